This design comes from an exercise in tuning for a short achievable clock period and few clock cycles on the open sky130 flow, not from production work. RTL that was checked went through simulation tests only; none was proved equivalent to the original. The runs stand in the order in which they began. Some may have run side by side, so a run need not build on the results above it, and the first need not be the original design. Not every run is shown, and edits may drop behaviour that the tests do not exercise. The RTL of runs 2 and 3 was laid out without a check of its function. No activity file was given, so power comes from the tool's default toggle rates.

===== run.sh =====
#!/bin/bash
# synth_recipe.tcl (not shown) runs the flow's synth.tcl, then flattens the netlist and writes it again
# the make line also repeats each setting of config.mk as NAME=value (left out here)
make -C /OpenROAD-flow-scripts/flow DESIGN_CONFIG=/design/flow/config.mk WORK_HOME=/design/flow/orfs CLKGATE_MAP_FILE= SYNTH_SCRIPT=/design/flow/synth_recipe.tcl finish

===== config.mk =====
export PLATFORM = sky130hd
export DESIGN_NAME = riscv_core
export DESIGN_NICKNAME = riscv_core
export VERILOG_FILES = /design/flow/design.v
export SDC_FILE = /design/flow/constraint.sdc
export NUM_CORES = 4
export LEC_CHECK = 0
export CAP_MARGIN = 20
export CORE_MARGIN = 2
export CORE_UTILIZATION = 30
export PLACE_DENSITY = 0.5
export SLEW_MARGIN = 20

===== constraint.sdc =====
create_clock -name core_clock -period 5.5 [get_ports {clk}]
set_input_delay 1.1000 -clock core_clock [delete_from_list [all_inputs] [get_ports {clk}]]
set_output_delay 1.1000 -clock core_clock [all_outputs]
set_load 0.01 [all_outputs]

===== design.v =====
package rv_pkg;
  typedef logic [31:0] data_t;
  typedef logic [31:0] addr_t;
  typedef logic [4:0]  reg_t;
  typedef enum logic [6:0] {
    OPC_OP     = 7'b0110011,
    OPC_OP_IMM = 7'b0010011,
    OPC_LUI    = 7'b0110111,
    OPC_LOAD   = 7'b0000011,
    OPC_STORE  = 7'b0100011,
    OPC_BRANCH = 7'b1100011,
    OPC_JAL    = 7'b1101111,
    OPC_SYSTEM = 7'b1110011
  } opcode_e;
  typedef enum logic [2:0] {
    ALU_ADD,
    ALU_SUB,
    ALU_AND,
    ALU_OR,
    ALU_XOR,
    ALU_SLT,
    ALU_PASS_B
  } alu_op_e;
  typedef enum logic [1:0] {
    MEM_NONE,
    MEM_LOAD,
    MEM_STORE
  } mem_op_e;
  typedef enum logic [1:0] {
    BR_NONE,
    BR_BEQ,
    BR_BNE,
    BR_JUMP
  } branch_e;
  localparam data_t NOP_INSN = 32'h0000_0013;  
  localparam data_t WFI_INSN = 32'h1050_0073;
  localparam logic [2:0] F3_ADD  = 3'b000;
  localparam logic [2:0] F3_SLT  = 3'b010;
  localparam logic [2:0] F3_XOR  = 3'b100;
  localparam logic [2:0] F3_OR   = 3'b110;
  localparam logic [2:0] F3_AND  = 3'b111;
  localparam logic [2:0] F3_WORD = 3'b010;  
  localparam logic [2:0] F3_BEQ  = 3'b000;
  localparam logic [2:0] F3_BNE  = 3'b001;
  localparam logic [6:0] F7_BASE = 7'b0000000;
  localparam logic [6:0] F7_SUB  = 7'b0100000;
endpackage
module riscv_core #(
  parameter rv_pkg::addr_t reset_pc = '0
) (
  input  logic          clk,
  input  logic          rst_n,
  output rv_pkg::addr_t imem_addr,
  output logic          imem_valid,
  input  rv_pkg::data_t imem_data,
  output logic          dmem_valid,
  output logic          dmem_we,
  output rv_pkg::addr_t dmem_addr,
  output rv_pkg::data_t dmem_wdata,
  input  logic          dmem_ready,
  input  rv_pkg::data_t dmem_rdata,
  output logic          halted
);
  localparam int QN = 4;  
  logic [31:0] pc;
  logic        id_valid;
  logic [31:0] id_insn;
  logic [31:0] id_pc;
  logic [31:0] id_alt;    
  logic        id_pred;
  logic        ex_valid;
  logic [31:0] ex_a, ex_b, ex_sd, ex_alt;
  logic [4:0]  ex_rd;
  logic        ex_we;     
  logic        ex_load, ex_store, ex_br, ex_bne, ex_pred, ex_halt;
  logic        ex_s_add, ex_s_sub, ex_s_and, ex_s_or, ex_s_xor, ex_s_slt, ex_s_b, ex_s_link;
  logic [31:0] rf [32];
  logic        qv    [QN];
  logic        qwe   [QN];
  logic [31:0] qaddr [QN];
  logic [31:0] qdata [QN];
  logic [4:0]  qrd   [QN];
  logic        halt_pend;
  logic [31:0] sum, diff, ex_res;
  logic        slt, eq, taken, mispredict, ex_mem, stall_ex, flush;
  assign sum  = ex_a + ex_b;
  assign diff = ex_a - ex_b;
  assign slt  = (ex_a[31] != ex_b[31]) ? ex_a[31] : diff[31];
  assign ex_res = ({32{ex_s_add}}  & sum)
                | ({32{ex_s_sub}}  & diff)
                | ({32{ex_s_and}}  & (ex_a & ex_b))
                | ({32{ex_s_or}}   & (ex_a | ex_b))
                | ({32{ex_s_xor}}  & (ex_a ^ ex_b))
                | ({31'b0, ex_s_slt & slt})
                | ({32{ex_s_b}}    & ex_b)
                | ({32{ex_s_link}} & ex_alt);
  assign eq         = (ex_a == ex_b);
  assign taken      = ex_bne ? ~eq : eq;
  assign mispredict = ex_valid & ex_br & (taken != ex_pred);
  assign ex_mem     = ex_load | ex_store;
  assign stall_ex   = ex_valid & ex_mem & qv[QN-1];
  assign flush      = mispredict | (ex_valid & ex_halt) | halt_pend;
  logic [6:0]  opc, f7;
  logic [2:0]  f3;
  logic [4:0]  rs1, rs2, rd;
  logic [31:0] imm_i, imm_s, imm_u;
  logic        d_op, d_opi, d_lui, d_load, d_store, d_br, d_jal, d_legal, d_alu_ok;
  logic        use1, use2, b_rs2, d_writes;
  logic [31:0] rf1, rf2, imm_sel;
  logic        fwd1, fwd2, haz, stall_id;
  assign opc = id_insn[6:0];
  assign f3  = id_insn[14:12];
  assign f7  = id_insn[31:25];
  assign rs1 = id_insn[19:15];
  assign rs2 = id_insn[24:20];
  assign rd  = id_insn[11:7];
  assign imm_i = {{20{id_insn[31]}}, id_insn[31:20]};
  assign imm_s = {{20{id_insn[31]}}, id_insn[31:25], id_insn[11:7]};
  assign imm_u = {id_insn[31:12], 12'b0};
  assign d_op    = (opc == 7'b0110011);
  assign d_opi   = (opc == 7'b0010011);
  assign d_lui   = (opc == 7'b0110111);
  assign d_load  = (opc == 7'b0000011);
  assign d_store = (opc == 7'b0100011);
  assign d_br    = (opc == 7'b1100011);
  assign d_jal   = (opc == 7'b1101111);
  assign d_alu_ok = (f3 == 3'b000) || (f3 == 3'b010) || (f3 == 3'b100) ||
                    (f3 == 3'b110) || (f3 == 3'b111);
  assign d_legal = (d_op && ((f7 == 7'b0000000 && d_alu_ok) || (f7 == 7'b0100000 && f3 == 3'b000)))
                || (d_opi && d_alu_ok)
                || d_lui
                || ((d_load || d_store) && f3 == 3'b010)
                || (d_br && f3[2:1] == 2'b00)
                || d_jal;
  assign use1     = d_op | d_opi | d_load | d_store | d_br;
  assign use2     = d_op | d_store | d_br;
  assign b_rs2    = d_op | d_br;
  assign d_writes = (d_op | d_opi | d_lui | d_load | d_jal) && (rd != 5'd0);
  assign imm_sel = d_lui ? imm_u : (d_store ? imm_s : imm_i);
  assign rf1 = (rs1 == 5'd0) ? 32'd0 : rf[rs1];
  assign rf2 = (rs2 == 5'd0) ? 32'd0 : rf[rs2];
  assign fwd1 = ex_valid & ex_we & (ex_rd == rs1);
  assign fwd2 = ex_valid & ex_we & (ex_rd == rs2);
  logic busy1, busy2, busyd;
  always_comb begin
    busy1 = ex_valid & ex_load & (ex_rd == rs1);
    busy2 = ex_valid & ex_load & (ex_rd == rs2);
    busyd = ex_valid & ex_load & (ex_rd == rd);
    for (int i = 0; i < QN; i++) begin
      busy1 = busy1 | (qv[i] & ~qwe[i] & (qrd[i] == rs1));
      busy2 = busy2 | (qv[i] & ~qwe[i] & (qrd[i] == rs2));
      busyd = busyd | (qv[i] & ~qwe[i] & (qrd[i] == rd));
    end
    busy1 = busy1 & (rs1 != 5'd0);
    busy2 = busy2 & (rs2 != 5'd0);
  end
  assign haz = id_valid & ((use1 & busy1) | (use2 & busy2) | (d_writes & ~d_load & busyd));
  assign stall_id = stall_ex | haz;
  logic [31:0] f_insn, f_imm, f_target, f_pc4;
  logic        f_jal, f_br, f_same, f_pred;
  assign f_insn   = imem_data;
  assign f_jal    = (f_insn[6:0] == 7'b1101111);
  assign f_br     = (f_insn[6:0] == 7'b1100011);
  assign f_same   = (f_insn[19:15] == f_insn[24:20]);
  assign f_pred   = f_jal | (f_br & (f_insn[12] ? (f_insn[31] & ~f_same) : (f_insn[31] | f_same)));
  assign f_imm    = f_jal ? {{11{f_insn[31]}}, f_insn[31], f_insn[19:12], f_insn[20], f_insn[30:21], 1'b0}
                          : {{19{f_insn[31]}}, f_insn[31], f_insn[7], f_insn[30:25], f_insn[11:8], 1'b0};
  assign f_target = pc + f_imm;
  assign f_pc4    = pc + 32'd4;
  assign imem_addr  = pc;
  assign imem_valid = ~halted;
  always_ff @(posedge clk or negedge rst_n) begin
    if (!rst_n) begin
      pc <= reset_pc;
    end else if (mispredict) begin
      pc <= ex_alt;
    end else if (!(flush || stall_id)) begin
      pc <= f_pred ? f_target : f_pc4;
    end
  end
  always_ff @(posedge clk or negedge rst_n) begin
    if (!rst_n) begin
      id_valid <= 1'b0;
    end else if (flush) begin
      id_valid <= 1'b0;
    end else if (!stall_id) begin
      id_valid <= 1'b1;
    end
  end
  always_ff @(posedge clk) begin
    if (!stall_id) begin
      id_insn <= f_insn;
      id_pc   <= pc;
      id_pred <= f_pred;
      id_alt  <= f_pred ? f_pc4 : f_target;
    end
  end
  always_ff @(posedge clk or negedge rst_n) begin
    if (!rst_n) begin
      ex_valid <= 1'b0;
    end else if (!stall_ex) begin
      ex_valid <= id_valid & ~haz & ~flush;
    end
  end
  always_ff @(posedge clk) begin
    if (!stall_ex) begin
      ex_a      <= fwd1 ? ex_res : rf1;
      ex_sd     <= fwd2 ? ex_res : rf2;
      ex_b      <= (b_rs2 & fwd2) ? ex_res : (b_rs2 ? rf2 : imm_sel);
      ex_alt    <= id_alt;
      ex_rd     <= rd;
      ex_we     <= d_legal & d_writes & ~d_load;
      ex_load   <= d_legal & d_load;
      ex_store  <= d_legal & d_store;
      ex_br     <= d_legal & d_br;
      ex_bne    <= f3[0];
      ex_pred   <= id_pred;
      ex_halt   <= ~d_legal;
      ex_s_add  <= d_load | d_store | ((d_op | d_opi) & f3 == 3'b000 & ~(d_op & f7[5]));
      ex_s_sub  <= d_op & f3 == 3'b000 & f7[5];
      ex_s_and  <= (d_op | d_opi) & f3 == 3'b111;
      ex_s_or   <= (d_op | d_opi) & f3 == 3'b110;
      ex_s_xor  <= (d_op | d_opi) & f3 == 3'b100;
      ex_s_slt  <= (d_op | d_opi) & f3 == 3'b010;
      ex_s_b    <= d_lui;
      ex_s_link <= d_jal;
    end
  end
  logic deq, enq;
  logic cv [QN];
  logic place [QN];
  assign deq = qv[0] & dmem_ready;
  assign enq = ex_valid & ex_mem & ~qv[QN-1];
  always_comb begin
    for (int i = 0; i < QN; i++) begin
      if (i == QN - 1) cv[i] = deq ? 1'b0 : qv[i];
      else             cv[i] = deq ? qv[i+1] : qv[i];
    end
    for (int i = 0; i < QN; i++) begin
      if (i == 0) place[i] = enq & ~cv[0];
      else        place[i] = enq & ~cv[i] & cv[i-1];
    end
  end
  always_ff @(posedge clk or negedge rst_n) begin
    if (!rst_n) begin
      for (int i = 0; i < QN; i++) qv[i] <= 1'b0;
    end else begin
      for (int i = 0; i < QN; i++) qv[i] <= cv[i] | place[i];
    end
  end
  always_ff @(posedge clk) begin
    for (int i = 0; i < QN; i++) begin
      if (place[i]) begin
        qwe[i]   <= ex_store;
        qaddr[i] <= sum;
        qdata[i] <= ex_sd;
        qrd[i]   <= ex_rd;
      end else if (deq && i < QN - 1) begin
        qwe[i]   <= qwe[i+1];
        qaddr[i] <= qaddr[i+1];
        qdata[i] <= qdata[i+1];
        qrd[i]   <= qrd[i+1];
      end
    end
  end
  assign dmem_valid = qv[0];
  assign dmem_we    = qwe[0];
  assign dmem_addr  = qaddr[0];
  assign dmem_wdata = qdata[0];
  logic        ld_wr;
  assign ld_wr = deq & ~qwe[0];
  always_ff @(posedge clk or negedge rst_n) begin
    if (!rst_n) begin
      for (int i = 0; i < 32; i++) rf[i] <= 32'd0;
    end else begin
      for (int i = 1; i < 32; i++) begin
        if (ex_valid && ex_we && ex_rd == 5'(i)) rf[i] <= ex_res;
        else if (ld_wr && qrd[0] == 5'(i))      rf[i] <= dmem_rdata;
      end
    end
  end
  logic halt_now;
  assign halt_now = halt_pend | (ex_valid & ex_halt);
  always_ff @(posedge clk or negedge rst_n) begin
    if (!rst_n) begin
      halt_pend <= 1'b0;
      halted    <= 1'b0;
    end else begin
      halt_pend <= halt_now;
      if (halt_now && !cv[0]) halted <= 1'b1;
    end
  end
endmodule

==> results of run 1 <==
==> critical path: stages (launching register included) <==
cell,delay [ns]
edfxtp_1,0.49
inv_1,0.08
ha_1,0.37
o21bai_1,0.34
a2111oi_2,0.19
nor4b_2,0.39
o21ai_1,0.22
a211o_1,0.41
a21o_1,0.19
a21oi_1,0.20
nor2_1,0.12
o21bai_1,0.22
fa_1,0.45
a22oi_1,0.17
o211ai_1,0.11
a221oi_1,0.30
and2_1,0.24
buf_12,0.21
o21ai_0,0.11
==> logic make-up after synthesis <==
family          synth area share, %
simple gates                   12.3
compound gates                 22.3
mux                            11.2
buf+inv                        4.60
xor+xnor                       1.70
flops                          46.0
fa+ha+maj                      1.88
==> cells in the mapped netlist (100+ instances only) <==
cell	count
dfrtp_1	1032
nand2_1	901
clkbuf_1	741
o21ai_0	737
a21oi_1	724
a22oi_1	623
nor2_1	573
mux2i_1	514
edfxtp_1	493
mux2_2	419
a211oi_1	252
nor2b_1	250
nand4_1	148
nand3_1	143
inv_1	141
a221oi_1	128
ha_1	126
a22o_1	122
nor3_1	112
xnor2_1	103
buf_1	100
==> cell type report <==
type	instances	area share, %
Inverter	144	0.525
Sequential cell	1525	39.2
Tap cell	3919	4.73
Multi-Input combinational cell	6606	43.1
Clock buffer	256	5.12
Timing Repair Buffer	702	6.41
Antenna cell	48	0.116
Clock inverter	73	0.790
==> power by group <==
group          switching, µW  internal, µW
registers                570         12100
logic                   3150          1350
clock network           5420          7410
==> metrics by stage <==
stage,power [µW],cells,cell area (µm²),setup TNS (ns),hold WS [ns]
floorplan,14800,9180,88300,-894.14,0.400
global placement,17200,12900,97200,0,0.402
detailed placement,17200,12900,97400,0,0.405
CTS,29900,13200,104000,0,0.320
global route,30800,13200,104000,0,0.350
finish,30000,13300,104000,0,0.305
==> final timing paths <==
kind | startpoint | depth (start not counted) | slack (ns) | endpoint
setup / recovery | ex_a[1] | 18 | 0.39 | ex_a[31]
hold / removal | rst_n | 1 | 0.31 | rf[5][0]
setup reg to reg | ex_a[1] | 18 | 0.39 | ex_a[31]
hold reg to reg | id_alt[19] | 0 | 0.42 | ex_alt[19]
max in group asynchronous | rst_n | 2 | 3.68 | rf[29][12]
min in group core_clock | id_alt[19] | 0 | 0.42 | ex_alt[19]
==> placed cells by master, fill, tap and decap left out, types with 35 or more instances in the layout <==
master / synthesis / final
dfrtp_1: 1032 / 1032
nand2_1: 901 / 884
o21ai_0: 737 / 736
a21oi_1: 724 / 721
a22oi_1: 623 / 623
mux2i_1: 514 / 514
edfxtp_1: 493 / 493
nor2_1: 573 / 475
buf_4: 6 / 462
mux2_2: 419 / 419
a211oi_1: 252 / 252
nor2b_1: 250 / 249
clkbuf_16: 0 / 190
clkdlybuf4s50_1: 0 / 160
nand4_1: 148 / 148
inv_1: 141 / 140
nand3_1: 143 / 136
a221oi_1: 128 / 128
ha_1: 126 / 126
a22o_1: 122 / 122
nor3_1: 112 / 104
xnor2_1: 103 / 103
nor2_4: 0 / 97
a222oi_1: 71 / 71
xor2_1: 68 / 68
buf_12: 0 / 67
a21o_1: 61 / 61
diode_2: 0 / 48
nor4_1: 42 / 41
clkbuf_1: 741 / 35
==> state kept, by name (all words and copies together) (netlist names), 32 cells and up <==
register,count
rf,992
qaddr,128
qdata,128
ex_a,32
ex_alt,32
ex_b,32
ex_sd,32
id_alt,32
id_insn,32
pc,32
==> routing by layer <==
layer / vias up / track usage (%)
met1: 42900 / 41.8
li1: 34100 / -
met2: 7560 / 45.0
met3: 2295 / 13.8
met5: - / 1.14
met4: 67 / 20.0
==> impl_metrics.yaml, run 1 <==
clocking:
  clock_latency_ns: 0.92
  cts_tree: "built"
  cts_inserted_buffers: 187
  cts.sinks: 1525
  cts_max_level: 4
  clkTransAtPathRegs_ns: 0.06
  root_buffer: "clkbuf_16"
  cts_buffer_depth: 4
  postCtsSetupRepairBufs: 0
  hold_buffers: 0
  cts_resized: 0
flow_run:
  maxCapViolations: 0
floorplanning:
  core.rowCount: 199
  start_util_pct: 30.1
  die_y_um: 546
  die_w_um: 546
  coreArea_um2: 293000
  io_pins: 167
  dieArea_um2: 298000
global_routing:
  grt-ovfl-total: 0
  grt_max_degree: 151
  first_global_vias: 80000
  grt_use_total_pct: 32.7
  grt_pass1_wl_um: 686000
  antenna_found_initial: 61
timing:
  worst_pin_slew_ns: 1.36
  setup_viol: 0
  grt_setup_unrepaired: "no"
  slew_violations: 0
  slew_headroom_pct: 9.45
  final-hold-violation-count: 0
  period_minus_slack_ns: 5.11
  fin_skew_ns: 0.103
  period_share_pct: 92.8
  max_freq_mhz: 196
  worst_slack_ns: 0.394
routing:
  vias_per_cell: 6.55
  ant_nets: 0
  wl_met2_um: 202000
  wire_per_inst_um: 38.2
  drtIter0Drc: 16800
  dr.max_layer_used: "met5"
  vias: 86900
  drt-pass1-iter-count: 14
  routed_wl_um: 508000
  wl_met3_um: 70900
  post-route-drc-count: 0
  met1Wirelength_um: 195000
logic_synthesis:
  yosysWarningCount: 9
  synth_edf_count: 493
  syn_avg_cell_area_um2: 9.61
  synth_top_area_share_pct: 29.3
  synth_ff_type: "dfrtp_1"
  synthArstFlopShare_pct: 67.7
  synth_area_leaders: "dfrtp_1 (29%), edfxtp_1 (17%), mux2i_1 (5.8%)"
  synth_area_um2: 88200
  ys_seq_area_share_pct: 46.0
  ys_ff_latch: 1525
  yosys.area.top_type: "dfrtp_1"
  postSynthCellCount: 9180
  ys_types: 91
place:
  dp_hpwl_um: 325000
  gp_congestion: 1.00
  place_ws_ns: 0.0739
  port_buffers: 166
layout:
  drive_gt1_share_pct: 15.9
  multi_input_area_um2: 44700
  fin_nets: 9363
  area.sequential_um2: 40600
  area_growth_syn_to_layout_pct: 17.5
  fin_util_pct: 35.4
  fill_cells: 29600
critical_path:
  cp_data_required_time_ns: 6.13
  crit_arrival_ns: 5.73
  cp_max_fo: 33
  endpoint_kind: "flip-flop"
  criticalPathCategory: "reg -> reg"
  crit_path_start_kind: "flip-flop"
power_and_ir_drop:
  p_leak_uw: 0.0409
  power_density_nw_per_um2: 289
  ir_worst_vdd_mv: 0.249
min_path:
  hold_class: "in -> async"
outcome:
  status: "complete, no violations"
Testbench counts, summed over its fixed seeds: cycles 22,958.
==> inputs of run 2 (changes only) <==
--- a/design.v
+++ b/design.v
@@ -47,2 +47,36 @@
 endpackage
+module ks_add #(
+  parameter int W = 32
+) (
+  input  logic [W-1:0] a,
+  input  logic [W-1:0] b,
+  input  logic         cin,
+  output logic [W-1:0] sum
+);
+  localparam int L = $clog2(W);
+  logic [W-1:0] g [L+1];
+  logic [W-1:0] p [L+1];
+  logic [W-1:0] hp;
+  logic [W:0]   c;
+  assign hp = a ^ b;
+  always_comb begin
+    g[0] = a & b;
+    p[0] = hp;
+    g[0][0] = (a[0] & b[0]) | (hp[0] & cin);
+    for (int l = 0; l < L; l++) begin
+      for (int j = 0; j < W; j++) begin
+        if (j >= (1 << l)) begin
+          g[l+1][j] = g[l][j] | (p[l][j] & g[l][j - (1 << l)]);
+          p[l+1][j] = p[l][j] & p[l][j - (1 << l)];
+        end else begin
+          g[l+1][j] = g[l][j];
+          p[l+1][j] = p[l][j];
+        end
+      end
+    end
+    c[0] = cin;
+    for (int j = 0; j < W; j++) c[j+1] = g[L][j];
+  end
+  assign sum = hp ^ c[W-1:0];
+endmodule
 module riscv_core #(
@@ -84,5 +118,5 @@
   logic [31:0] sum, diff, ex_res;
-  logic        slt, eq, taken, mispredict, ex_mem, stall_ex, flush;
-  assign sum  = ex_a + ex_b;
-  assign diff = ex_a - ex_b;
+  logic        slt, eq, taken, mispredict, ex_mem, flush;
+  ks_add #(.W(32)) add_i (.a(ex_a), .b(ex_b),  .cin(1'b0), .sum(sum));
+  ks_add #(.W(32)) sub_i (.a(ex_a), .b(~ex_b), .cin(1'b1), .sum(diff));
   assign slt  = (ex_a[31] != ex_b[31]) ? ex_a[31] : diff[31];
@@ -100,3 +134,2 @@
   assign ex_mem     = ex_load | ex_store;
-  assign stall_ex   = ex_valid & ex_mem & qv[QN-1];
   assign flush      = mispredict | (ex_valid & ex_halt) | halt_pend;
@@ -143,17 +176,24 @@
   assign fwd2 = ex_valid & ex_we & (ex_rd == rs2);
-  logic busy1, busy2, busyd;
+  logic oth1, oth2, othd, head1, head2, headd, ld_byp1, ld_byp2;
   always_comb begin
-    busy1 = ex_valid & ex_load & (ex_rd == rs1);
-    busy2 = ex_valid & ex_load & (ex_rd == rs2);
-    busyd = ex_valid & ex_load & (ex_rd == rd);
-    for (int i = 0; i < QN; i++) begin
-      busy1 = busy1 | (qv[i] & ~qwe[i] & (qrd[i] == rs1));
-      busy2 = busy2 | (qv[i] & ~qwe[i] & (qrd[i] == rs2));
-      busyd = busyd | (qv[i] & ~qwe[i] & (qrd[i] == rd));
-    end
-    busy1 = busy1 & (rs1 != 5'd0);
-    busy2 = busy2 & (rs2 != 5'd0);
-  end
-  assign haz = id_valid & ((use1 & busy1) | (use2 & busy2) | (d_writes & ~d_load & busyd));
-  assign stall_id = stall_ex | haz;
+    oth1 = ex_valid & ex_load & (ex_rd == rs1);
+    oth2 = ex_valid & ex_load & (ex_rd == rs2);
+    othd = ex_valid & ex_load & (ex_rd == rd);
+    for (int i = 1; i < QN; i++) begin
+      oth1 = oth1 | (qv[i] & ~qwe[i] & (qrd[i] == rs1));
+      oth2 = oth2 | (qv[i] & ~qwe[i] & (qrd[i] == rs2));
+      othd = othd | (qv[i] & ~qwe[i] & (qrd[i] == rd));
+    end
+    head1 = qv[0] & ~qwe[0] & (qrd[0] == rs1);
+    head2 = qv[0] & ~qwe[0] & (qrd[0] == rs2);
+    headd = qv[0] & ~qwe[0] & (qrd[0] == rd);
+  end
+  assign ld_byp1 = head1 & ~oth1 & dmem_ready & (rs1 != 5'd0);
+  assign ld_byp2 = head2 & ~oth2 & dmem_ready & (rs2 != 5'd0);
+  assign haz = id_valid & ((use1 & (rs1 != 5'd0) & (oth1 | (head1 & ~ld_byp1))) |
+                           (use2 & (rs2 != 5'd0) & (oth2 | (head2 & ~ld_byp2))) |
+                           (d_writes & ~d_load & (othd | (headd & ~dmem_ready))));
+  logic q_room;
+  assign q_room   = ~qv[QN-1] & ~(qv[QN-2] & ex_valid & ex_mem);
+  assign stall_id = haz | (id_valid & (d_load | d_store) & ~q_room);
   logic [31:0] f_insn, f_imm, f_target, f_pc4;
@@ -164,7 +204,16 @@
   assign f_same   = (f_insn[19:15] == f_insn[24:20]);
-  assign f_pred   = f_jal | (f_br & (f_insn[12] ? (f_insn[31] & ~f_same) : (f_insn[31] | f_same)));
+  localparam int BH = 6;
+  logic [BH-1:0] f_idx;
+  logic          f_hist, f_static;
+  logic          bv [1<<BH];
+  logic [1:0]    bc [1<<BH];
+  assign f_idx    = pc[BH+1:2];
+  assign f_static = f_insn[31];
+  assign f_hist   = bv[f_idx] ? bc[f_idx][1] : f_static;
+  assign f_pred   = f_jal | (f_br & (f_same ? ~f_insn[12] : f_hist));
   assign f_imm    = f_jal ? {{11{f_insn[31]}}, f_insn[31], f_insn[19:12], f_insn[20], f_insn[30:21], 1'b0}
                           : {{19{f_insn[31]}}, f_insn[31], f_insn[7], f_insn[30:25], f_insn[11:8], 1'b0};
-  assign f_target = pc + f_imm;
-  assign f_pc4    = pc + 32'd4;
+  ks_add #(.W(32)) tgt_i (.a(pc), .b(f_imm), .cin(1'b0), .sum(f_target));
+  ks_add #(.W(30)) inc_i (.a(pc[31:2]), .b(30'd0), .cin(1'b1), .sum(f_pc4[31:2]));
+  assign f_pc4[1:0] = pc[1:0];
   assign imem_addr  = pc;
@@ -197,2 +246,16 @@
   end
+  logic [BH-1:0] ex_idx;
+  always_ff @(posedge clk or negedge rst_n) begin
+    if (!rst_n) begin
+      for (int i = 0; i < (1<<BH); i++) begin
+        bv[i] <= 1'b0;
+        bc[i] <= 2'b00;
+      end
+    end else if (ex_valid && ex_br) begin
+      bv[ex_idx] <= 1'b1;
+      if (!bv[ex_idx])                 bc[ex_idx] <= taken ? 2'b11 : 2'b00;
+      else if (taken && bc[ex_idx] != 2'b11)  bc[ex_idx] <= bc[ex_idx] + 2'b01;
+      else if (!taken && bc[ex_idx] != 2'b00) bc[ex_idx] <= bc[ex_idx] - 2'b01;
+    end
+  end
   always_ff @(posedge clk or negedge rst_n) begin
@@ -200,4 +263,4 @@
       ex_valid <= 1'b0;
-    end else if (!stall_ex) begin
-      ex_valid <= id_valid & ~haz & ~flush;
+    end else begin
+      ex_valid <= id_valid & ~stall_id & ~flush;
     end
@@ -205,7 +268,8 @@
   always_ff @(posedge clk) begin
-    if (!stall_ex) begin
-      ex_a      <= fwd1 ? ex_res : rf1;
-      ex_sd     <= fwd2 ? ex_res : rf2;
-      ex_b      <= (b_rs2 & fwd2) ? ex_res : (b_rs2 ? rf2 : imm_sel);
+    begin
+      ex_a      <= ld_byp1 ? dmem_rdata : (fwd1 ? ex_res : rf1);
+      ex_sd     <= ld_byp2 ? dmem_rdata : (fwd2 ? ex_res : rf2);
+      ex_b      <= (b_rs2 & ld_byp2) ? dmem_rdata : (b_rs2 & fwd2) ? ex_res : (b_rs2 ? rf2 : imm_sel);
       ex_alt    <= id_alt;
+      ex_idx    <= id_pc[BH+1:2];
       ex_rd     <= rd;
@@ -232,3 +296,3 @@
   assign deq = qv[0] & dmem_ready;
-  assign enq = ex_valid & ex_mem & ~qv[QN-1];
+  assign enq = ex_valid & ex_mem;
   always_comb begin
--- a/config.mk
+++ b/config.mk
@@ -7,6 +7,9 @@
 export LEC_CHECK = 0
+export ABC_CLOCK_PERIOD_IN_PS = 2500
 export CAP_MARGIN = 20
 export CORE_MARGIN = 2
-export CORE_UTILIZATION = 30
-export PLACE_DENSITY = 0.5
+export CORE_UTILIZATION = 40
+export PLACE_DENSITY = 0.6
+export SETUP_SLACK_MARGIN = 2.0
 export SLEW_MARGIN = 20
+export TNS_END_PERCENT = 10
==> impl_metrics.yaml, run 2 <==
logic_synthesis:
  yosys.area.top_type: "dfrtp_1"
  synthArstFlopShare_pct: 70.8
  syn_avg_cell_area_um2: 9.49
  synth_area_um2: 97900
  synth_fa_ha_area_share_pct: 1.73
  yosys-top-cells-count: "dfrtp_1 (1224), nand2_1 (1122), o21ai_0 (955)"
  ys_types: 106
  synth_top_area_share_pct: 31.3
  synth_ff_type: "dfrtp_1"
  yosysWarningCount: 17
  synth.mux.area_fraction_pct: 11.8
  postSynthCellCount: 10300
  post-synth-top-count-cell: "dfrtp_1"
  synth-xor-area-share_pct: 1.50
  synth-compound-area-share_pct: 22.2
  ys_seq_area_share_pct: 45.2
  ys_ff_latch: 1729
  synth_edf_count: 351
  synth_area_leaders: "dfrtp_1 (31%), edfxtp_1 (11%), mux2i_1 (7.3%)"
  synth-simple-area-share_pct: 12.8
  synth_comb_area_leader: "compound AO/OA/AOI/OAI gates"
critical_path:
  crit_buf_inv: 4
  crit_path_start_kind: "flip-flop"
  worstReg2RegStart: "id_insn[23]"
  criticalPathCategory: "reg -> reg"
  cp_common_cell: "buf_4"
  slowest_delay_ns: 0.73
  slowest_stage: "edfxtp_1"
  cp_max_fo: 31
  endpoint_kind: "flip-flop"
  cp-startpoint: "id_insn[23]"
  crit_arrival_ns: 5.09
  cp_data_required_time_ns: 6.22
  path_cells: "buf_4, xor2_1, nor3_1, nand2_1, nor2_2, buf_4, nor2_2, buf_4, o21ai_0, a21oi_1, buf_4, nor2_1, o31ai_1, o21a_1"
  path_delay_family: "compound AO/OA/AOI/OAI gates"
floorplanning:
  start_util_pct: 40.3
  die_w_um: 499
  dieArea_um2: 249000
  core.rowCount: 181
  io_pins: 167
  die_y_um: 499
  coreArea_um2: 243000
clocking:
  clock_latency_ns: 0.92
  cts_tree: "built"
  cts.sinks: 1729
  cts_inserted_buffers: 196
  cts_buffer_depth: 3
  root_buffer: "clkbuf_16"
  cts_max_level: 4
  clkTransAtPathRegs_ns: 0.06
place:
  gp_congestion: 1.02
  dp_hpwl_um: 338000
  port_buffers: 166
  placed_area_um2: 106000
  place_inst: 13200
power_and_ir_drop:
  p_leak_uw: 0.0467
  ir_worst_vdd_mv: 0.323
  power_density_nw_per_um2: 295
routing:
  wire_per_inst_um: 39.0
  ant_nets: 0
  routed_wl_um: 542000
  drt-pass1-iter-count: 13
  post-route-drc-count: 0
  drtIter0Drc: 18900
  vias_per_cell: 7.11
  vias: 98900
layout:
  fin_util_pct: 48.7
  mostFrequentLayoutCells: "dfrtp_1 (1218), nand2_1 (1098), o21ai_0 (938), mux2i_1 (709), buf_4 (629)"
  area_growth_syn_to_layout_pct: 21.0
  largest_reg_flops: 992
  top_register: "rf"
  mostFrequentLayoutCell: "dfrtp_1"
  design_area_um2: 119000
  final_cell_count_no_fill: 13900
  drive_gt1_share_pct: 20.1
  fin_nets: 10700
global_routing:
  grt_pass1_wl_um: 739000
  grt_max_degree: 129
  antenna_found_initial: 80
  grt_use_total_pct: 41.8
  grt-ovfl-total: 0
  first_global_vias: 91900
flow_run:
  maxCapViolations: 0
timing:
  hold_slack_ns: 0.199
  worst_pin_slew_ns: 1.36
  setup_viol: 0
  setup_tns_ns: 0
  final-hold-violation-count: 0
  slew_headroom_pct: 8.88
  period_minus_slack_ns: 4.37
  fin_skew_ns: 0.0472
  max_freq_mhz: 229
  period_share_pct: 79.5
  slew_violations: 0
  grt_setup_unrepaired: "yes"
min_path:
  hold_class: "in -> async"
outcome:
  status: "complete, no violations"
[run 2: layer usage]
layer | wire length (µm) | share of wire (%) | global-route usage (%) | up-vias
met5 | 673 | 0.12 | 1.68 | -
met4 | 49300 | 9.1 | 28.9 | 54
met3 | 82000 | 15 | 18.9 | 2885
met2 | 212000 | 39 | 56.9 | 9068
met1 | 198000 | 37 | 52.1 | 48200
li1 | - | - | - | 38700
[run 2: kinds of logic (layout without fill, tap and decap cells)]
group                    after synthesis  count (layout)
AO/OA/AOI/OAI                       3305            3305
XOR/XNOR                             168             168
adder cells (fa/ha/maj)              133             133
buffers and inverters               1203            1534
flip-flops                          1729            1729
multiplexers                        1107            1107
other                                  0              51
AND/OR/NAND/NOR                     2678            2680
[run 2: final cells by class]
type | count | area (µm²)
Tap cell | 3202 | 4010
Sequential cell | 1729 | 44300
Multi-Input combinational cell | 7393 | 52200
Inverter | 171 | 666
Clock buffer | 268 | 5620
Fill cell | 22200 | 125000
Antenna cell | 51 | 128
Timing Repair inverter | 2 | 25.0
Clock inverter | 92 | 1170
Timing Repair Buffer | 1001 | 10400
[run 2: final timing paths]
path	end	slack, ns	depth (start not counted)
setup / recovery	ex_sd[16]	1.13	14
hold / removal	rf[26][22]	0.20	1
setup reg to reg	ex_sd[16]	1.13	14
hold reg to reg	ex_alt[28]	0.34	0
max in group asynchronous	rf[9][1]	3.75	2
min in group core_clock	ex_alt[28]	0.34	0
[run 2: power breakdown]
group / internal [µW] / switching, µW / leakage [µW]
clock: 8060 / 6000 / 0.00331
combinational: 2360 / 4430 / 0.0255
sequential: 13400 / 599 / 0.0180
total: 23900 / 11000 / 0.0467
[run 2: metrics by stage]
step	worst slack [ns]	power, µW
after CTS	1.22	34200
after global routing	1.07	35600
after floorplan	1.08	16900
after detailed placement	0.0433	19600
after global placement	0.0107	19600
final	1.13	34900
[run 2: timing repair]
item,CTS,global route
setup buffers,195,59
pin swaps,105,46
cloned,17,11
hold buffers,0,0
setup endpoints to repair,1123,1142
resized for setup,360,168
==> inputs of run 3 (changes only) <==
--- a/design.v
+++ b/design.v
@@ -98,2 +98,3 @@
   localparam int QN = 4;  
+  localparam int BH = 6;  
   logic [31:0] pc;
@@ -104,2 +105,4 @@
   logic        id_pred;
+  logic        id_bv;
+  logic [1:0]  id_bc;
   logic        ex_valid;
@@ -110,3 +113,14 @@
   logic        ex_s_add, ex_s_sub, ex_s_and, ex_s_or, ex_s_xor, ex_s_slt, ex_s_b, ex_s_link;
+  logic [BH-1:0] ex_idx;
+  logic        ex_bv;
+  logic [1:0]  ex_bc;
+  logic        wb_we;
+  logic [4:0]  wb_rd;
+  logic [31:0] wb_res;
+  logic        bu_valid;
+  logic [BH-1:0] bu_idx;
+  logic [1:0]  bu_bc;
   logic [31:0] rf [32];
+  logic        bv [1<<BH];
+  logic [1:0]  bc [1<<BH];
   logic        qv    [QN];
@@ -135,2 +149,13 @@
   assign flush      = mispredict | (ex_valid & ex_halt) | halt_pend;
+  always_ff @(posedge clk or negedge rst_n) begin
+    if (!rst_n) begin
+      wb_we <= 1'b0;
+    end else begin
+      wb_we <= ex_valid & ex_we;
+    end
+  end
+  always_ff @(posedge clk) begin
+    wb_rd  <= ex_rd;
+    wb_res <= ex_res;
+  end
   logic [6:0]  opc, f7;
@@ -141,4 +166,4 @@
   logic        use1, use2, b_rs2, d_writes;
-  logic [31:0] rf1, rf2, imm_sel;
-  logic        fwd1, fwd2, haz, stall_id;
+  logic [31:0] rf1, rf2, rd1, rd2, imm_sel;
+  logic        fwd1, fwd2, wfw1, wfw2, haz, stall_id;
   assign opc = id_insn[6:0];
@@ -176,2 +201,6 @@
   assign fwd2 = ex_valid & ex_we & (ex_rd == rs2);
+  assign wfw1 = wb_we & (wb_rd == rs1);
+  assign wfw2 = wb_we & (wb_rd == rs2);
+  assign rd1  = wfw1 ? wb_res : rf1;
+  assign rd2  = wfw2 ? wb_res : rf2;
   logic oth1, oth2, othd, head1, head2, headd, ld_byp1, ld_byp2;
@@ -198,22 +227,23 @@
   assign stall_id = haz | (id_valid & (d_load | d_store) & ~q_room);
-  logic [31:0] f_insn, f_imm, f_target, f_pc4;
-  logic        f_jal, f_br, f_same, f_pred;
-  assign f_insn   = imem_data;
-  assign f_jal    = (f_insn[6:0] == 7'b1101111);
-  assign f_br     = (f_insn[6:0] == 7'b1100011);
-  assign f_same   = (f_insn[19:15] == f_insn[24:20]);
-  localparam int BH = 6;
+  logic [31:0] f_insn, f_imm_b, f_imm_j, f_tgt_b, f_tgt_j, f_target, f_pc4, f_next;
+  logic        f_jal, f_br, f_same, f_pred, f_hist, f_bv;
+  logic [1:0]  f_bc;
   logic [BH-1:0] f_idx;
-  logic          f_hist, f_static;
-  logic          bv [1<<BH];
-  logic [1:0]    bc [1<<BH];
-  assign f_idx    = pc[BH+1:2];
-  assign f_static = f_insn[31];
-  assign f_hist   = bv[f_idx] ? bc[f_idx][1] : f_static;
-  assign f_pred   = f_jal | (f_br & (f_same ? ~f_insn[12] : f_hist));
-  assign f_imm    = f_jal ? {{11{f_insn[31]}}, f_insn[31], f_insn[19:12], f_insn[20], f_insn[30:21], 1'b0}
-                          : {{19{f_insn[31]}}, f_insn[31], f_insn[7], f_insn[30:25], f_insn[11:8], 1'b0};
-  ks_add #(.W(32)) tgt_i (.a(pc), .b(f_imm), .cin(1'b0), .sum(f_target));
+  assign f_insn  = imem_data;
+  assign f_jal   = (f_insn[6:0] == 7'b1101111);
+  assign f_br    = (f_insn[6:0] == 7'b1100011);
+  assign f_same  = (f_insn[19:15] == f_insn[24:20]);
+  assign f_idx   = pc[BH+1:2];
+  assign f_bv    = bv[f_idx];
+  assign f_bc    = bc[f_idx];
+  assign f_hist  = f_bv ? f_bc[1] : f_insn[31];
+  assign f_pred  = f_jal | (f_br & (f_same ? ~f_insn[12] : f_hist));
+  assign f_imm_j = {{11{f_insn[31]}}, f_insn[31], f_insn[19:12], f_insn[20], f_insn[30:21], 1'b0};
+  assign f_imm_b = {{19{f_insn[31]}}, f_insn[31], f_insn[7], f_insn[30:25], f_insn[11:8], 1'b0};
+  ks_add #(.W(32)) tgj_i (.a(pc), .b(f_imm_j), .cin(1'b0), .sum(f_tgt_j));
+  ks_add #(.W(32)) tgb_i (.a(pc), .b(f_imm_b), .cin(1'b0), .sum(f_tgt_b));
   ks_add #(.W(30)) inc_i (.a(pc[31:2]), .b(30'd0), .cin(1'b1), .sum(f_pc4[31:2]));
   assign f_pc4[1:0] = pc[1:0];
+  assign f_target   = f_jal ? f_tgt_j : f_tgt_b;
+  assign f_next     = f_pred ? f_target : f_pc4;
   assign imem_addr  = pc;
@@ -226,3 +256,3 @@
     end else if (!(flush || stall_id)) begin
-      pc <= f_pred ? f_target : f_pc4;
+      pc <= f_next;
     end
@@ -244,23 +274,43 @@
       id_alt  <= f_pred ? f_pc4 : f_target;
+      id_bv   <= f_bv;
+      id_bc   <= f_bc;
     end
   end
-  logic [BH-1:0] ex_idx;
   always_ff @(posedge clk or negedge rst_n) begin
     if (!rst_n) begin
-      for (int i = 0; i < (1<<BH); i++) begin
-        bv[i] <= 1'b0;
-        bc[i] <= 2'b00;
-      end
-    end else if (ex_valid && ex_br) begin
-      bv[ex_idx] <= 1'b1;
-      if (!bv[ex_idx])                 bc[ex_idx] <= taken ? 2'b11 : 2'b00;
-      else if (taken && bc[ex_idx] != 2'b11)  bc[ex_idx] <= bc[ex_idx] + 2'b01;
-      else if (!taken && bc[ex_idx] != 2'b00) bc[ex_idx] <= bc[ex_idx] - 2'b01;
+      ex_valid <= 1'b0;
+    end else begin
+      ex_valid <= id_valid & ~stall_id & ~flush;
     end
   end
+  always_ff @(posedge clk) begin
+    ex_a      <= ld_byp1 ? dmem_rdata : (fwd1 ? ex_res : rd1);
+    ex_sd     <= ld_byp2 ? dmem_rdata : (fwd2 ? ex_res : rd2);
+    ex_b      <= (b_rs2 & ld_byp2) ? dmem_rdata : (b_rs2 & fwd2) ? ex_res : (b_rs2 ? rd2 : imm_sel);
+    ex_alt    <= id_alt;
+    ex_idx    <= id_pc[BH+1:2];
+    ex_bv     <= id_bv;
+    ex_bc     <= id_bc;
+    ex_rd     <= rd;
+    ex_we     <= d_legal & d_writes & ~d_load;
+    ex_load   <= d_legal & d_load;
+    ex_store  <= d_legal & d_store;
+    ex_br     <= d_legal & d_br;
+    ex_bne    <= f3[0];
+    ex_pred   <= id_pred;
+    ex_halt   <= ~d_legal;
+    ex_s_add  <= d_load | d_store | ((d_op | d_opi) & f3 == 3'b000 & ~(d_op & f7[5]));
+    ex_s_sub  <= d_op & f3 == 3'b000 & f7[5];
+    ex_s_and  <= (d_op | d_opi) & f3 == 3'b111;
+    ex_s_or   <= (d_op | d_opi) & f3 == 3'b110;
+    ex_s_xor  <= (d_op | d_opi) & f3 == 3'b100;
+    ex_s_slt  <= (d_op | d_opi) & f3 == 3'b010;
+    ex_s_b    <= d_lui;
+    ex_s_link <= d_jal;
+  end
   always_ff @(posedge clk or negedge rst_n) begin
     if (!rst_n) begin
-      ex_valid <= 1'b0;
+      bu_valid <= 1'b0;
     end else begin
-      ex_valid <= id_valid & ~stall_id & ~flush;
+      bu_valid <= ex_valid & ex_br;
     end
@@ -268,24 +318,17 @@
   always_ff @(posedge clk) begin
-    begin
-      ex_a      <= ld_byp1 ? dmem_rdata : (fwd1 ? ex_res : rf1);
-      ex_sd     <= ld_byp2 ? dmem_rdata : (fwd2 ? ex_res : rf2);
-      ex_b      <= (b_rs2 & ld_byp2) ? dmem_rdata : (b_rs2 & fwd2) ? ex_res : (b_rs2 ? rf2 : imm_sel);
-      ex_alt    <= id_alt;
-      ex_idx    <= id_pc[BH+1:2];
-      ex_rd     <= rd;
-      ex_we     <= d_legal & d_writes & ~d_load;
-      ex_load   <= d_legal & d_load;
-      ex_store  <= d_legal & d_store;
-      ex_br     <= d_legal & d_br;
-      ex_bne    <= f3[0];
-      ex_pred   <= id_pred;
-      ex_halt   <= ~d_legal;
-      ex_s_add  <= d_load | d_store | ((d_op | d_opi) & f3 == 3'b000 & ~(d_op & f7[5]));
-      ex_s_sub  <= d_op & f3 == 3'b000 & f7[5];
-      ex_s_and  <= (d_op | d_opi) & f3 == 3'b111;
-      ex_s_or   <= (d_op | d_opi) & f3 == 3'b110;
-      ex_s_xor  <= (d_op | d_opi) & f3 == 3'b100;
-      ex_s_slt  <= (d_op | d_opi) & f3 == 3'b010;
-      ex_s_b    <= d_lui;
-      ex_s_link <= d_jal;
+    bu_idx <= ex_idx;
+    if (!ex_bv)                       bu_bc <= taken ? 2'b11 : 2'b00;
+    else if (taken && ex_bc != 2'b11)  bu_bc <= ex_bc + 2'b01;
+    else if (!taken && ex_bc != 2'b00) bu_bc <= ex_bc - 2'b01;
+    else                               bu_bc <= ex_bc;
+  end
+  always_ff @(posedge clk or negedge rst_n) begin
+    if (!rst_n) begin
+      for (int i = 0; i < (1<<BH); i++) begin
+        bv[i] <= 1'b0;
+        bc[i] <= 2'b00;
+      end
+    end else if (bu_valid) begin
+      bv[bu_idx] <= 1'b1;
+      bc[bu_idx] <= bu_bc;
     end
@@ -333,3 +376,3 @@
   assign dmem_wdata = qdata[0];
-  logic        ld_wr;
+  logic ld_wr;
   assign ld_wr = deq & ~qwe[0];
@@ -340,4 +383,4 @@
       for (int i = 1; i < 32; i++) begin
-        if (ex_valid && ex_we && ex_rd == 5'(i)) rf[i] <= ex_res;
-        else if (ld_wr && qrd[0] == 5'(i))      rf[i] <= dmem_rdata;
+        if (wb_we && wb_rd == 5'(i))       rf[i] <= wb_res;
+        else if (ld_wr && qrd[0] == 5'(i)) rf[i] <= dmem_rdata;
       end
==> impl_metrics.yaml, run 3 <==
layout:
  drive_gt1_share_pct: 18.4
  mostFrequentLayoutCells: "dfrtp_1 (1220), mux2i_1 (1044), nand2_1 (991), a22oi_1 (837), a21oi_1 (773)"
  area_growth_syn_to_layout_pct: 20.3
  fill_cells: 22900
  top_register: "rf"
  fin_util_pct: 48.3
  largest_reg_flops: 992
  design_area_um2: 120000
  mostFrequentLayoutCell: "dfrtp_1"
  fin_nets: 10900
logic_synthesis:
  syn_avg_cell_area_um2: 9.50
  ys_seq_area_share_pct: 45.6
  synth_edf_count: 354
  synth_ff_type: "dfrtp_1"
  postSynthCellCount: 10500
  ys_types: 102
  ys_ff_latch: 1782
  synth_top_area_share_pct: 30.8
  yosys-top-cells-count: "dfrtp_1 (1226), mux2i_1 (1045), nand2_1 (1018)"
  yosysWarningCount: 17
  synth_area_um2: 99500
  synth_area_leaders: "dfrtp_1 (31%), edfxtp_1 (11%), mux2i_1 (11%)"
  yosys.area.top_type: "dfrtp_1"
  synthArstFlopShare_pct: 68.8
  post-synth-top-count-cell: "dfrtp_1"
clocking:
  clkTransAtPathRegs_ns: 0.06
  cts_buffer_depth: 3
  root_buffer: "clkbuf_16"
  cts_inserted_buffers: 200
  cts.sinks: 1782
  clock_latency_ns: 0.88
  hold_buffers: 0
  cts_max_level: 4
  cts_tree: "built"
routing:
  ant_nets: 0
  drt-pass1-iter-count: 11
  wire_per_inst_um: 36.9
  vias_per_cell: 6.80
  post-route-drc-count: 0
  drtIter0Drc: 16900
  vias: 96700
  routed_wl_um: 524000
outcome:
  status: "complete, no violations"
floorplanning:
  io_pins: 167
  coreArea_um2: 248000
  die_y_um: 503
  core.rowCount: 183
  start_util_pct: 40.1
  die_w_um: 503
  dieArea_um2: 253000
flow_run:
  maxCapViolations: 0
critical_path:
  crit_arrival_ns: 5.24
  crit_path_start_kind: "flip-flop"
  cp_max_fo: 8
  criticalPathCategory: "reg -> reg"
  endpoint_kind: "flip-flop"
  cp_data_required_time_ns: 6.22
timing:
  grt_setup_unrepaired: "yes"
  max_freq_mhz: 221
  hold_slack_ns: 0.0748
  slew_headroom_pct: 12.9
  period_share_pct: 82.2
  period_minus_slack_ns: 4.52
  worst_pin_slew_ns: 1.31
  setup_tns_ns: 0
  setup_viol: 0
  final-hold-violation-count: 0
  slew_violations: 0
  fin_skew_ns: 0.0580
min_path:
  hold_class: "in -> async"
power_and_ir_drop:
  power_density_nw_per_um2: 291
  ir_worst_vdd_mv: 0.307
  p_leak_uw: 0.0517
place:
  placed_area_um2: 107000
  port_buffers: 166
  dp_hpwl_um: 330000
  gp_congestion: 1.03
global_routing:
  first_global_vias: 90000
  grt_max_degree: 146
  grt-ovfl-total: 0
  grt_use_total_pct: 40.1
  antenna_found_initial: 40
  grt_pass1_wl_um: 718000
[run 3: cell count changes in the layout (fill, tap and decap cells not counted), sizes merged, moves of 48 or more]
| cell | previous run | this run |
|---|---|---|
| mux2i | 712 | 1046 |
| nor2b | 188 | 36 |
| a21oi | 636 | 795 |
| nand2 | 1123 | 1019 |
| nand2b | 37 | 91 |
| o21ai | 968 | 811 |
| a211oi | 209 | 37 |
| a22oi | 599 | 843 |
| dfxtp | 154 | 202 |
| nand3 | 275 | 127 |
| a221oi | 160 | 43 |
| mux2 | 395 | 292 |
| a22o | 163 | 23 |
| nor2 | 501 | 821 |
[run 3: where the power goes]
part | total (µW) | switching [µW] | internal, µW
clock network | 14100 | 6090 | 8010
logic | 5970 | 3820 | 2150
registers | 14800 | 789 | 14000
total | 34800 | 10700 | 24200
[run 3: final cells by class]
type / instances / area, µm² / share of cell area, %
timing repair buffer: 1027 / 10100 / 8.47
antenna: 23 / 57.6 / 0.0481
clock buffer: 284 / 5710 / 4.76
multi-input combinational: 7489 / 52500 / 43.8
clock inverter: 92 / 1050 / 0.877
tap: 3330 / 4170 / 3.48
sequential: 1782 / 45400 / 37.9
inverter: 189 / 732 / 0.611
[run 3: metal layers]
metal	up-vias	wire (µm)	global-route usage (%)	part of all wire (%)
met4	22	48500	29.2	9.2
met5	-	152	0.266	0.029
met1	47300	196000	51.2	37
li1	38900	-	-	-
met3	2408	71300	14.7	14
met2	8028	208000	55.4	40
[run 3: path summary, 6_finish.rpt]
path | start | to | slack (ns) | depth (start not counted)
max | ex_b[8] | ex_b[0] | 0.98 | 18
min | rst_n | bv[46] | 0.07 | 1
max reg2reg | ex_b[8] | ex_b[0] | 0.98 | 18
min reg2reg | ex_idx[0] | bu_idx[0] | 0.33 | 0
max in group asynchronous | rst_n | rf[9][14] | 3.75 | 2
min in group core_clock | ex_idx[0] | bu_idx[0] | 0.33 | 0
[run 3: critical path: stages, from the launching register on]
cell and delay, ns:
dfxtp_2 0.34, inv_1 0.08, ha_4 0.29, or2_2 0.32, a2111o_1 0.41, a21oi_2 0.20, o21ai_2 0.11, nand3_2 0.12
a41oi_2 0.16, o21bai_1 0.21, a21oi_2 0.09, fa_2 0.34, a222oi_1 0.81, o2111ai_2 0.30, nor2_1 0.22, a311oi_2 0.07
a21o_1 0.19, nand2_1 0.06, o21ai_1 0.05
[run 3: cell families (layout without fill, tap and decap cells)]
kind of cell	Yosys count	in the layout	share of synthesized area, %
compound gates	3091	3091	19.8
xor+xnor	186	186	1.64
fa+ha+maj	149	149	1.91
buf+inv	1208	1592	4.75
flops	1782	1782	45.6
mux	1339	1339	13.9
other cells	0	23	0
simple gates	2720	2724	12.5
[run 3: what timing repair did]
action                     in CTS  in global routing
gates cloned                   11                  5
resized for setup             247                233
setup buffers                 139                217
setup endpoints to repair     350                467
pin swaps                      76                 73
[run 3: through the flow]
step	cells	worst slack, ns	total power (µW)
6_report	14200	0.980	34800
5_1_grt	14200	0.924	35700
4_1_cts	14000	1.21	34300
3_5_place_dp	13400	0.392	19800
3_3_place_gp	13400	0.257	19800
2_1_floorplan	10500	0.857	17400
==> inputs of run 4 (changes only) <==
--- a/design.v
+++ b/design.v
@@ -47,3 +47,55 @@
 endpackage
-module ks_add #(
+module pc_port_reg #(
+  parameter rv_pkg::addr_t reset_pc = '0
+) (
+  input  logic          clk,
+  input  logic          rst_n,
+  input  logic          load,
+  input  rv_pkg::addr_t d,
+  output rv_pkg::addr_t q
+);
+  always_ff @(posedge clk or negedge rst_n) begin
+    if (!rst_n) begin
+      q <= reset_pc;
+    end else if (load) begin
+      q <= d;
+    end
+  end
+endmodule
+module q_port_reg (
+  input  logic clk,
+  input  logic rst_n,
+  input  logic v_d,
+  input  logic we_load,
+  input  logic we_d,
+  output logic v_q,
+  output logic we_q
+);
+  always_ff @(posedge clk or negedge rst_n) begin
+    if (!rst_n) v_q <= 1'b0;
+    else        v_q <= v_d;
+  end
+  always_ff @(posedge clk) begin
+    if (we_load) we_q <= we_d;
+  end
+endmodule
+module rf_read_port (
+  input  logic [4:0]  r,
+  input  logic [1023:0] rf,    
+  input  logic        wb_we,
+  input  logic [4:0]  wb_rd,
+  input  logic [31:0] wb_res,
+  input  logic        ld_wr,
+  input  logic [4:0]  ld_rd,
+  input  logic [31:0] ld_data,
+  output logic [31:0] v
+);
+  always_comb begin
+    if (r == 5'd0)                 v = 32'd0;
+    else if (wb_we && wb_rd == r)  v = wb_res;
+    else if (ld_wr && ld_rd == r)  v = ld_data;
+    else                           v = rf[32*r +: 32];
+  end
+endmodule
+module ks_pg #(
   parameter int W = 32
@@ -52,15 +104,23 @@
   input  logic [W-1:0] b,
+  output logic [W-1:0] g,
+  output logic [W-1:0] t
+);
+  assign g = a & b;
+  assign t = a | b;
+endmodule
+module ks_pfx #(
+  parameter int W = 32
+) (
+  input  logic [W-1:0] g0,
+  input  logic [W-1:0] t0,
   input  logic         cin,
-  output logic [W-1:0] sum
+  output logic [W-1:0] c       
 );
-  localparam int L = $clog2(W);
+  localparam int L = (W > 32) ? 6 : (W > 16) ? 5 : (W > 8) ? 4 : (W > 4) ? 3 : (W > 2) ? 2 : 1;
   logic [W-1:0] g [L+1];
   logic [W-1:0] p [L+1];
-  logic [W-1:0] hp;
-  logic [W:0]   c;
-  assign hp = a ^ b;
   always_comb begin
-    g[0] = a & b;
-    p[0] = hp;
-    g[0][0] = (a[0] & b[0]) | (hp[0] & cin);
+    g[0] = g0;
+    p[0] = t0;
+    g[0][0] = g0[0] | (t0[0] & cin);
     for (int l = 0; l < L; l++) begin
@@ -77,5 +137,27 @@
     c[0] = cin;
-    for (int j = 0; j < W; j++) c[j+1] = g[L][j];
+    for (int j = 1; j < W; j++) c[j] = g[L][j-1];
   end
-  assign sum = hp ^ c[W-1:0];
+endmodule
+module ks_sum #(
+  parameter int W = 32
+) (
+  input  logic [W-1:0] g,
+  input  logic [W-1:0] t,
+  input  logic [W-1:0] c,
+  output logic [W-1:0] sum
+);
+  assign sum = (t & ~g) ^ c;
+endmodule
+module ks_add #(
+  parameter int W = 32
+) (
+  input  logic [W-1:0] a,
+  input  logic [W-1:0] b,
+  input  logic         cin,
+  output logic [W-1:0] sum
+);
+  logic [W-1:0] g, t, c;
+  ks_pg  #(.W(W)) pg_i  (.a(a), .b(b), .g(g), .t(t));
+  ks_pfx #(.W(W)) pfx_i (.g0(g), .t0(t), .cin(cin), .c(c));
+  ks_sum #(.W(W)) sum_i (.g(g), .t(t), .c(c), .sum(sum));
 endmodule
@@ -98,3 +180,3 @@
   localparam int QN = 4;  
-  localparam int BH = 6;  
+  localparam int BH = 5;  
   logic [31:0] pc;
@@ -106,2 +188,4 @@
   logic        id_bv;
+  logic [11:0] id_p;      
+  logic [31:0] id_rf1, id_rf2;  
   logic [1:0]  id_bc;
@@ -112,3 +196,4 @@
   logic        ex_load, ex_store, ex_br, ex_bne, ex_pred, ex_halt;
-  logic        ex_s_add, ex_s_sub, ex_s_and, ex_s_or, ex_s_xor, ex_s_slt, ex_s_b, ex_s_link;
+  logic        ex_s_add, ex_s_sub, ex_s_slt, ex_s_link;
+  logic [3:1]  ex_k;      
   logic [BH-1:0] ex_idx;
@@ -131,2 +216,3 @@
   logic        halt_pend;
+  logic        deq, enq, ld_wr;
   logic [31:0] sum, diff, ex_res;
@@ -134,11 +220,15 @@
   ks_add #(.W(32)) add_i (.a(ex_a), .b(ex_b),  .cin(1'b0), .sum(sum));
-  ks_add #(.W(32)) sub_i (.a(ex_a), .b(~ex_b), .cin(1'b1), .sum(diff));
+  logic [31:0] ndiff;
+  ks_add #(.W(32)) sub_i (.a(~ex_a), .b(ex_b), .cin(1'b0), .sum(ndiff));
+  assign diff = ~ndiff;
   assign slt  = (ex_a[31] != ex_b[31]) ? ex_a[31] : diff[31];
+  logic [31:0] lres;
+  always_comb begin
+    for (int i = 0; i < 32; i++)
+      lres[i] = ex_a[i] ? (ex_b[i] ? ex_k[3] : ex_k[2]) : (ex_b[i] ? ex_k[1] : 1'b0);
+  end
   assign ex_res = ({32{ex_s_add}}  & sum)
                 | ({32{ex_s_sub}}  & diff)
-                | ({32{ex_s_and}}  & (ex_a & ex_b))
-                | ({32{ex_s_or}}   & (ex_a | ex_b))
-                | ({32{ex_s_xor}}  & (ex_a ^ ex_b))
+                | lres
                 | ({31'b0, ex_s_slt & slt})
-                | ({32{ex_s_b}}    & ex_b)
                 | ({32{ex_s_link}} & ex_alt);
@@ -164,3 +254,3 @@
   logic [31:0] imm_i, imm_s, imm_u;
-  logic        d_op, d_opi, d_lui, d_load, d_store, d_br, d_jal, d_legal, d_alu_ok;
+  logic        d_op, d_opi, d_lui, d_load, d_store, d_br, d_jal, d_legal;
   logic        use1, use2, b_rs2, d_writes;
@@ -177,24 +267,17 @@
   assign imm_u = {id_insn[31:12], 12'b0};
-  assign d_op    = (opc == 7'b0110011);
-  assign d_opi   = (opc == 7'b0010011);
-  assign d_lui   = (opc == 7'b0110111);
-  assign d_load  = (opc == 7'b0000011);
-  assign d_store = (opc == 7'b0100011);
-  assign d_br    = (opc == 7'b1100011);
-  assign d_jal   = (opc == 7'b1101111);
-  assign d_alu_ok = (f3 == 3'b000) || (f3 == 3'b010) || (f3 == 3'b100) ||
-                    (f3 == 3'b110) || (f3 == 3'b111);
-  assign d_legal = (d_op && ((f7 == 7'b0000000 && d_alu_ok) || (f7 == 7'b0100000 && f3 == 3'b000)))
-                || (d_opi && d_alu_ok)
-                || d_lui
-                || ((d_load || d_store) && f3 == 3'b010)
-                || (d_br && f3[2:1] == 2'b00)
-                || d_jal;
-  assign use1     = d_op | d_opi | d_load | d_store | d_br;
-  assign use2     = d_op | d_store | d_br;
-  assign b_rs2    = d_op | d_br;
-  assign d_writes = (d_op | d_opi | d_lui | d_load | d_jal) && (rd != 5'd0);
+  assign d_op     = id_p[0];
+  assign d_opi    = id_p[1];
+  assign d_lui    = id_p[2];
+  assign d_load   = id_p[3];
+  assign d_store  = id_p[4];
+  assign d_br     = id_p[5];
+  assign d_jal    = id_p[6];
+  assign d_legal  = id_p[7];
+  assign use1     = id_p[8];
+  assign use2     = id_p[9];
+  assign b_rs2    = id_p[10];
+  assign d_writes = id_p[11];
   assign imm_sel = d_lui ? imm_u : (d_store ? imm_s : imm_i);
-  assign rf1 = (rs1 == 5'd0) ? 32'd0 : rf[rs1];
-  assign rf2 = (rs2 == 5'd0) ? 32'd0 : rf[rs2];
+  assign rf1 = id_rf1;
+  assign rf2 = id_rf2;
   assign fwd1 = ex_valid & ex_we & (ex_rd == rs1);
@@ -205,21 +288,27 @@
   assign rd2  = wfw2 ? wb_res : rf2;
-  logic oth1, oth2, othd, head1, head2, headd, ld_byp1, ld_byp2;
+  logic [31:0] lp, lp_next;
+  logic        id_p1, id_p2, id_pd;
+  logic        ex_ldw, deq_ld, head1, head2, headd, exl1, exl2, exld, ld_byp1, ld_byp2;
+  assign ex_ldw = ex_valid & ex_load & (ex_rd != 5'd0);
+  assign deq_ld = deq & ~qwe[0];
   always_comb begin
-    oth1 = ex_valid & ex_load & (ex_rd == rs1);
-    oth2 = ex_valid & ex_load & (ex_rd == rs2);
-    othd = ex_valid & ex_load & (ex_rd == rd);
-    for (int i = 1; i < QN; i++) begin
-      oth1 = oth1 | (qv[i] & ~qwe[i] & (qrd[i] == rs1));
-      oth2 = oth2 | (qv[i] & ~qwe[i] & (qrd[i] == rs2));
-      othd = othd | (qv[i] & ~qwe[i] & (qrd[i] == rd));
-    end
-    head1 = qv[0] & ~qwe[0] & (qrd[0] == rs1);
-    head2 = qv[0] & ~qwe[0] & (qrd[0] == rs2);
-    headd = qv[0] & ~qwe[0] & (qrd[0] == rd);
-  end
-  assign ld_byp1 = head1 & ~oth1 & dmem_ready & (rs1 != 5'd0);
-  assign ld_byp2 = head2 & ~oth2 & dmem_ready & (rs2 != 5'd0);
-  assign haz = id_valid & ((use1 & (rs1 != 5'd0) & (oth1 | (head1 & ~ld_byp1))) |
-                           (use2 & (rs2 != 5'd0) & (oth2 | (head2 & ~ld_byp2))) |
-                           (d_writes & ~d_load & (othd | (headd & ~dmem_ready))));
+    lp_next[0] = 1'b0;
+    for (int r = 1; r < 32; r++)
+      lp_next[r] = (lp[r] & ~(deq_ld & (qrd[0] == 5'(r)))) | (ex_ldw & (ex_rd == 5'(r)));
+  end
+  always_ff @(posedge clk or negedge rst_n) begin
+    if (!rst_n) lp <= '0;
+    else        lp <= lp_next;
+  end
+  assign exl1  = ex_ldw & (ex_rd == rs1);
+  assign exl2  = ex_ldw & (ex_rd == rs2);
+  assign exld  = ex_ldw & (ex_rd == rd);
+  assign head1 = qv[0] & ~qwe[0] & (qrd[0] == rs1) & (rs1 != 5'd0);
+  assign head2 = qv[0] & ~qwe[0] & (qrd[0] == rs2) & (rs2 != 5'd0);
+  assign headd = qv[0] & ~qwe[0] & (qrd[0] == rd);
+  assign ld_byp1 = head1 & dmem_ready;
+  assign ld_byp2 = head2 & dmem_ready;
+  assign haz = id_valid & ((use1 & (exl1 | (id_p1 & ~ld_byp1))) |
+                           (use2 & (exl2 | (id_p2 & ~ld_byp2))) |
+                           (d_writes & (exld | (id_pd & ~(headd & dmem_ready)))));
   logic q_room;
@@ -232,2 +321,34 @@
   assign f_insn  = imem_data;
+  logic [11:0] p_dec;
+  logic [2:0]  p_f3;
+  logic [6:0]  p_f7;
+  logic        p_op, p_opi, p_lui, p_load, p_store, p_br, p_jal, p_alu_ok;
+  assign p_f3  = f_insn[14:12];
+  assign p_f7  = f_insn[31:25];
+  assign p_op    = (f_insn[6:0] == 7'b0110011);
+  assign p_opi   = (f_insn[6:0] == 7'b0010011);
+  assign p_lui   = (f_insn[6:0] == 7'b0110111);
+  assign p_load  = (f_insn[6:0] == 7'b0000011);
+  assign p_store = (f_insn[6:0] == 7'b0100011);
+  assign p_br    = (f_insn[6:0] == 7'b1100011);
+  assign p_jal   = (f_insn[6:0] == 7'b1101111);
+  assign p_alu_ok = (p_f3 == 3'b000) || (p_f3 == 3'b010) || (p_f3 == 3'b100) ||
+                    (p_f3 == 3'b110) || (p_f3 == 3'b111);
+  assign p_dec[0]  = p_op;
+  assign p_dec[1]  = p_opi;
+  assign p_dec[2]  = p_lui;
+  assign p_dec[3]  = p_load;
+  assign p_dec[4]  = p_store;
+  assign p_dec[5]  = p_br;
+  assign p_dec[6]  = p_jal;
+  assign p_dec[7]  = (p_op && ((p_f7 == 7'b0000000 && p_alu_ok) || (p_f7 == 7'b0100000 && p_f3 == 3'b000)))
+                  || (p_opi && p_alu_ok)
+                  || p_lui
+                  || ((p_load || p_store) && p_f3 == 3'b010)
+                  || (p_br && p_f3[2:1] == 2'b00)
+                  || p_jal;
+  assign p_dec[8]  = p_op | p_opi | p_load | p_store | p_br;
+  assign p_dec[9]  = p_op | p_store | p_br;
+  assign p_dec[10] = p_op | p_br;
+  assign p_dec[11] = (p_op | p_opi | p_lui | p_load | p_jal) && (f_insn[11:7] != 5'd0);
   assign f_jal   = (f_insn[6:0] == 7'b1101111);
@@ -248,4 +369,7 @@
   assign f_next     = f_pred ? f_target : f_pc4;
-  assign imem_addr  = pc;
   assign imem_valid = ~halted;
+  logic        pc_load;
+  logic [31:0] pc_d;
+  assign pc_load = mispredict | ~(flush | stall_id);
+  assign pc_d    = mispredict ? ex_alt : f_next;
   always_ff @(posedge clk or negedge rst_n) begin
@@ -253,8 +377,9 @@
       pc <= reset_pc;
-    end else if (mispredict) begin
-      pc <= ex_alt;
-    end else if (!(flush || stall_id)) begin
-      pc <= f_next;
+    end else if (pc_load) begin
+      pc <= pc_d;
     end
   end
+  pc_port_reg #(.reset_pc(reset_pc)) pc_port_i (
+    .clk(clk), .rst_n(rst_n), .load(pc_load), .d(pc_d), .q(imem_addr)
+  );
   always_ff @(posedge clk or negedge rst_n) begin
@@ -268,2 +393,32 @@
   end
+  logic [31:0] rdf1, rdf2, rdh1, rdh2;
+  logic [1023:0] rf_flat;
+  always_comb begin
+    for (int i = 0; i < 32; i++) rf_flat[32*i +: 32] = rf[i];
+  end
+  rf_read_port rpf1_i (.r(f_insn[19:15]), .rf(rf_flat), .wb_we(wb_we), .wb_rd(wb_rd), .wb_res(wb_res),
+                       .ld_wr(ld_wr), .ld_rd(qrd[0]), .ld_data(dmem_rdata), .v(rdf1));
+  rf_read_port rpf2_i (.r(f_insn[24:20]), .rf(rf_flat), .wb_we(wb_we), .wb_rd(wb_rd), .wb_res(wb_res),
+                       .ld_wr(ld_wr), .ld_rd(qrd[0]), .ld_data(dmem_rdata), .v(rdf2));
+  assign rdh1 = (rs1 == 5'd0)                  ? 32'd0 :
+                (wb_we && wb_rd == rs1)        ? wb_res :
+                (ld_wr && qrd[0] == rs1)       ? dmem_rdata : id_rf1;
+  assign rdh2 = (rs2 == 5'd0)                  ? 32'd0 :
+                (wb_we && wb_rd == rs2)        ? wb_res :
+                (ld_wr && qrd[0] == rs2)       ? dmem_rdata : id_rf2;
+  always_ff @(posedge clk) begin
+    id_rf1 <= stall_id ? rdh1 : rdf1;
+    id_rf2 <= stall_id ? rdh2 : rdf2;
+  end
+  always_ff @(posedge clk) begin
+    if (!stall_id) begin
+      id_p1 <= lp_next[f_insn[19:15]];
+      id_p2 <= lp_next[f_insn[24:20]];
+      id_pd <= lp_next[f_insn[11:7]];
+    end else begin
+      id_p1 <= lp_next[rs1];
+      id_p2 <= lp_next[rs2];
+      id_pd <= lp_next[rd];
+    end
+  end
   always_ff @(posedge clk) begin
@@ -271,2 +426,3 @@
       id_insn <= f_insn;
+      id_p    <= p_dec;
       id_pc   <= pc;
@@ -286,5 +442,5 @@
   always_ff @(posedge clk) begin
-    ex_a      <= ld_byp1 ? dmem_rdata : (fwd1 ? ex_res : rd1);
-    ex_sd     <= ld_byp2 ? dmem_rdata : (fwd2 ? ex_res : rd2);
-    ex_b      <= (b_rs2 & ld_byp2) ? dmem_rdata : (b_rs2 & fwd2) ? ex_res : (b_rs2 ? rd2 : imm_sel);
+    ex_a      <= fwd1 ? ex_res : (ld_byp1 ? dmem_rdata : rd1);
+    ex_sd     <= fwd2 ? ex_res : (ld_byp2 ? dmem_rdata : rd2);
+    ex_b      <= (b_rs2 & fwd2) ? ex_res : (b_rs2 ? (ld_byp2 ? dmem_rdata : rd2) : imm_sel);
     ex_alt    <= id_alt;
@@ -303,7 +459,6 @@
     ex_s_sub  <= d_op & f3 == 3'b000 & f7[5];
-    ex_s_and  <= (d_op | d_opi) & f3 == 3'b111;
-    ex_s_or   <= (d_op | d_opi) & f3 == 3'b110;
-    ex_s_xor  <= (d_op | d_opi) & f3 == 3'b100;
     ex_s_slt  <= (d_op | d_opi) & f3 == 3'b010;
-    ex_s_b    <= d_lui;
+    ex_k[3]   <= ((d_op | d_opi) & (f3 == 3'b111 | f3 == 3'b110)) | d_lui;
+    ex_k[2]   <= (d_op | d_opi) & (f3 == 3'b110 | f3 == 3'b100);
+    ex_k[1]   <= ((d_op | d_opi) & (f3 == 3'b110 | f3 == 3'b100)) | d_lui;
     ex_s_link <= d_jal;
@@ -335,3 +490,2 @@
   end
-  logic deq, enq;
   logic cv [QN];
@@ -372,8 +526,26 @@
   end
-  assign dmem_valid = qv[0];
-  assign dmem_we    = qwe[0];
+  q_port_reg q_port_i (
+    .clk(clk), .rst_n(rst_n),
+    .v_d(cv[0] | place[0]),
+    .we_load(place[0] | deq), .we_d(place[0] ? ex_store : qwe[1]),
+    .v_q(dmem_valid), .we_q(dmem_we)
+  );
   assign dmem_addr  = qaddr[0];
   assign dmem_wdata = qdata[0];
-  logic ld_wr;
   assign ld_wr = deq & ~qwe[0];
+  logic [31:0] wb_oh, ld_oh;
+  always_ff @(posedge clk or negedge rst_n) begin
+    if (!rst_n) begin
+      wb_oh <= '0;
+    end else begin
+      for (int i = 0; i < 32; i++) wb_oh[i] <= ex_valid & ex_we & (ex_rd == 5'(i));
+    end
+  end
+  always_ff @(posedge clk) begin
+    if (place[0]) begin
+      for (int i = 0; i < 32; i++) ld_oh[i] <= ex_load & (ex_rd == 5'(i));
+    end else if (deq) begin
+      for (int i = 0; i < 32; i++) ld_oh[i] <= ~qwe[1] & (qrd[1] == 5'(i));
+    end
+  end
   always_ff @(posedge clk or negedge rst_n) begin
@@ -383,4 +555,4 @@
       for (int i = 1; i < 32; i++) begin
-        if (wb_we && wb_rd == 5'(i))       rf[i] <= wb_res;
-        else if (ld_wr && qrd[0] == 5'(i)) rf[i] <= dmem_rdata;
+        if (wb_oh[i])              rf[i] <= wb_res;
+        else if (deq && ld_oh[i])  rf[i] <= dmem_rdata;
       end
==> flow/run.sh (new file) <==
#!/bin/bash
# The standard layout (standard.sh), with two changes to how it is made:
#  - synthesis maps the logic with ABC's delay-oriented 'map' command
#    (flow/abc_speed.script) instead of the default &nf script; registers are
#    mapped exactly as in the standard synthesis (dfflibmap runs before ABC);
#  - port buffers are sky130_fd_sc_hd__buf_4 instead of the delay cell
#    buffer_ports picks by default.
set -euo pipefail
W=$PWD
rm -rf "$W/scripts_own"
cp -r "$FLOW_HOME/scripts" "$W/scripts_own"
cp "$W/flow/abc_speed.script" "$W/scripts_own/abc_speed.script"
export SCRIPTS_DIR="$W/scripts_own"
export BUFFER_PORTS_ARGS="-buffer_cell sky130_fd_sc_hd__buf_4"
bash standard.sh synth > "$W/synth.log" 2>&1
bash standard.sh > "$W/layout.log" 2>&1
==> flow/abc_speed.script (new file) <==
strash
dch
map -B 0.9
topo
buffer -c
topo
upsize -c
dnsize -c
==> standard.sh (new file) <==
#!/bin/bash
# synth_recipe.tcl (not shown) runs the flow's synth.tcl, then flattens the netlist and writes it again
# the make line also repeats each setting of config.mk as NAME=value (left out here)
make -C /OpenROAD-flow-scripts/flow DESIGN_CONFIG=/design/flow/config.mk WORK_HOME=/design/flow/orfs CLKGATE_MAP_FILE= SYNTH_SCRIPT=/design/flow/synth_recipe.tcl "${@:-finish}"
--- a/config.mk
+++ b/config.mk
@@ -7,9 +7,10 @@
 export LEC_CHECK = 0
-export ABC_CLOCK_PERIOD_IN_PS = 2500
 export CAP_MARGIN = 20
 export CORE_MARGIN = 2
-export CORE_UTILIZATION = 40
+export CORE_UTILIZATION = 48
 export PLACE_DENSITY = 0.6
-export SETUP_SLACK_MARGIN = 2.0
+export SETUP_SLACK_MARGIN = 3.0
 export SLEW_MARGIN = 20
-export TNS_END_PERCENT = 10
+export SYNTH_HIERARCHICAL = 1
+export SYNTH_MINIMUM_KEEP_SIZE = 0
+export TNS_END_PERCENT = 30
removed: run.sh
==> impl_metrics.yaml, run 4 <==
timing:
  period_minus_slack_ns: 3.17
  fin_skew_ns: 0.0501
  worst_pin_slew_ns: 1.15
  grt_setup_unrepaired: "yes"
  setup_viol: 0
  max_freq_mhz: 315
  setup_tns_ns: 0
  slew_headroom_pct: 23.3
  final-hold-violation-count: 0
  period_share_pct: 57.7
  slew_violations: 0
critical_path:
  criticalPathCategory: "reg -> reg"
  worstReg2RegStart: "pc[6]"
  cp_max_fo: 10
  crit_end: "id_alt[21]"
  crit_arrival_ns: 3.92
  crit_path_start_kind: "flip-flop"
  r2r_end: "id_alt[21]"
  r2r_setup_slack_ns: 2.33
  cp_data_required_time_ns: 6.24
  endpoint_kind: "flip-flop"
  cp-startpoint: "pc[6]"
  reg2regPathDepth: 21
power_and_ir_drop:
  power_density_nw_per_um2: 329
  p_int_uw: 29400
  seqPwrFrac_pct: 35.5
  p_leak_uw: 0.0716
  ir_worst_vdd_mv: 0.360
  power.clock.fraction_pct: 31.9
  comb_power_share_pct: 32.5
  switching_power_uw: 18600
  p_sw_share_pct: 38.8
logic_synthesis:
  ys_ff_latch: 1881
  post-synth-top-count-cell: "nand2_1"
  yosys.area.top_type: "dfrtp_1"
  synth_area_leaders: "dfrtp_1 (25%), nand2_1 (23%), edfxtp_1 (11%)"
  ys_types: 63
  yosysWarningCount: 36
  ys_seq_area_share_pct: 39.6
  synth_edf_count: 454
  synth_area_um2: 122000
  yosys-top-cells-count: "nand2_1 (7467), inv_1 (1855), nor2_1 (1833)"
  postSynthCellCount: 19100
  synthArstFlopShare_pct: 65.1
  synth_top_area_share_pct: 25.1
  syn_avg_cell_area_um2: 6.40
  synth_ff_type: "dfrtp_1"
outcome:
  status: "complete, no violations"
floorplanning:
  core.rowCount: 185
  die_w_um: 509
  start_util_pct: 48.2
  coreArea_um2: 254000
  io_pins: 167
  die_y_um: 509
  dieArea_um2: 259000
place:
  placed_area_um2: 126000
  place_inst: 21800
  gp_congestion: 1.01
  dp_hpwl_um: 371000
  port_buffers: 166
layout:
  top_register: "rf"
  drive_gt1_share_pct: 13.5
  fin_nets: 19200
  final_cell_count_no_fill: 22700
  area_growth_syn_to_layout_pct: 19.2
  largest_reg_flops: 992
  mostFrequentLayoutCell: "nand2_1"
  design_area_um2: 146000
  top_regs: "rf: 992 flops, qaddr: 128 flops, qdata: 128 flops"
  fill_cells: 24600
  mostFrequentLayoutCells: "nand2_1 (7117), inv_1 (1758), nor2_1 (1752), nand3_1 (1390), dfrtp_1 (1212)"
clocking:
  cts_max_level: 4
  root_buffer: "clkbuf_16"
  cts.sinks: 1881
  clkTransAtPathRegs_ns: 0.07
  cts_inserted_buffers: 215
  cts_tree: "built"
  hold_buffers: 0
  clock_latency_ns: 0.92
  cts_buffer_depth: 3
routing:
  ant_nets: 0
  routed_wl_um: 608000
  post-route-drc-count: 0
  vias: 136000
  wire_per_inst_um: 26.8
  vias_per_cell: 6.01
  drt-pass1-iter-count: 9
  drtIter0Drc: 21200
flow_run:
  maxCapViolations: 0
global_routing:
  first_global_vias: 122000
  grt_max_degree: 126
  grt_use_total_pct: 45.2
  grt-ovfl-total: 0
  antenna_found_initial: 49
  grt_pass1_wl_um: 860000
min_path:
  hold_class: "in -> async"
## run 4: per-module statistics from Yosys, one instance, submodules excluded, a selection
| module | copies in the design | flip-flops and latches | cells inside | area, µm² |
|---|---|---|---|---|
| rf_read_port | 2 | 0 | 2566 | 11000 |
| q_port_reg | 1 | 2 | 2 | 55.1 |
| riscv_core | 1 | 1847 | 10100 | 84100 |
## run 4: worst min-delay path by stage
stage	from	end	slack [ns]
4_1_cts	rst_n	rf[20][29]	0.19
2_1_floorplan	ex_idx[0]	bu_idx[0]	0.31
3_3_place_gp	ex_idx[0]	bu_idx[0]	0.31
6_report	rst_n	rf[20][29]	0.18
5_1_grt	rst_n	rf[23][19]	0.20
3_5_place_dp	ex_idx[0]	bu_idx[0]	0.32
## run 4: routing by layer
layer,wire length (µm),track usage (%)
met5,506,0.407
met4,46000,28.0
met3,88900,15.8
met2,241000,62.8
met1,232000,59.8
## run 4: kinds of logic (layout without fill, tap and decap cells)
logic type / after synthesis / after routing / share of synthesized area (%)
buffers and inverters: 3262 / 3306 / 10.5
XOR/XNOR: 21 / 21 / 0.151
AO/OA/AOI/OAI: 2749 / 2749 / 13.0
adder cells (fa/ha/maj): 2 / 2 / 0.0205
multiplexers: 1 / 1 / 0.00819
other: 2 / 156 / 0.00615
flip-flops: 1881 / 1881 / 39.6
AND/OR/NAND/NOR: 11200 / 11200 / 36.7
## run 4: timing repair
| action | CTS | global route |
|---|---|---|
| gates resized for setup | 918 | 933 |
| endpoints found under the hold margin | 0 | 0 |
| pin swaps | 105 | 292 |
| setup buffers | 196 | 174 |
| endpoints found under the setup margin | 1522 | 1261 |
| gates cloned | 82 | 27 |
## run 4: cell type report
cell class	count	area, µm²	share of cell area, %
antenna	18	45.0	0.0309
clock buffer	330	6450	4.43
clock inverter	72	966	0.663
inverter	1918	7490	5.14
multi-input combinational	14100	66600	45.7
sequential	1881	48600	33.4
tap	3366	4210	2.89
timing repair buffer	971	11100	7.63
timing repair inverter	15	148	0.101
## run 4: power by group through the flow
stage | clock, µW | combinational [µW] | sequential (µW)
after floorplan | 0 | 8030 | 16600
after global placement | 0 | 12400 | 17200
after detailed placement | 0 | 12500 | 17200
after CTS | 15300 | 13700 | 16900
after global routing | 15900 | 16700 | 17100
final | 15300 | 15600 | 17000
## run 4: critical path, cell delays in order, from the launching register on
cell	delay [ns]
dfrtp_2	0.48
buf_8	0.16
buf_12	0.14
nand4_1	0.12
inv_2	0.08
nand2_1	0.06
nand2_1	0.05
nor2_1	0.08
nand4_1	0.12
nor2_1	0.21
nand2_1	0.12
o21ai_2	0.11
nor2_2	0.08
o21ai_4	0.17
buf_12	0.14
nand2_8	0.08
buf_6	0.15
buf_12	0.13
buf_4	0.16
inv_8	0.10
nor2_1	0.05
a31oi_1	0.18
## run 4: stage by stage
stage          setup slack [ns]  power, µW  utilization, %  hold WS [ns]
2_1_floorplan              1.84      24600               -         0.310
3_3_place_gp               1.10      29500            49.7         0.311
3_5_place_dp               1.11      29600            49.7         0.320
4_1_cts                    2.57      46000            55.3         0.195
5_1_grt                    2.26      49700            57.4         0.198
6_report                   2.33      47900            57.4         0.182
Testbench counts for the RTL of run 4, summed over its fixed seeds: cycles 21,875.
==> inputs of run 5 (changes only) <==
--- a/design.v
+++ b/design.v
@@ -99,2 +99,19 @@
 endmodule
+module rf_we_copy (
+  input  logic        clk,
+  input  logic        rst_n,
+  input  logic [31:0] wb_d,
+  input  logic        ld_upd,
+  input  logic [31:0] ld_d,
+  output logic [31:0] wb_q,
+  output logic [31:0] ld_q
+);
+  always_ff @(posedge clk or negedge rst_n) begin
+    if (!rst_n) wb_q <= '0;
+    else        wb_q <= wb_d;
+  end
+  always_ff @(posedge clk) begin
+    if (ld_upd) ld_q <= ld_d;
+  end
+endmodule
 module ks_pg #(
@@ -163,2 +180,22 @@
 endmodule
+module head_match (
+  input  logic [4:0] r,
+  input  logic       place0,
+  input  logic       deq,
+  input  logic       ex_load,
+  input  logic [4:0] ex_rd,
+  input  logic       qv1,
+  input  logic       qwe1,
+  input  logic [4:0] qrd1,
+  input  logic       qv0,
+  input  logic       qwe0,
+  input  logic [4:0] qrd0,
+  output logic       h
+);
+  always_comb begin
+    if (place0)    h = ex_load & (ex_rd == r);
+    else if (deq)  h = qv1 & ~qwe1 & (qrd1 == r);
+    else           h = qv0 & ~qwe0 & (qrd0 == r);
+  end
+endmodule
 module riscv_core #(
@@ -217,2 +254,4 @@
   logic        deq, enq, ld_wr;
+  logic        cv [QN];
+  logic        place [QN];
   logic [31:0] sum, diff, ex_res;
@@ -305,5 +344,30 @@
   assign exld  = ex_ldw & (ex_rd == rd);
-  assign head1 = qv[0] & ~qwe[0] & (qrd[0] == rs1) & (rs1 != 5'd0);
-  assign head2 = qv[0] & ~qwe[0] & (qrd[0] == rs2) & (rs2 != 5'd0);
-  assign headd = qv[0] & ~qwe[0] & (qrd[0] == rd);
+  logic       id_h1, id_h2, id_hd;
+  assign head1 = id_h1;
+  assign head2 = id_h2;
+  assign headd = id_hd;
+  logic hn_f1, hn_f2, hn_fd, hn_h1, hn_h2, hn_hd;
+  head_match hm_f1_i (.r(f_insn[19:15]), .place0(place[0]), .deq(deq), .ex_load(ex_load), .ex_rd(ex_rd),
+                      .qv1(qv[1]), .qwe1(qwe[1]), .qrd1(qrd[1]), .qv0(qv[0]), .qwe0(qwe[0]), .qrd0(qrd[0]), .h(hn_f1));
+  head_match hm_f2_i (.r(f_insn[24:20]), .place0(place[0]), .deq(deq), .ex_load(ex_load), .ex_rd(ex_rd),
+                      .qv1(qv[1]), .qwe1(qwe[1]), .qrd1(qrd[1]), .qv0(qv[0]), .qwe0(qwe[0]), .qrd0(qrd[0]), .h(hn_f2));
+  head_match hm_fd_i (.r(f_insn[11:7]), .place0(place[0]), .deq(deq), .ex_load(ex_load), .ex_rd(ex_rd),
+                      .qv1(qv[1]), .qwe1(qwe[1]), .qrd1(qrd[1]), .qv0(qv[0]), .qwe0(qwe[0]), .qrd0(qrd[0]), .h(hn_fd));
+  head_match hm_h1_i (.r(rs1), .place0(place[0]), .deq(deq), .ex_load(ex_load), .ex_rd(ex_rd),
+                      .qv1(qv[1]), .qwe1(qwe[1]), .qrd1(qrd[1]), .qv0(qv[0]), .qwe0(qwe[0]), .qrd0(qrd[0]), .h(hn_h1));
+  head_match hm_h2_i (.r(rs2), .place0(place[0]), .deq(deq), .ex_load(ex_load), .ex_rd(ex_rd),
+                      .qv1(qv[1]), .qwe1(qwe[1]), .qrd1(qrd[1]), .qv0(qv[0]), .qwe0(qwe[0]), .qrd0(qrd[0]), .h(hn_h2));
+  head_match hm_hd_i (.r(rd), .place0(place[0]), .deq(deq), .ex_load(ex_load), .ex_rd(ex_rd),
+                      .qv1(qv[1]), .qwe1(qwe[1]), .qrd1(qrd[1]), .qv0(qv[0]), .qwe0(qwe[0]), .qrd0(qrd[0]), .h(hn_hd));
+  always_ff @(posedge clk) begin
+    if (stall_id) begin
+      id_h1 <= hn_h1 & (rs1 != 5'd0);
+      id_h2 <= hn_h2 & (rs2 != 5'd0);
+      id_hd <= hn_hd;
+    end else begin
+      id_h1 <= hn_f1 & (f_insn[19:15] != 5'd0);
+      id_h2 <= hn_f2 & (f_insn[24:20] != 5'd0);
+      id_hd <= hn_fd;
+    end
+  end
   assign ld_byp1 = head1 & dmem_ready;
@@ -490,4 +554,2 @@
   end
-  logic cv [QN];
-  logic place [QN];
   assign deq = qv[0] & dmem_ready;
@@ -535,17 +597,15 @@
   assign ld_wr = deq & ~qwe[0];
-  logic [31:0] wb_oh, ld_oh;
-  always_ff @(posedge clk or negedge rst_n) begin
-    if (!rst_n) begin
-      wb_oh <= '0;
-    end else begin
-      for (int i = 0; i < 32; i++) wb_oh[i] <= ex_valid & ex_we & (ex_rd == 5'(i));
-    end
-  end
-  always_ff @(posedge clk) begin
-    if (place[0]) begin
-      for (int i = 0; i < 32; i++) ld_oh[i] <= ex_load & (ex_rd == 5'(i));
-    end else if (deq) begin
-      for (int i = 0; i < 32; i++) ld_oh[i] <= ~qwe[1] & (qrd[1] == 5'(i));
+  logic [31:0] wb_dec, ld_dec, wb_lo, ld_lo, wb_hi, ld_hi;
+  logic        ld_upd;
+  always_comb begin
+    for (int i = 0; i < 32; i++) begin
+      wb_dec[i] = ex_valid & ex_we & (ex_rd == 5'(i));
+      ld_dec[i] = place[0] ? (ex_load & (ex_rd == 5'(i))) : (~qwe[1] & (qrd[1] == 5'(i)));
     end
   end
+  assign ld_upd = place[0] | deq;
+  rf_we_copy we_lo_i (.clk(clk), .rst_n(rst_n), .wb_d(wb_dec), .ld_upd(ld_upd), .ld_d(ld_dec),
+                      .wb_q(wb_lo), .ld_q(ld_lo));
+  rf_we_copy we_hi_i (.clk(clk), .rst_n(rst_n), .wb_d(wb_dec), .ld_upd(ld_upd), .ld_d(ld_dec),
+                      .wb_q(wb_hi), .ld_q(ld_hi));
   always_ff @(posedge clk or negedge rst_n) begin
@@ -555,4 +615,6 @@
       for (int i = 1; i < 32; i++) begin
-        if (wb_oh[i])              rf[i] <= wb_res;
-        else if (deq && ld_oh[i])  rf[i] <= dmem_rdata;
+        if (wb_lo[i])              rf[i][15:0] <= wb_res[15:0];
+        else if (deq && ld_lo[i])  rf[i][15:0] <= dmem_rdata[15:0];
+        if (wb_hi[i])              rf[i][31:16] <= wb_res[31:16];
+        else if (deq && ld_hi[i])  rf[i][31:16] <= dmem_rdata[31:16];
       end
==> impl_metrics.yaml, run 5 <==
timing:
  period_minus_slack_ns: 3.07
  max_freq_mhz: 326
  slew_violations: 0
  setup_tns_ns: 0
  grt_setup_unrepaired: "yes"
  setup_viol: 0
  worst_pin_slew_ns: 1.33
  slew_headroom_pct: 11.6
  hold_slack_ns: 0.125
  fin_skew_ns: 0.0754
  final-hold-violation-count: 0
  period_share_pct: 55.8
critical_path:
  slowest_stage: "dfrtp_2"
  path_cells: "buf_6, nor2_4, nand2_4, nor2_4, nand2_1, nand2_2, nor3_4, nand2_1, nor2_1, nand2_2, nand2_4, nor2_4, o21ai_4, buf_6, buf_12, nand3_1, nand3_2, and2_4, nand2_1, nand2_1"
  endpoint_kind: "flip-flop"
  cp_max_fo: 8
  r2r_setup_slack_ns: 2.43
  cp_common_cell: "nand2_1"
  crit_arrival_ns: 3.95
  slowest_delay_ns: 0.54
  criticalPathCategory: "reg -> reg"
  path_delay_family: "simple AND/OR/NAND/NOR gates"
  cp_data_required_time_ns: 6.38
  crit_path_start_kind: "flip-flop"
  crit_buf_inv: 3
logic_synthesis:
  syn_avg_cell_area_um2: 6.40
  synth_area_um2: 126000
  postSynthCellCount: 19600
  yosysWarningCount: 38
floorplanning:
  core.rowCount: 187
  die_w_um: 516
  die_y_um: 516
  dieArea_um2: 266000
  io_pins: 167
  coreArea_um2: 260000
  start_util_pct: 48.3
global_routing:
  grt_max_degree: 142
  use_met1_pct: 58.6
  grtUsageMet2_pct: 62.1
  grt_pass1_wl_um: 878000
  grt-busiest-layer: "met2"
  grt_use_total_pct: 45.1
  first_global_vias: 124000
  antenna_found_initial: 64
  grt-ovfl-total: 0
  met3_usage_pct: 18.4
layout:
  largest_reg_flops: 992
  top_regs: "rf: 992 flops, qaddr: 128 flops, qdata: 128 flops"
  drive_gt1_share_pct: 15.1
  mostFrequentLayoutCell: "nand2_1"
  design_area_um2: 151000
  area_growth_syn_to_layout_pct: 20.3
  fin_nets: 19900
  top_register: "rf"
  fill_cells: 24900
  mostFrequentLayoutCells: "nand2_1 (7373), inv_1 (1743), nor2_1 (1675), nand3_1 (1408), dfrtp_1 (1243)"
  final_cell_count_no_fill: 23600
power_and_ir_drop:
  p_int_uw: 33100
  p_sw_share_pct: 40.2
  power.clock.fraction_pct: 28.4
  switching_power_uw: 22200
  ir_worst_vdd_mv: 0.375
  p_leak_uw: 0.0741
  power_density_nw_per_um2: 366
  comb_power_share_pct: 34.8
  seqPwrFrac_pct: 36.8
place:
  place_inst: 22500
  placed_area_um2: 130000
  dp_hpwl_um: 384000
  gp_congestion: 1.04
  port_buffers: 166
routing:
  vias_per_cell: 5.96
  ant_nets: 0
  drtIter0Drc: 20800
  wire_per_inst_um: 26.5
  routed_wl_um: 625000
  post-route-drc-count: 0
  vias: 140000
  drt-pass1-iter-count: 15
min_path:
  hold_class: "in -> async"
outcome:
  status: "complete, no violations"
clocking:
  clkTransAtPathRegs_ns: 0.06
  cts.sinks: 1946
  cts_max_level: 4
  clock_latency_ns: 0.97
  cts_inserted_buffers: 225
  root_buffer: "clkbuf_16"
  cts_buffer_depth: 4
  hold_buffers: 0
  cts_tree: "built"
flow_run:
  maxCapViolations: 0
## run 5: repair_timing
item                       in CTS  in global routing
gates cloned                   67                 20
setup buffers                 320                173
gates resized for setup      1429                822
pin swaps                     311                352
hold endpoints to repair        0                  0
setup endpoints to repair    2025               1160
## run 5: path summary, 6_finish.rpt
check                                   to  cells past startpoint       start
max in group asynchronous  we_hi_i.wb_q[9]                      2       rst_n
hold / removal                    rf[6][6]                      1       rst_n
hold reg to reg                 ex_alt[18]                      0  id_alt[18]
setup reg to reg           pc_port_i.q[30]                     20       pc[3]
setup / recovery           pc_port_i.q[30]                     20       pc[3]
min in group core_clock         ex_alt[18]                      0  id_alt[18]
## run 5: power by group through the flow
stage | clock network [µW] | registers [µW] | logic (µW)
2_1_floorplan | 0 | 19500 | 10500
3_3_place_gp | 0 | 20400 | 15200
3_5_place_dp | 0 | 20400 | 15400
4_1_cts | 15700 | 20200 | 17100
5_1_grt | 16200 | 20600 | 20900
6_report | 15700 | 20400 | 19300
## run 5: metal layers
metal / wire, µm / vias up
met1: 235000 / 65400
met3: 95300 / 2291
li1: - / 62900
met5: 456 / -
met2: 248000 / 9796
met4: 46400 / 40
## run 5: final cells by class
cell class | instances | area (µm²) | area share (%)
sequential | 1946 | 50400 | 33.3
timing repair inverter | 17 | 181 | 0.120
antenna | 56 | 140 | 0.0927
inverter | 2023 | 7970 | 5.27
tap | 3496 | 4370 | 2.89
multi-input combinational | 14500 | 69000 | 45.6
timing repair buffer | 1098 | 11700 | 7.77
clock buffer | 300 | 6250 | 4.13
clock inverter | 122 | 1210 | 0.803
## run 5: per-stage QoR
step	utilization (%)	worst slack [ns]	power (µW)
6_report	58.2	2.43	55300
5_1_grt	58.1	2.35	57700
4_1_cts	56.3	2.60	53000
3_5_place_dp	50.1	1.20	35800
3_3_place_gp	50.1	1.21	35600
2_1_floorplan	-	2.23	29900
Testbench counts for the RTL of run 5, summed over its fixed seeds: cycles 21,875.
==> inputs of run 6 (changes only) <==
--- a/design.v
+++ b/design.v
@@ -180,2 +180,41 @@
 endmodule
+module ks_and_pfx #(
+  parameter int W = 32
+) (
+  input  logic [W-1:0] a,
+  output logic [W-1:0] c       
+);
+  localparam int L = (W > 32) ? 6 : (W > 16) ? 5 : (W > 8) ? 4 : (W > 4) ? 3 : (W > 2) ? 2 : 1;
+  logic [W-1:0] p [L+1];
+  always_comb begin
+    p[0] = a;
+    for (int l = 0; l < L; l++) begin
+      for (int j = 0; j < W; j++) begin
+        if (j >= (1 << l)) p[l+1][j] = p[l][j] & p[l][j - (1 << l)];
+        else               p[l+1][j] = p[l][j];
+      end
+    end
+    c[0] = 1'b1;
+    for (int j = 1; j < W; j++) c[j] = p[L][j-1];
+  end
+endmodule
+module ks_xor #(
+  parameter int W = 32
+) (
+  input  logic [W-1:0] a,
+  input  logic [W-1:0] b,
+  output logic [W-1:0] y
+);
+  assign y = a ^ b;
+endmodule
+module ks_inc #(
+  parameter int W = 32
+) (
+  input  logic [W-1:0] a,
+  output logic [W-1:0] sum
+);
+  logic [W-1:0] c;
+  ks_and_pfx #(.W(W)) pfx_i (.a(a), .c(c));
+  ks_xor     #(.W(W)) x_i   (.a(a), .b(c), .y(sum));
+endmodule
 module head_match (
@@ -427,5 +466,23 @@
   assign f_imm_b = {{19{f_insn[31]}}, f_insn[31], f_insn[7], f_insn[30:25], f_insn[11:8], 1'b0};
-  ks_add #(.W(32)) tgj_i (.a(pc), .b(f_imm_j), .cin(1'b0), .sum(f_tgt_j));
-  ks_add #(.W(32)) tgb_i (.a(pc), .b(f_imm_b), .cin(1'b0), .sum(f_tgt_b));
-  ks_add #(.W(30)) inc_i (.a(pc[31:2]), .b(30'd0), .cin(1'b1), .sum(f_pc4[31:2]));
+  logic [13:0] f_lo_b;
+  logic [21:0] f_lo_j;
+  logic [18:0] pc_hb_p1, pc_hb_m1;
+  logic [10:0] pc_hj_p1, pc_hj_m1;
+  ks_add #(.W(14)) tgb_i  (.a({1'b0, pc[12:0]}), .b({1'b0, f_imm_b[12:0]}), .cin(1'b0), .sum(f_lo_b));
+  ks_add #(.W(22)) tgj_i  (.a({1'b0, pc[20:0]}), .b({1'b0, f_imm_j[20:0]}), .cin(1'b0), .sum(f_lo_j));
+  logic [18:0] pc_hb_nm1;
+  logic [10:0] pc_hj_nm1;
+  ks_inc #(.W(19)) hbp_i  (.a(pc[31:13]),  .sum(pc_hb_p1));
+  ks_inc #(.W(19)) hbm_i  (.a(~pc[31:13]), .sum(pc_hb_nm1));
+  ks_inc #(.W(11)) hjp_i  (.a(pc[31:21]),  .sum(pc_hj_p1));
+  ks_inc #(.W(11)) hjm_i  (.a(~pc[31:21]), .sum(pc_hj_nm1));
+  assign pc_hb_m1 = ~pc_hb_nm1;
+  assign pc_hj_m1 = ~pc_hj_nm1;
+  assign f_tgt_b[12:0]  = f_lo_b[12:0];
+  assign f_tgt_b[31:13] = f_imm_b[12] ? (f_lo_b[13] ? pc[31:13] : pc_hb_m1)
+                                      : (f_lo_b[13] ? pc_hb_p1  : pc[31:13]);
+  assign f_tgt_j[20:0]  = f_lo_j[20:0];
+  assign f_tgt_j[31:21] = f_imm_j[20] ? (f_lo_j[21] ? pc[31:21] : pc_hj_m1)
+                                      : (f_lo_j[21] ? pc_hj_p1  : pc[31:21]);
+  ks_inc #(.W(30)) inc_i (.a(pc[31:2]), .sum(f_pc4[31:2]));
   assign f_pc4[1:0] = pc[1:0];
==> impl_metrics.yaml, run 6 <==
global_routing:
  antenna_found_initial: 53
  grt_max_degree: 153
  grt-ovfl-total: 0
  grt_use_total_pct: 44.1
  grt_pass1_wl_um: 861000
  first_global_vias: 123000
critical_path:
  cp-startpoint: "pc[5]"
  path_cells: "buf_12, nor2_4, nand3_4, nor2_4, nand2_2, nand2_2, inv_2, nand4_1, nor2_1, a21oi_2, nand2_2, nand3_4, nand2_8, buf_12, buf_16, nand3_1, nand3_2, and2_1, nand2_1, nand2_1"
  worstReg2RegStart: "pc[5]"
  crit_arrival_ns: 3.91
  path_delay_family: "simple AND/OR/NAND/NOR gates"
  criticalPathCategory: "reg -> reg"
  slowest_delay_ns: 0.55
  crit_buf_inv: 4
  endpoint_kind: "flip-flop"
  slowest_stage: "dfrtp_4"
  cp_data_required_time_ns: 6.34
  crit_path_start_kind: "flip-flop"
  cp_common_cell: "nand2_2"
  cp_max_fo: 8
power_and_ir_drop:
  power_density_nw_per_um2: 337
  power.clock.fraction_pct: 32.3
  p_int_uw: 31900
  seqPwrFrac_pct: 39.4
  switching_power_uw: 18300
  p_leak_uw: 0.0721
  comb_power_share_pct: 28.3
  p_sw_share_pct: 36.4
  ir_worst_vdd_mv: 0.284
  power_uw: 50200
floorplanning:
  io_pins: 167
  start_util_pct: 48.3
  die_y_um: 512
  core.rowCount: 186
  coreArea_um2: 257000
  die_w_um: 512
  dieArea_um2: 263000
clocking:
  cts_inserted_buffers: 228
  clock_latency_ns: 0.99
  cts_max_level: 4
  cts_buffer_depth: 4
  root_buffer: "clkbuf_16"
  clkTransAtPathRegs_ns: 0.07
  cts_tree: "built"
  cts.sinks: 1946
timing:
  slew_violations: 0
  slew_headroom_pct: 15.5
  setup_viol: 0
  worst_pin_slew_ns: 1.26
  fin_skew_ns: 0.0796
  period_share_pct: 55.8
  final-hold-violation-count: 0
  max_freq_mhz: 326
  setup_tns_ns: 0
  grt_setup_unrepaired: "yes"
  period_minus_slack_ns: 3.07
layout:
  top_register: "rf"
  largest_reg_flops: 992
  fin_nets: 19200
  mostFrequentLayoutCell: "nand2_1"
  area_growth_syn_to_layout_pct: 20.3
  drive_gt1_share_pct: 16.0
  design_area_um2: 149000
  top_regs: "rf: 992 flops, qaddr: 128 flops, qdata: 128 flops"
  mostFrequentLayoutCells: "nand2_1 (6934), nor2_1 (1719), inv_1 (1424), nand3_1 (1318), dfrtp_1 (1232)"
routing:
  drtIter0Drc: 20400
  vias: 137000
  post-route-drc-count: 0
  wire_per_inst_um: 26.4
  ant_nets: 0
  routed_wl_um: 600000
  drt-pass1-iter-count: 8
  vias_per_cell: 6.02
logic_synthesis:
  yosysWarningCount: 47
  syn_avg_cell_area_um2: 6.53
  synth_area_um2: 124000
  postSynthCellCount: 19000
outcome:
  status: "complete, no violations"
place:
  dp_hpwl_um: 366000
  placed_area_um2: 128000
  port_buffers: 166
  gp_congestion: 1.00
min_path:
  hold_class: "in -> async"
flow_run:
  maxCapViolations: 0
[run 6: metal layers]
metal | GRT usage [%] | vias to the layer above | share of wire [%]
li1 | - | 61200 | -
met5 | 0 | - | 0.057
met3 | 13.8 | 2442 | 13
met2 | 63.1 | 9497 | 41
met1 | 57.2 | 63600 | 38
met4 | 28.9 | 50 | 8.0
[run 6: cell type report]
cell class	count	area, µm²
flip-flops and latches	1946	50400
diodes	18	45.0
well taps	3384	4230
clock buffers	315	6500
fillers	24400	108000
multi-input cells	14100	67700
clock inverters	101	1250
inverters	1729	6900
repair buffers	1113	12100
repair inverters	14	160
[run 6: repair_timing]
| item | CTS | global route |
|---|---|---|
| endpoints found under the setup margin | 1814 | 1484 |
| setup buffers | 326 | 185 |
| gates resized for setup | 1312 | 702 |
| hold buffers | 0 | 0 |
| gates cloned | 87 | 6 |
| endpoints found under the hold margin | 0 | 0 |
| pin swaps | 250 | 246 |
[run 6: metrics by stage]
step / utilization (%) / instances / setup WS, ns / hold slack, ns
3_5_place_dp: 49.9 / 21700 / 1.32 / 0.320
5_1_grt: 58.1 / 22700 / 2.38 / 0.110
6_report: 58.1 / 22700 / 2.43 / 0.0786
4_1_cts: 56.5 / 22500 / 2.51 / 0.136
3_3_place_gp: 49.9 / 21700 / 1.35 / 0.311
2_1_floorplan: - / 19100 / 2.46 / 0.310
[run 6: final timing paths]
path                       slack (ns)  cells after the start         endpoint
setup / recovery                 2.43                     20  pc_port_i.q[15]
hold reg to reg                  0.33                      0        bu_idx[1]
setup reg to reg                 2.43                     20  pc_port_i.q[15]
max in group asynchronous        3.80                      2            pc[3]
hold / removal                   0.08                      1       rf[18][28]
min in group core_clock          0.33                      0        bu_idx[1]
[run 6: power by group through the flow]
| stage | clock network [µW] | logic, µW | registers, µW |
|---|---|---|---|
| 2_1_floorplan | 0 | 8010 | 19000 |
| 3_3_place_gp | 0 | 11400 | 19900 |
| 3_5_place_dp | 0 | 11600 | 19900 |
| 4_1_cts | 16200 | 13000 | 19600 |
| 5_1_grt | 16800 | 15400 | 20000 |
| 6_report | 16200 | 14200 | 19800 |
Testbench counts for the RTL of run 6, summed over its fixed seeds: cycles 21,875.
==> inputs of run 7 (changes only) <==
--- a/design.v
+++ b/design.v
@@ -81,2 +81,24 @@
 endmodule
+module bht_lookup #(
+  parameter int BH = 5
+) (
+  input  logic [BH-1:0]       idx,
+  input  logic [(1<<BH)-1:0]  bv,
+  input  logic [2*(1<<BH)-1:0] bc,
+  input  logic                wr_en,
+  input  logic [BH-1:0]       wr_idx,
+  input  logic [1:0]          wr_c,
+  output logic                v,
+  output logic [1:0]          c
+);
+  always_comb begin
+    if (wr_en && wr_idx == idx) begin
+      v = 1'b1;
+      c = wr_c;
+    end else begin
+      v = bv[idx];
+      c = bc[2*idx +: 2];
+    end
+  end
+endmodule
 module rf_read_port (
@@ -459,5 +481,7 @@
   assign f_same  = (f_insn[19:15] == f_insn[24:20]);
+  logic          pb_v;
+  logic [1:0]    pb_c;
   assign f_idx   = pc[BH+1:2];
-  assign f_bv    = bv[f_idx];
-  assign f_bc    = bc[f_idx];
+  assign f_bv    = pb_v;
+  assign f_bc    = pb_c;
   assign f_hist  = f_bv ? f_bc[1] : f_insn[31];
@@ -501,2 +525,38 @@
     end
+  end
+  logic [(1<<BH)-1:0]   bv_flat;
+  logic [2*(1<<BH)-1:0] bc_flat;
+  always_comb begin
+    for (int i = 0; i < (1<<BH); i++) begin
+      bv_flat[i]       = bv[i];
+      bc_flat[2*i +: 2] = bc[i];
+    end
+  end
+  logic       lk_alt_v, lk_tb_v, lk_tj_v, lk_p4_v, lk_hold_v, pb_v_d;
+  logic [1:0] lk_alt_c, lk_tb_c, lk_tj_c, lk_p4_c, lk_hold_c, pb_c_d;
+  bht_lookup #(.BH(BH)) lk_alt_i (.idx(ex_alt[BH+1:2]), .bv(bv_flat), .bc(bc_flat), .wr_en(bu_valid),
+                                  .wr_idx(bu_idx), .wr_c(bu_bc), .v(lk_alt_v), .c(lk_alt_c));
+  bht_lookup #(.BH(BH)) lk_tb_i  (.idx(f_tgt_b[BH+1:2]), .bv(bv_flat), .bc(bc_flat), .wr_en(bu_valid),
+                                  .wr_idx(bu_idx), .wr_c(bu_bc), .v(lk_tb_v), .c(lk_tb_c));
+  bht_lookup #(.BH(BH)) lk_tj_i  (.idx(f_tgt_j[BH+1:2]), .bv(bv_flat), .bc(bc_flat), .wr_en(bu_valid),
+                                  .wr_idx(bu_idx), .wr_c(bu_bc), .v(lk_tj_v), .c(lk_tj_c));
+  bht_lookup #(.BH(BH)) lk_p4_i  (.idx(f_pc4[BH+1:2]), .bv(bv_flat), .bc(bc_flat), .wr_en(bu_valid),
+                                  .wr_idx(bu_idx), .wr_c(bu_bc), .v(lk_p4_v), .c(lk_p4_c));
+  assign lk_hold_v = (bu_valid && bu_idx == f_idx) ? 1'b1  : pb_v;
+  assign lk_hold_c = (bu_valid && bu_idx == f_idx) ? bu_bc : pb_c;
+  always_comb begin
+    if (!pc_load)        begin pb_v_d = lk_hold_v; pb_c_d = lk_hold_c; end
+    else if (mispredict) begin pb_v_d = lk_alt_v;  pb_c_d = lk_alt_c;  end
+    else if (!f_pred)    begin pb_v_d = lk_p4_v;   pb_c_d = lk_p4_c;   end
+    else if (f_jal)      begin pb_v_d = lk_tj_v;   pb_c_d = lk_tj_c;   end
+    else                 begin pb_v_d = lk_tb_v;   pb_c_d = lk_tb_c;   end
+  end
+  always_ff @(posedge clk or negedge rst_n) begin
+    if (!rst_n) begin
+      pb_v <= 1'b0;
+      pb_c <= 2'b00;
+    end else begin
+      pb_v <= pb_v_d;
+      pb_c <= pb_c_d;
+    end
   end
==> impl_metrics.yaml, run 7 <==
global_routing:
  grt_max_degree: 142
  grt_use_total_pct: 44.8
  antenna_found_initial: 46
  first_global_vias: 127000
  grt_pass1_wl_um: 896000
  grt-ovfl-total: 0
power_and_ir_drop:
  comb_power_share_pct: 33.1
  ir_worst_vdd_mv: 0.322
  switching_power_uw: 19100
  p_leak_uw: 0.0733
  p_sw_share_pct: 38.6
  p_int_uw: 30400
  power_uw: 49600
  power.clock.fraction_pct: 32.1
  seqPwrFrac_pct: 34.8
  power_density_nw_per_um2: 324
routing:
  drt-pass1-iter-count: 10
  ant_nets: 0
  routed_wl_um: 642000
  vias_per_cell: 6.02
  vias: 143000
  post-route-drc-count: 0
  drtIter0Drc: 22200
  wire_per_inst_um: 27.0
critical_path:
  crit_buf_inv: 4
  cp_max_fo: 55
  criticalPathCategory: "in -> reg"
  path_delay_family: "compound AO/OA/AOI/OAI gates"
  cp_common_cell: "buf_16"
  crit_path_start_kind: "input port"
  crit_arrival_ns: 3.76
  slowest_stage: "nand3_1"
  cp_data_required_time_ns: 6.31
  slowest_delay_ns: 0.36
  endpoint_kind: "flip-flop"
  path_cells: "buf_16, buf_8, buf_16, buf_16, nand2_1, nand3_1, nand2_1, a21oi_1, nor2_1, o21ai_1, nand3_1, a21oi_2, nand2_2, o21ai_1"
clocking:
  root_buffer: "clkbuf_16"
  cts_max_level: 4
  cts.sinks: 1949
  clkTransAtPathRegs_ns: 0.07
  cts_tree: "built"
  cts_inserted_buffers: 229
  hold_buffers: 0
  clock_latency_ns: 0.96
  cts_buffer_depth: 4
timing:
  slew_headroom_pct: 9.68
  period_share_pct: 53.7
  setup_viol: 0
  max_freq_mhz: 339
  setup_tns_ns: 0
  grt_setup_unrepaired: "yes"
  slew_violations: 0
  fin_skew_ns: 0.0500
  worst_pin_slew_ns: 1.35
  period_minus_slack_ns: 2.95
  final-hold-violation-count: 0
floorplanning:
  die_w_um: 520
  coreArea_um2: 265000
  start_util_pct: 48.2
  die_y_um: 520
  io_pins: 167
  core.rowCount: 189
  dieArea_um2: 270000
logic_synthesis:
  yosysWarningCount: 48
  synth_area_um2: 128000
  syn_avg_cell_area_um2: 6.43
  postSynthCellCount: 19900
layout:
  largest_reg_flops: 992
  mostFrequentLayoutCell: "nand2_1"
  top_register: "rf"
  drive_gt1_share_pct: 15.6
  fin_nets: 20100
  top_regs: "rf: 992 flops, qaddr: 128 flops, qdata: 128 flops"
  design_area_um2: 153000
  mostFrequentLayoutCells: "nand2_1 (7304), nor2_1 (1834), inv_1 (1600), nand3_1 (1472), dfrtp_1 (1224)"
  area_growth_syn_to_layout_pct: 19.9
place:
  placed_area_um2: 131000
  gp_congestion: 1.01
  dp_hpwl_um: 390000
  port_buffers: 166
min_path:
  hold_class: "in -> async"
flow_run:
  maxCapViolations: 0
outcome:
  status: "complete, no violations"
[run 7: cell count changes in the layout (fill, tap and decap cells not counted), sizes merged, moves of 15 or more]
cell    delta
nand2    +363
inv      +146
or2       -32
clkinv    +20
nand3    +111
mux2i     -60
nor3      -15
clkbuf    +34
buf       +33
diode     +16
and2      -32
nor2     +111
o21ai    +170
[run 7: layout make-up]
class / count / area (µm²)
Clock inverter: 101 / 952
Clock buffer: 329 / 6650
Tap cell: 3533 / 4420
Sequential cell: 1949 / 50500
Fill cell: 25400 / 112000
Timing Repair inverter: 17 / 263
Multi-Input combinational cell: 14800 / 70000
Antenna cell: 34 / 85.1
Inverter: 1888 / 7640
Timing Repair Buffer: 1155 / 12600
[run 7: metrics by stage]
stage               std cells  util, %  setup WS, ns  hold slack [ns]
floorplan               19900        -          1.86            0.310
finish                  23800     57.8          2.55            0.150
global route            23700     57.8          2.51            0.213
global placement        22600     49.6          1.34            0.310
detailed placement      22600     49.6          1.32            0.312
CTS                     23500     55.8          2.64            0.150
[run 7: worst reg2reg max path, delay by kind of cell, from the launching register on]
| family | cells | cell delay, ns |
|---|---|---|
| flops | 1 | 0.52 |
| compound gates | 5 | 1.11 |
| buf+inv | 4 | 0.66 |
| simple gates | 4 | 0.46 |
[run 7: metal layers]
metal	GRT usage [%]	wire length (µm)	share of wire, %
met1	56.1	232000	36
met5	0.140	316	0.049
met2	64.9	264000	41
met4	32.9	58800	9.2
met3	13.9	87600	14
[run 7: power groups by stage]
stage / Sequential, µW / Clock, µW / Combinational (µW)
global route: 17400 / 16500 / 17300
finish: 17300 / 15900 / 16400
global placement: 17500 / 0 / 12200
floorplan: 17000 / 0 / 8380
detailed placement: 17500 / 0 / 12300
CTS: 17200 / 15900 / 14500
[run 7: what timing repair did]
item | in CTS | in global routing
pin swaps | 244 | 307
endpoints found under the setup margin | 2010 | 1310
setup buffers | 365 | 174
cloned | 74 | 41
gates resized for setup | 1364 | 878
[run 7: final timing paths]
kind / slack, ns / end / cells after the start / from
max: 2.55 / id_rf2[4] / 14 / imem_data[20]
min: 0.15 / rf[11][25] / 1 / rst_n
max reg2reg: 2.65 / ex_b[18] / 13 / id_insn[23]
min reg2reg: 0.32 / ex_alt[18] / 0 / id_alt[18]
max in group asynchronous: 4.03 / rf[21][12] / 2 / rst_n
min in group core_clock: 0.32 / ex_alt[18] / 0 / id_alt[18]
Testbench counts for the RTL of run 7, summed over its fixed seeds: cycles 21,875.
==> inputs of run 8 (changes only) <==
--- a/design.v
+++ b/design.v
@@ -81,2 +81,28 @@
 endmodule
+module tgt_add (
+  input  logic [31:0] base,
+  input  logic [31:0] imm_b,
+  input  logic [31:0] imm_j,
+  output logic [31:0] tgt_b,
+  output logic [31:0] tgt_j
+);
+  logic [13:0] lo_b;
+  logic [21:0] lo_j;
+  logic [18:0] hb_p1, hb_nm1, hb_m1;
+  logic [10:0] hj_p1, hj_nm1, hj_m1;
+  ks_add #(.W(14)) lob_i (.a({1'b0, base[12:0]}), .b({1'b0, imm_b[12:0]}), .cin(1'b0), .sum(lo_b));
+  ks_add #(.W(22)) loj_i (.a({1'b0, base[20:0]}), .b({1'b0, imm_j[20:0]}), .cin(1'b0), .sum(lo_j));
+  ks_inc #(.W(19)) hbp_i (.a(base[31:13]),  .sum(hb_p1));
+  ks_inc #(.W(19)) hbm_i (.a(~base[31:13]), .sum(hb_nm1));
+  ks_inc #(.W(11)) hjp_i (.a(base[31:21]),  .sum(hj_p1));
+  ks_inc #(.W(11)) hjm_i (.a(~base[31:21]), .sum(hj_nm1));
+  assign hb_m1 = ~hb_nm1;
+  assign hj_m1 = ~hj_nm1;
+  assign tgt_b[12:0]  = lo_b[12:0];
+  assign tgt_b[31:13] = imm_b[12] ? (lo_b[13] ? base[31:13] : hb_m1)
+                                  : (lo_b[13] ? hb_p1       : base[31:13]);
+  assign tgt_j[20:0]  = lo_j[20:0];
+  assign tgt_j[31:21] = imm_j[20] ? (lo_j[21] ? base[31:21] : hj_m1)
+                                  : (lo_j[21] ? hj_p1       : base[31:21]);
+endmodule
 module bht_lookup #(
@@ -280,2 +306,3 @@
   logic [31:0] pc;
+  logic [31:0] pc4;       
   logic        id_valid;
@@ -490,24 +517,10 @@
   assign f_imm_b = {{19{f_insn[31]}}, f_insn[31], f_insn[7], f_insn[30:25], f_insn[11:8], 1'b0};
-  logic [13:0] f_lo_b;
-  logic [21:0] f_lo_j;
-  logic [18:0] pc_hb_p1, pc_hb_m1;
-  logic [10:0] pc_hj_p1, pc_hj_m1;
-  ks_add #(.W(14)) tgb_i  (.a({1'b0, pc[12:0]}), .b({1'b0, f_imm_b[12:0]}), .cin(1'b0), .sum(f_lo_b));
-  ks_add #(.W(22)) tgj_i  (.a({1'b0, pc[20:0]}), .b({1'b0, f_imm_j[20:0]}), .cin(1'b0), .sum(f_lo_j));
-  logic [18:0] pc_hb_nm1;
-  logic [10:0] pc_hj_nm1;
-  ks_inc #(.W(19)) hbp_i  (.a(pc[31:13]),  .sum(pc_hb_p1));
-  ks_inc #(.W(19)) hbm_i  (.a(~pc[31:13]), .sum(pc_hb_nm1));
-  ks_inc #(.W(11)) hjp_i  (.a(pc[31:21]),  .sum(pc_hj_p1));
-  ks_inc #(.W(11)) hjm_i  (.a(~pc[31:21]), .sum(pc_hj_nm1));
-  assign pc_hb_m1 = ~pc_hb_nm1;
-  assign pc_hj_m1 = ~pc_hj_nm1;
-  assign f_tgt_b[12:0]  = f_lo_b[12:0];
-  assign f_tgt_b[31:13] = f_imm_b[12] ? (f_lo_b[13] ? pc[31:13] : pc_hb_m1)
-                                      : (f_lo_b[13] ? pc_hb_p1  : pc[31:13]);
-  assign f_tgt_j[20:0]  = f_lo_j[20:0];
-  assign f_tgt_j[31:21] = f_imm_j[20] ? (f_lo_j[21] ? pc[31:21] : pc_hj_m1)
-                                      : (f_lo_j[21] ? pc_hj_p1  : pc[31:21]);
-  ks_inc #(.W(30)) inc_i (.a(pc[31:2]), .sum(f_pc4[31:2]));
-  assign f_pc4[1:0] = pc[1:0];
+  logic [31:0] f_tgt4_b, f_tgt4_j, pc4_d, ex_alt4, pc8;
+  tgt_add tgt_i  (.base(pc),   .imm_b(f_imm_b), .imm_j(f_imm_j), .tgt_b(f_tgt_b),  .tgt_j(f_tgt_j));
+  tgt_add tgt4_i (.base(pc4),  .imm_b(f_imm_b), .imm_j(f_imm_j), .tgt_b(f_tgt4_b), .tgt_j(f_tgt4_j));
+  ks_inc #(.W(30)) inc8_i  (.a(pc4[31:2]),    .sum(pc8[31:2]));
+  ks_inc #(.W(30)) inca_i  (.a(ex_alt[31:2]), .sum(ex_alt4[31:2]));
+  assign pc8[1:0]     = pc4[1:0];
+  assign ex_alt4[1:0] = ex_alt[1:0];
+  assign f_pc4        = pc4;
   assign f_target   = f_jal ? f_tgt_j : f_tgt_b;
@@ -519,7 +532,15 @@
   assign pc_d    = mispredict ? ex_alt : f_next;
+  always_comb begin
+    if (mispredict)   pc4_d = ex_alt4;
+    else if (!f_pred) pc4_d = pc8;
+    else if (f_jal)   pc4_d = f_tgt4_j;
+    else              pc4_d = f_tgt4_b;
+  end
   always_ff @(posedge clk or negedge rst_n) begin
     if (!rst_n) begin
-      pc <= reset_pc;
+      pc  <= reset_pc;
+      pc4 <= reset_pc + 32'd4;
     end else if (pc_load) begin
-      pc <= pc_d;
+      pc  <= pc_d;
+      pc4 <= pc4_d;
     end
==> impl_metrics.yaml, run 8 <==
logic_synthesis:
  yosysWarningCount: 48
  postSynthCellCount: 22100
  syn_avg_cell_area_um2: 6.23
  synth_area_um2: 138000
power_and_ir_drop:
  power_density_nw_per_um2: 405
  ir_worst_vdd_mv: 0.327
  p_leak_uw: 0.0802
  power_uw: 65800
place:
  gp_congestion: 1.03
  port_buffers: 166
  dp_hpwl_um: 402000
  placed_area_um2: 141000
  place_ws_ns: 0.996
critical_path:
  r2r_end: "we_hi_i.ld_q[6]"
  crit_path_start_kind: "flip-flop"
  r2r_setup_slack_ns: 2.54
  crit_arrival_ns: 3.64
  path_cells: "nand2_2, buf_8, nand2_4, nand2_4, inv_1, nor3_2, inv_1, o22ai_1"
  reg2regPathDepth: 8
  cp_max_fo: 15
  endpoint_kind: "flip-flop"
  slowest_delay_ns: 0.60
  slowest_stage: "o22ai_1"
  criticalPathCategory: "reg -> reg"
  worstReg2RegStart: "ex_valid"
  cp_data_required_time_ns: 6.18
floorplanning:
  core.rowCount: 196
  die_w_um: 539
  io_pins: 167
  coreArea_um2: 285000
  die_y_um: 539
  start_util_pct: 48.2
  dieArea_um2: 291000
clocking:
  root_buffer: "clkbuf_16"
  clock_latency_ns: 1.00
  cts_buffer_depth: 4
  cts_inserted_buffers: 230
  hold_buffers: 0
  cts_tree: "built"
  cts_max_level: 4
  clkTransAtPathRegs_ns: 0.06
  cts.sinks: 1981
timing:
  setup_viol: 0
  fin_skew_ns: 0.0955
  worst_slack_ns: 2.54
  slew_headroom_pct: 12.8
  worst_pin_slew_ns: 1.30
  slew_violations: 0
  setup_tns_ns: 0
  period_share_pct: 53.8
  period_minus_slack_ns: 2.96
  final-hold-violation-count: 0
  max_freq_mhz: 338
  grt_setup_unrepaired: "yes"
outcome:
  status: "complete, no violations"
layout:
  design_area_um2: 162000
  area_growth_syn_to_layout_pct: 18.1
  fill_cells: 28000
  fin_util_pct: 56.9
  mostFrequentLayoutCell: "nand2_1"
  top_register: "rf"
  mostFrequentLayoutCells: "nand2_1 (8475), inv_1 (2182), nor2_1 (1975), nand3_1 (1646), dfrtp_1 (1239)"
  drive_gt1_share_pct: 13.9
  fin_nets: 22200
  largest_reg_flops: 992
  top_regs: "rf: 992 flops, qaddr: 128 flops, qdata: 128 flops"
routing:
  routed_wl_um: 662000
  ant_nets: 0
  vias: 154000
  drt-pass1-iter-count: 13
  wire_per_inst_um: 25.4
  post-route-drc-count: 0
  drtIter0Drc: 22000
  vias_per_cell: 5.88
global_routing:
  grt_use_total_pct: 43.5
  grt_max_degree: 126
  grt-ovfl-total: 0
  grt_pass1_wl_um: 948000
  first_global_vias: 138000
  antenna_found_initial: 38
flow_run:
  maxCapViolations: 0
min_path:
  hold_class: "in -> async"
==> run 8: cell type report <==
class                   count  area (µm²)  share of cell area (%)
repair inverters           30         357                   0.220
clock buffers             336        6700                    4.13
well taps                3762        4710                    2.90
diodes                     37        92.6                  0.0570
repair buffers           1102       12500                    7.70
multi-input cells       16300       76000                    46.8
flip-flops and latches   1981       51300                    31.6
inverters                2451        9700                    5.97
clock inverters            96        1080                   0.667
==> run 8: timing repair <==
item	in CTS	in global routing
endpoints found under the setup margin	1853	1314
setup buffers	393	149
pin swaps	262	279
cloned	105	16
resized for setup	1427	621
==> run 8: routing by layer <==
layer | up-vias | share of wire (%) | GRT usage (%)
met2 | 10100 | 42 | 64.0
met1 | 71000 | 37 | 55.0
met3 | 2515 | 12 | 11.4
met5 | - | 0.041 | 0
li1 | 69900 | - | -
met4 | 34 | 8.9 | 31.7
==> run 8: per-stage QoR <==
step                hold WS, ns  cells
floorplan                 0.310  22200
global placement          0.311  25000
detailed placement        0.312  25000
CTS                      0.0753  25900
global route             0.0708  26100
finish                   0.0409  26100
==> run 8: worst max path at each step <==
stage,from,to,slack (ns),cells past startpoint
3_3_place_gp,imem_data[24],id_rf2[31],1.03,11
6_report,ex_valid,we_hi_i.ld_q[6],2.54,8
4_1_cts,we_hi_i.wb_q[27],rf[27][25],2.60,5
5_1_grt,id_insn[22],id_pd,2.56,21
3_5_place_dp,imem_data[18],pc_port_i.q[26],1.0,24
2_1_floorplan,dmem_ready,id_rf2[0],2.34,5
==> run 8: critical path, delay by kind of cell (launching register included) <==
| family | cells | cell delay, ns |
|---|---|---|
| compound gates | 1 | 0.60 |
| simple gates | 4 | 0.89 |
| buf+inv | 3 | 0.72 |
| flops | 1 | 0.46 |
==> run 8: report_power, final <==
group	leakage (µW)	switching, µW	internal (µW)	total, µW
clock network	0.00384	7050	9220	16300
logic	0.0558	17600	9770	27300
registers	0.0205	3580	18600	22200
Testbench counts for the RTL of run 8, summed over its fixed seeds: cycles 21,875.

==> port drivers added, routing unchanged <==
Ports are ideal in the flow. The routed layouts listed here were re-timed in OpenROAD.
Step 1, drivers: a clkbuf_16 drives clk and a buf_2 each remaining input, both assumed.
Step 2 also shifts input and output timing later by t, the mid clock arrival at the registers, as if the neighbouring blocks saw the same clock.
Slacks: no drivers / after step 1 / after step 2; pairs: no drivers / after step 1.
run | t, ns | setup WS [ns] | worst setup path after step 2 | worst register clock-pin slew, ns | worst slew at a driven data input, ns
run 1 | 0.981 | 0.394 / 0.394 / 0.019 | input to register | 0.07 / 0.07 | 0.26
run 2 | 0.983 | 1.128 / 1.128 / 0.654 | input to register | 0.07 / 0.07 | 0.20
run 3 | 0.958 | 0.980 / 0.980 / 0.669 | input to register | 0.07 / 0.07 | 0.28
run 4 | 0.994 | 2.329 / 2.329 / 1.410 | input to register | 0.07 / 0.07 | 0.37
run 5 | 1.048 | 2.432 / 2.425 / 1.377 | input to register | 0.07 / 0.07 | 0.42
run 6 | 1.056 | 2.431 / 2.351 / 1.295 | input to register | 0.07 / 0.07 | 0.59
run 7 | 1.046 | 2.547 / 2.392 / 1.345 | input to register | 0.07 / 0.07 | 0.50
run 8 | 1.077 | 2.540 / 2.462 / 1.385 | input to register | 0.08 / 0.08 | 0.50
After both steps every run listed still meets setup and hold. For run 7, which loses most, drivers alone change the setup slack by -0.155 ns; drivers and shift together by -1.202 ns.
